From an optimization exercise on the open Yosys and OpenROAD flow, aimed at small area, a short achievable clock period and few clock cycles; shortcuts taken in it are not production practice. In this exercise RTL edits were held to simulation tests only and were not proved equivalent to the original. Order is by start time. A run may have started before the one above it ended, and the first run may already hold edits. Not every run is shown, and edits may drop behaviour that the tests do not exercise.

===== design.v =====
`timescale 1ns / 1ps
`default_nettype none
package mpq_pkg;
    localparam int LEVELS_DEF     = 16;
    localparam int CAPACITY_DEF   = 64;
    localparam int ELEM_WIDTH_DEF = 32;
    localparam int LEVEL_W  = 4;
    localparam int STATUS_W = 2;
    localparam logic [LEVEL_W-1:0] LOWEST_RESET = 4'd15;
    typedef enum logic [STATUS_W-1:0] {
        ST_OK        = 2'd0,
        ST_BAD_LEVEL = 2'd1,
        ST_FULL      = 2'd2,
        ST_EMPTY     = 2'd3
    } t_status;
    typedef enum logic [0:0] {
        OP_ENQ = 1'b0,
        OP_DEQ = 1'b1
    } t_op;
    typedef enum logic [3:0] {
        S_IDLE,
        S_ENQ0,
        S_ENQ1,
        S_DEQ0,
        S_DEQ1,
        S_DEQ2,
        S_SCAN,
        S_HEAD0,
        S_HEAD1,
        S_DONE
    } t_state;
endpackage
`default_nettype wire
`timescale 1ns / 1ps
`default_nettype none
module mpq_ram #(
    parameter int WIDTH = 8,
    parameter int DEPTH = 16
) (
    input  logic                     i_clk,
    input  logic                     i_we,
    input  logic [$clog2(DEPTH)-1:0] i_waddr,
    input  logic [WIDTH-1:0]         i_wdata,
    input  logic [$clog2(DEPTH)-1:0] i_raddr,
    output logic [WIDTH-1:0]         o_rdata
);
    logic [WIDTH-1:0] r_mem [DEPTH];
    logic [WIDTH-1:0] r_rdata;
    always_ff @(posedge i_clk) begin
        if (i_we) begin
            r_mem[i_waddr] <= i_wdata;
        end
        r_rdata <= r_mem[i_raddr];
    end
    assign o_rdata = r_rdata;
endmodule
`default_nettype wire
`timescale 1ns / 1ps
`default_nettype none
module multilevel_priority_queue_top #(
    parameter int LEVELS     = mpq_pkg::LEVELS_DEF,
    parameter int CAPACITY   = mpq_pkg::CAPACITY_DEF,
    parameter int ELEM_WIDTH = mpq_pkg::ELEM_WIDTH_DEF
) (
    input  logic                               i_clk,
    input  logic                               i_rst_n,
    input  logic                               i_cfg_we,
    input  logic [mpq_pkg::LEVEL_W-1:0]        i_cfg_data,
    input  logic                               i_in_valid,
    output logic                               o_in_stall,
    input  logic                               i_operation,
    input  logic [ELEM_WIDTH-1:0]              i_element,
    input  logic [mpq_pkg::LEVEL_W-1:0]        i_level,
    output logic                               o_out_valid,
    input  logic                               i_out_stall,
    output logic [mpq_pkg::STATUS_W-1:0]       o_status,
    output logic [ELEM_WIDTH-1:0]              o_removed_element,
    output logic [ELEM_WIDTH-1:0]              o_head_element,
    output logic [mpq_pkg::LEVEL_W-1:0]        o_head_level,
    output logic [$clog2(CAPACITY+1)-1:0]      o_count,
    output logic                               o_is_empty
);
    localparam int SLOT_W = $clog2(CAPACITY);
    localparam int LVL_AW = $clog2(LEVELS);
    localparam int CNT_W  = $clog2(CAPACITY+1);
    mpq_pkg::t_state                r_state, n_state;
    mpq_pkg::t_op                   r_op, n_op;
    logic [ELEM_WIDTH-1:0] r_elem, n_elem;
    logic [mpq_pkg::LEVEL_W-1:0]    r_level, n_level;
    mpq_pkg::t_status               r_status, n_status;
    logic [ELEM_WIDTH-1:0] r_removed, n_removed;
    logic [mpq_pkg::LEVEL_W-1:0]    r_lowest, n_lowest;
    logic [LEVELS-1:0]     r_nonempty, n_nonempty;
    logic [CNT_W-1:0]      r_count, n_count;
    logic [mpq_pkg::LEVEL_W-1:0]    r_best, n_best;
    logic [mpq_pkg::LEVEL_W-1:0]    r_scan, n_scan;
    logic [SLOT_W-1:0]     r_free_rd, n_free_rd;
    logic [CNT_W-1:0]      r_fill, n_fill;
    logic                  r_out_valid, n_out_valid;
    mpq_pkg::t_status               r_o_status, n_o_status;
    logic [ELEM_WIDTH-1:0] r_o_removed, n_o_removed;
    logic [ELEM_WIDTH-1:0] r_o_head_elem, n_o_head_elem;
    logic [mpq_pkg::LEVEL_W-1:0]    r_o_head_level, n_o_head_level;
    logic [CNT_W-1:0]      r_o_count, n_o_count;
    logic                  r_o_empty, n_o_empty;
    logic [LVL_AW-1:0]     lvl_idx, best_idx, scan_idx;
    logic                  reject, full, fl_fresh, last;
    logic [SLOT_W-1:0]     new_slot, rd_next, free_wr_pos;
    logic [SLOT_W:0]       free_wr_sum;
    logic [CNT_W-1:0]      cnt_dec;
    logic                  es_we, nl_we, lh_we, lt_we, fl_we;
    logic [LVL_AW-1:0]     lh_waddr, lt_raddr;
    logic [SLOT_W-1:0]     lh_wdata;
    logic [ELEM_WIDTH-1:0] es_rdata;
    logic [SLOT_W-1:0]     nl_rdata, lh_rdata, lt_rdata, fl_rdata;
    assign lvl_idx  = LVL_AW'(r_level);
    assign best_idx = LVL_AW'(r_best);
    assign scan_idx = LVL_AW'(r_scan);
    assign reject   = (r_level > r_lowest) || (32'(r_level) >= LEVELS);
    assign full     = (r_count == CNT_W'(CAPACITY));
    assign fl_fresh = (CNT_W'(r_free_rd) >= r_fill);
    assign new_slot = fl_fresh ? r_free_rd : fl_rdata;
    assign rd_next  = (r_free_rd == SLOT_W'(CAPACITY-1)) ? '0 : r_free_rd + 1'b1;
    assign cnt_dec  = r_count - 1'b1;
    assign last     = (lh_rdata == lt_rdata);
    assign free_wr_sum = (SLOT_W+1)'(r_free_rd) + (SLOT_W+1)'(CNT_W'(CAPACITY) - r_count);
    assign free_wr_pos = (free_wr_sum >= (SLOT_W+1)'(CAPACITY))
                       ? SLOT_W'(free_wr_sum - (SLOT_W+1)'(CAPACITY))
                       : SLOT_W'(free_wr_sum);
    assign lt_raddr = (r_op == mpq_pkg::OP_ENQ) ? lvl_idx : best_idx;
    mpq_ram #(.WIDTH(ELEM_WIDTH), .DEPTH(CAPACITY)) u_elem_ram (
        .i_clk   (i_clk),
        .i_we    (es_we),
        .i_waddr (new_slot),
        .i_wdata (r_elem),
        .i_raddr (lh_rdata),
        .o_rdata (es_rdata)
    );
    mpq_ram #(.WIDTH(SLOT_W), .DEPTH(CAPACITY)) u_link_ram (
        .i_clk   (i_clk),
        .i_we    (nl_we),
        .i_waddr (lt_rdata),
        .i_wdata (new_slot),
        .i_raddr (lh_rdata),
        .o_rdata (nl_rdata)
    );
    mpq_ram #(.WIDTH(SLOT_W), .DEPTH(LEVELS)) u_head_ram (
        .i_clk   (i_clk),
        .i_we    (lh_we),
        .i_waddr (lh_waddr),
        .i_wdata (lh_wdata),
        .i_raddr (best_idx),
        .o_rdata (lh_rdata)
    );
    mpq_ram #(.WIDTH(SLOT_W), .DEPTH(LEVELS)) u_tail_ram (
        .i_clk   (i_clk),
        .i_we    (lt_we),
        .i_waddr (lvl_idx),
        .i_wdata (new_slot),
        .i_raddr (lt_raddr),
        .o_rdata (lt_rdata)
    );
    mpq_ram #(.WIDTH(SLOT_W), .DEPTH(CAPACITY)) u_free_ram (
        .i_clk   (i_clk),
        .i_we    (fl_we),
        .i_waddr (free_wr_pos),
        .i_wdata (lh_rdata),
        .i_raddr (r_free_rd),
        .o_rdata (fl_rdata)
    );
    always_comb begin
        n_state        = r_state;
        n_op           = r_op;
        n_elem         = r_elem;
        n_level        = r_level;
        n_status       = r_status;
        n_removed      = r_removed;
        n_lowest       = r_lowest;
        n_nonempty     = r_nonempty;
        n_count        = r_count;
        n_best         = r_best;
        n_scan         = r_scan;
        n_free_rd      = r_free_rd;
        n_fill         = r_fill;
        n_out_valid    = r_out_valid && i_out_stall;
        n_o_status     = r_o_status;
        n_o_removed    = r_o_removed;
        n_o_head_elem  = r_o_head_elem;
        n_o_head_level = r_o_head_level;
        n_o_count      = r_o_count;
        n_o_empty      = r_o_empty;
        es_we          = 1'b0;
        nl_we          = 1'b0;
        lh_we          = 1'b0;
        lt_we          = 1'b0;
        fl_we          = 1'b0;
        lh_waddr       = lvl_idx;
        lh_wdata       = new_slot;
        if (i_cfg_we) begin
            n_lowest = i_cfg_data;
        end
        case (r_state)
            mpq_pkg::S_IDLE: begin
                if (i_in_valid) begin
                    n_op      = mpq_pkg::t_op'(i_operation);
                    n_elem    = i_element;
                    n_level   = i_level;
                    n_status  = mpq_pkg::ST_OK;
                    n_removed = '0;
                    n_state   = (mpq_pkg::t_op'(i_operation) == mpq_pkg::OP_DEQ) ? mpq_pkg::S_DEQ0 : mpq_pkg::S_ENQ0;
                end
            end
            mpq_pkg::S_ENQ0: begin
                if (reject) begin
                    n_status = mpq_pkg::ST_BAD_LEVEL;
                    n_state  = (r_count == '0) ? mpq_pkg::S_DONE : mpq_pkg::S_HEAD0;
                end else if (full) begin
                    n_status = mpq_pkg::ST_FULL;
                    n_state  = mpq_pkg::S_HEAD0;
                end else begin
                    n_state = mpq_pkg::S_ENQ1;
                end
            end
            mpq_pkg::S_ENQ1: begin
                es_we = 1'b1;
                lt_we = 1'b1;
                if (r_nonempty[lvl_idx]) begin
                    nl_we = 1'b1;
                end else begin
                    lh_we = 1'b1;
                end
                n_nonempty[lvl_idx] = 1'b1;
                if (r_count == '0 || r_level < r_best) begin
                    n_best = r_level;
                end
                n_count   = r_count + 1'b1;
                n_free_rd = rd_next;
                n_state   = mpq_pkg::S_HEAD0;
            end
            mpq_pkg::S_DEQ0: begin
                if (r_count == '0) begin
                    n_status = mpq_pkg::ST_EMPTY;
                    n_state  = mpq_pkg::S_DONE;
                end else begin
                    n_state = mpq_pkg::S_DEQ1;
                end
            end
            mpq_pkg::S_DEQ1: begin
                n_state = mpq_pkg::S_DEQ2;
            end
            mpq_pkg::S_DEQ2: begin
                n_removed = es_rdata;
                if (last) begin
                    n_nonempty[best_idx] = 1'b0;
                end else begin
                    lh_we    = 1'b1;
                    lh_waddr = best_idx;
                    lh_wdata = nl_rdata;
                end
                fl_we = 1'b1;
                if (r_fill != CNT_W'(CAPACITY)) begin
                    n_fill = r_fill + 1'b1;
                end
                n_count = cnt_dec;
                if (cnt_dec == '0) begin
                    n_best  = '0;
                    n_state = mpq_pkg::S_DONE;
                end else if (last) begin
                    n_scan  = r_best;
                    n_state = mpq_pkg::S_SCAN;
                end else begin
                    n_state = mpq_pkg::S_HEAD0;
                end
            end
            mpq_pkg::S_SCAN: begin
                if (r_nonempty[scan_idx]) begin
                    n_best  = r_scan;
                    n_state = mpq_pkg::S_HEAD0;
                end else begin
                    n_scan = r_scan + 1'b1;
                end
            end
            mpq_pkg::S_HEAD0: begin
                n_state = mpq_pkg::S_HEAD1;
            end
            mpq_pkg::S_HEAD1: begin
                n_state = mpq_pkg::S_DONE;
            end
            mpq_pkg::S_DONE: begin
                if (!r_out_valid || !i_out_stall) begin
                    n_out_valid    = 1'b1;
                    n_o_status     = r_status;
                    n_o_removed    = r_removed;
                    n_o_head_elem  = (r_count == '0) ? '0 : es_rdata;
                    n_o_head_level = (r_count == '0) ? '0 : r_best;
                    n_o_count      = r_count;
                    n_o_empty      = (r_count == '0);
                    n_state        = mpq_pkg::S_IDLE;
                end
            end
            default: begin
                n_state = mpq_pkg::S_IDLE;
            end
        endcase
    end
    always_ff @(posedge i_clk) begin
        if (!i_rst_n) begin
            r_state     <= mpq_pkg::S_IDLE;
            r_lowest    <= mpq_pkg::LOWEST_RESET;
            r_nonempty  <= '0;
            r_count     <= '0;
            r_best      <= '0;
            r_free_rd   <= '0;
            r_fill      <= '0;
            r_out_valid <= 1'b0;
        end else begin
            r_state     <= n_state;
            r_lowest    <= n_lowest;
            r_nonempty  <= n_nonempty;
            r_count     <= n_count;
            r_best      <= n_best;
            r_free_rd   <= n_free_rd;
            r_fill      <= n_fill;
            r_out_valid <= n_out_valid;
        end
    end
    always_ff @(posedge i_clk) begin
        r_op           <= n_op;
        r_elem         <= n_elem;
        r_level        <= n_level;
        r_status       <= n_status;
        r_removed      <= n_removed;
        r_scan         <= n_scan;
        r_o_status     <= n_o_status;
        r_o_removed    <= n_o_removed;
        r_o_head_elem  <= n_o_head_elem;
        r_o_head_level <= n_o_head_level;
        r_o_count      <= n_o_count;
        r_o_empty      <= n_o_empty;
    end
    assign o_in_stall        = (r_state != mpq_pkg::S_IDLE);
    assign o_out_valid       = r_out_valid;
    assign o_status          = r_o_status;
    assign o_removed_element = r_o_removed;
    assign o_head_element    = r_o_head_elem;
    assign o_head_level      = r_o_head_level;
    assign o_count           = r_o_count;
    assign o_is_empty        = r_o_empty;
endmodule
`default_nettype wire

===== config.mk =====
export PLATFORM = sky130hd
export DESIGN_NAME = multilevel_priority_queue_top
export DESIGN_NICKNAME = multilevel_priority_queue_top
export VERILOG_FILES = /design/flow/design.v
export SDC_FILE = /design/flow/constraint.sdc
export NUM_CORES = 4
export LEC_CHECK = 0
export CAP_MARGIN = 20
export CORE_MARGIN = 2
export CORE_UTILIZATION = 40
export SLEW_MARGIN = 20

===== constraint.sdc =====
create_clock -name core_clock -period 10.0 [get_ports {i_clk}]
set_input_delay 2.0000 -clock core_clock [delete_from_list [all_inputs] [get_ports {i_clk}]]
set_output_delay 2.0000 -clock core_clock [all_outputs]
set_load 0.01 [all_outputs]

===== run.sh =====
#!/bin/bash
# synth_recipe.tcl (not shown) runs the flow's synth.tcl, then flattens the netlist and writes it again
# the make line also repeats each setting of config.mk as NAME=value (left out here)
make -C /OpenROAD-flow-scripts/flow DESIGN_CONFIG=/design/flow/config.mk WORK_HOME=/design/flow/orfs CLKGATE_MAP_FILE= SYNTH_SCRIPT=/design/flow/synth_recipe.tcl finish

==> results of run 1 <==
[worst max-delay path, delay by kind of cell, from the launching register on]
family | cells | cell delay (ps)
AO/OA/AOI/OAI | 3 | 1320
buffers and inverters | 3 | 2230
flip-flops | 1 | 660
multiplexers | 2 | 440
[cell usage after synthesis (10+ instances only)]
master	n	area, µm²
nor4_1	68	425
nor3_1	47	235
buf_2	112	561
buf_1	45	169
nor2_1	230	863
nand2_1	97	364
nand3_1	60	300
mux2i_1	159	1590
nand2b_1	17	106
ha_1	35	438
nand4_1	13	81.3
or4_1	13	97.6
a31oi_1	29	181
and2_1	71	444
edfxtp_1	3161	94900
inv_1	33	124
dfxtp_1	105	2100
clkbuf_1	186	698
o21ai_0	31	155
a22oi_1	243	1820
xnor2_1	10	87.6
a221oi_1	87	762
a211oi_1	15	113
o211ai_1	24	180
o22ai_1	11	68.8
a22o_1	59	517
nor2b_1	29	181
xor2_1	18	158
a21oi_1	112	561
mux4_2	708	15900
[path summary, 6_finish.rpt]
path,from,endpoint,slack [ps],cells after the start
worst max-delay path,u_head_ram.r_rdata[1],u_elem_ram.r_rdata[30],5070,8
worst min-delay path,r_removed[14],r_o_removed[14],420,0
worst max register to register,u_head_ram.r_rdata[1],u_elem_ram.r_rdata[30],5070,8
worst min register to register,r_removed[14],r_o_removed[14],420,0
[kinds of logic (layout without fill, tap and decap cells)]
group	after synthesis	after routing	share of synthesized area, %
buffers and inverters	389	1042	1.31
and+or+nand+nor	696	696	2.79
DFF	3266	3266	77.4
xor gates and xnor gates	28	28	0.196
muxes	875	875	14.1
AOI/OAI and AO/OA	661	661	3.84
other	0	3	0
adders and majority gates	36	36	0.365
[area by class of cell]
type / instances / area (µm²) / area share [%]
timing repair buffer: 378 / 3540 / 2.45
sequential: 3266 / 97100 / 67.1
multi-input combinational: 2296 / 27500 / 19.0
tap: 4140 / 5180 / 3.58
clock inverter: 193 / 2050 / 1.42
inverter: 35 / 131 / 0.0909
clock buffer: 436 / 9110 / 6.30
antenna: 3 / 7.51 / 0.00519
[layer usage]
metal | routed length, µm | GRT usage [%]
met1 | 134000 | 28.5
met2 | 160000 | 33.3
met3 | 26000 | 3.30
met4 | 9440 | 5.87
met5 | 27 | 0
[sequential cells by signal (all words and copies together), names as in the netlist, 16 cells and up]
signal	flops
u_elem_ram.r_mem	2048
u_free_ram.r_mem	384
u_link_ram.r_mem	384
u_head_ram.r_mem	96
u_tail_ram.r_mem	96
r_elem	32
r_o_head_elem	32
r_o_removed	32
r_removed	32
u_elem_ram.r_rdata	32
r_nonempty	16
[per-stage QoR]
step | utilization [%] | hold WS [ps] | setup WS [ps] | std cells | cell area (µm²)
2_1_floorplan | - | 400 | 3590 | 5951 | 125000
3_3_place_gp | 42.6 | 402 | 3890 | 10100 | 133000
3_5_place_dp | 42.8 | 405 | 4960 | 10100 | 133000
4_1_cts | 46.3 | 418 | 5000 | 10700 | 145000
5_1_grt | 46.3 | 421 | 4800 | 10700 | 145000
6_report | 46.3 | 417 | 5070 | 10700 | 145000
==> results.py, run 1 <==
metrics = {
    "hold_path": {
        "holdCritPathClass": "flop to flop",
    },
    "synth": {
        "synth-seq-cells": 3266,
        "async_reset_ff_share_pct": 0,
        "netlist_area_um2": 125000,
        "syn-num-nets": 6033,
        "syn_inst": 5951,
        "yosysSeqAreaShare_pct": 77.4,
        "synthFlopType": "edfxtp_1",
        "yosysUniqueCellTypes": 70,
        "synth_warnings": 4,
        "synth_edf_count": 3161,
        "synth_area_per_cell_um2": 21.1,
    },
    "run": {
        "maxCapViolCount": 0,
    },
    "timing": {
        "setup_viol": 0,
        "tightest_slew_ps": 1210,
        "setup-tns-final_ps": 0,
        "slew_viol_final": 0,
        "fin_worst_skew_ps": 87.6,
        "fin_crit_ps": 4930,
        "timing.fmax_ghz": 0.203,
        "slew-limit-headroom_pct": 19.4,
        "min_period_over_period_pct": 49.3,
        "rsz0062_at_grt": "false",
        "hold_violations": 0,
    },
    "detailed_routing": {
        "dr.pass1.iters": 6,
        "drt_iter0_markers": 7841,
        "vias": 62900,
        "drc_errors": 0,
        "antenna_left": 0,
        "wl_per_cell_um": 30.7,
        "wirelength_um": 330000,
        "vias_per_cell": 5.86,
    },
    "cts": {
        "cts_buffer_depth": 4,
        "cts.sinks": 3266,
        "cts-buffers-inserted": 341,
        "postCtsHoldBufs": 0,
        "clk_latency_ps": 920,
        "cts_setup_buffers": 0,
        "cts_tree": "done",
        "htree_levels": 5,
        "cts-root-buf": "clkbuf_16",
        "clk_pin_slew_worst_paths_ps": 60,
        "cts_resized": 0,
    },
    "critical_path": {
        "start_kind": "flop",
        "max_stage_delay_ps": 870,
        "slowest_stage": "buf_4",
        "crit_top_cell": "buf_4",
        "cp.required_ps": 10820,
        "crit_path_end_kind": "flop",
        "cp_max_fo": 130,
        "cp.arrival_ps": 5750,
        "crit_chain": "buf_4 > buf_4 > buf_12 > mux4_2 > mux2i_1 > o21ai_0 > a21oi_1 > a221oi_1",
        "crit_type": "flop to flop",
    },
    "layout": {
        "final_cell_mix": "edfxtp_1 (3161), mux4_2 (708), clkbuf_16 (343)",
        "syn2layout_area_growth_pct": 15.4,
        "nets": 6400,
        "fill_cells": 25800,
        "mostFrequentLayoutCell": "edfxtp_1",
        "drive_gt1_share_pct": 24.3,
    },
    "global_routing": {
        "grt_max_degree": 131,
        "grt_pass1_wl_um": 467000,
        "gr-total-overflow": 0,
        "grtUsageTotal_pct": 20.5,
        "grt_antenna_before_repair": 17,
        "grt_pass1_vias": 63200,
    },
    "outcome": {
        "status": "complete, no violations",
    },
    "placed_design": {
        "place.gp.congestion": 0.842,
        "hpwlAfterDp_um": 188000,
        "port_buffers": 125,
    },
    "floorplanning": {
        "die_h_um": 564,
        "row_count": 205,
        "pin_count": 126,
        "dieArea_um2": 318000,
        "fp.dieW_um": 564,
        "core_region_area_um2": 312000,
        "start_util_pct": 40.2,
    },
}
Testbench counts, summed over its fixed seeds: cycles 88,327.
Power of run 1 is not shown: the default activity estimate is doubtful for this run.
==> run 2, diff against run 1 <==
==> design.v (replaced) <==
`timescale 1ns / 1ps
`default_nettype none
package mpq_pkg;
    localparam int LEVELS_DEF     = 16;
    localparam int CAPACITY_DEF   = 64;
    localparam int ELEM_WIDTH_DEF = 32;
    localparam int LEVEL_W  = 4;
    localparam int STATUS_W = 2;
    localparam logic [LEVEL_W-1:0] LOWEST_RESET = 4'd15;
    typedef enum logic [STATUS_W-1:0] {
        ST_OK        = 2'd0,
        ST_BAD_LEVEL = 2'd1,
        ST_FULL      = 2'd2,
        ST_EMPTY     = 2'd3
    } t_status;
    typedef enum logic [0:0] {
        OP_ENQ = 1'b0,
        OP_DEQ = 1'b1
    } t_op;
    typedef enum logic [3:0] {
        S_IDLE,
        S_ENQ0,
        S_ENQ1,
        S_DEQ0,
        S_DEQ1,
        S_DEQ2,
        S_SCAN,
        S_HEAD0,
        S_HEAD1,
        S_DONE
    } t_state;
endpackage
`default_nettype wire
`timescale 1ns / 1ps
`default_nettype none
module mpq_ram #(
    parameter int WIDTH = 8,
    parameter int DEPTH = 16
) (
    input  logic                     i_clk,
    input  logic                     i_we,
    input  logic [$clog2(DEPTH)-1:0] i_waddr,
    input  logic [WIDTH-1:0]         i_wdata,
    input  logic [$clog2(DEPTH)-1:0] i_raddr,
    output logic [WIDTH-1:0]         o_rdata
);
    logic [WIDTH-1:0] r_mem [DEPTH];
    logic [WIDTH-1:0] r_rdata;
    always_ff @(posedge i_clk) begin
        if (i_we) begin
            r_mem[i_waddr] <= i_wdata;
        end
        r_rdata <= r_mem[i_raddr];
    end
    assign o_rdata = r_rdata;
endmodule
`default_nettype wire
`timescale 1ns / 1ps
`default_nettype none
module multilevel_priority_queue_top #(
    parameter int LEVELS     = mpq_pkg::LEVELS_DEF,
    parameter int CAPACITY   = mpq_pkg::CAPACITY_DEF,
    parameter int ELEM_WIDTH = mpq_pkg::ELEM_WIDTH_DEF
) (
    input  logic                               i_clk,
    input  logic                               i_rst_n,
    input  logic                               i_cfg_we,
    input  logic [mpq_pkg::LEVEL_W-1:0]        i_cfg_data,
    input  logic                               i_in_valid,
    output logic                               o_in_stall,
    input  logic                               i_operation,
    input  logic [ELEM_WIDTH-1:0]              i_element,
    input  logic [mpq_pkg::LEVEL_W-1:0]        i_level,
    output logic                               o_out_valid,
    input  logic                               i_out_stall,
    output logic [mpq_pkg::STATUS_W-1:0]       o_status,
    output logic [ELEM_WIDTH-1:0]              o_removed_element,
    output logic [ELEM_WIDTH-1:0]              o_head_element,
    output logic [mpq_pkg::LEVEL_W-1:0]        o_head_level,
    output logic [$clog2(CAPACITY+1)-1:0]      o_count,
    output logic                               o_is_empty
);
    localparam int LW    = mpq_pkg::LEVEL_W;
    localparam int CNT_W = $clog2(CAPACITY+1);
    localparam int RES_W = mpq_pkg::STATUS_W + 2*ELEM_WIDTH + LW + CNT_W + 1;
    logic                  r_in_v;
    logic                  r_in_op;
    logic [ELEM_WIDTH-1:0] r_in_elem;
    logic [LW-1:0]         r_in_lvl;
    logic [ELEM_WIDTH-1:0] r_elem [CAPACITY];
    logic [LW-1:0]         r_lvl  [CAPACITY];
    logic [CNT_W-1:0]      r_count;
    logic [LW-1:0]         r_lowest;
    logic                  r_out_v, r_skid_v;
    logic [RES_W-1:0]      r_out, r_skid;
    logic                  exec, is_enq, is_deq, empty, full, bad, enq_ok, deq_ok;
    logic [CAPACITY-1:0]   occ, le;
    logic [CNT_W-1:0]      n_count;
    mpq_pkg::t_status      st;
    logic [ELEM_WIDTH-1:0] removed, head_elem;
    logic [LW-1:0]         head_lvl;
    logic [RES_W-1:0]      res;
    logic                  out_free;
    assign exec   = r_in_v && !r_skid_v;
    assign is_enq = (mpq_pkg::t_op'(r_in_op) == mpq_pkg::OP_ENQ);
    assign is_deq = !is_enq;
    assign empty  = (r_count == '0);
    assign full   = (r_count == CNT_W'(CAPACITY));
    assign bad    = (r_in_lvl > r_lowest);
    assign enq_ok = exec && is_enq && !bad && !full;
    assign deq_ok = exec && is_deq && !empty;
    always_comb begin
        for (int i = 0; i < CAPACITY; i++) begin
            occ[i] = (CNT_W'(i) < r_count);
            le[i]  = occ[i] && (r_lvl[i] <= r_in_lvl);
        end
    end
    always_comb begin
        if (is_enq) begin
            st = bad ? mpq_pkg::ST_BAD_LEVEL : (full ? mpq_pkg::ST_FULL : mpq_pkg::ST_OK);
        end else begin
            st = empty ? mpq_pkg::ST_EMPTY : mpq_pkg::ST_OK;
        end
        removed   = '0;
        n_count   = r_count;
        head_elem = r_elem[0];
        head_lvl  = r_lvl[0];
        if (is_enq) begin
            if (!bad && !full) begin
                n_count = r_count + 1'b1;
                if (empty || (r_in_lvl < r_lvl[0])) begin
                    head_elem = r_in_elem;
                    head_lvl  = r_in_lvl;
                end
            end
        end else if (!empty) begin
            removed   = r_elem[0];
            n_count   = r_count - 1'b1;
            head_elem = r_elem[1];
            head_lvl  = r_lvl[1];
        end
        if (n_count == '0) begin
            head_elem = '0;
            head_lvl  = '0;
        end
        res = {st, removed, head_elem, head_lvl, n_count, (n_count == '0)};
    end
    always_ff @(posedge i_clk) begin
        for (int i = 0; i < CAPACITY; i++) begin
            if (deq_ok) begin
                if (i < CAPACITY-1) begin
                    r_elem[i] <= r_elem[i+1];
                    r_lvl[i]  <= r_lvl[i+1];
                end
            end else if (enq_ok && !le[i]) begin
                if (i == 0 || le[(i == 0) ? 0 : i-1]) begin
                    r_elem[i] <= r_in_elem;
                    r_lvl[i]  <= r_in_lvl;
                end else begin
                    r_elem[i] <= r_elem[(i == 0) ? 0 : i-1];
                    r_lvl[i]  <= r_lvl[(i == 0) ? 0 : i-1];
                end
            end
        end
    end
    assign out_free = !r_out_v || !i_out_stall;
    always_ff @(posedge i_clk) begin
        if (!i_rst_n) begin
            r_in_v   <= 1'b0;
            r_count  <= '0;
            r_lowest <= mpq_pkg::LOWEST_RESET;
            r_out_v  <= 1'b0;
            r_skid_v <= 1'b0;
        end else begin
            if (!o_in_stall) begin
                r_in_v <= i_in_valid;
            end
            if (exec) begin
                r_count <= n_count;
            end
            if (i_cfg_we) begin
                r_lowest <= i_cfg_data;
            end
            if (out_free) begin
                r_out_v  <= r_skid_v || exec;
                r_skid_v <= 1'b0;
            end else if (exec) begin
                r_skid_v <= 1'b1;
            end
        end
    end
    always_ff @(posedge i_clk) begin
        if (!o_in_stall) begin
            r_in_op   <= i_operation;
            r_in_elem <= i_element;
            r_in_lvl  <= i_level;
        end
        if (out_free) begin
            r_out <= r_skid_v ? r_skid : res;
        end
        if (!out_free && exec) begin
            r_skid <= res;
        end
    end
    assign o_in_stall = r_in_v && r_skid_v;
    assign {o_status, o_removed_element, o_head_element, o_head_level, o_count, o_is_empty} = r_out;
    assign o_out_valid = r_out_v;
endmodule
`default_nettype wire
==> results.py, run 2 <==
metrics = {
    "outcome": {
        "status": "complete, no violations",
    },
    "timing": {
        "rsz0062_at_grt": "false",
        "min_period_over_period_pct": 56.0,
        "setup-tns-final_ps": 0,
        "hold_violations": 0,
        "fin_crit_ps": 5600,
        "tightest_slew_ps": 1200,
        "fin_worst_skew_ps": 93.1,
        "timing.fmax_ghz": 0.178,
        "setup_viol": 0,
        "slew-limit-headroom_pct": 19.8,
        "slew_viol_final": 0,
    },
    "critical_path": {
        "crit_path_end_kind": "flop",
        "cp.required_ps": 10590,
        "max_stage_delay_ps": 750,
        "slowest_stage": "buf_12",
        "cp_max_fo": 248,
        "start_kind": "flop",
        "cp.arrival_ps": 6190,
        "crit_type": "flop to flop",
        "path_buf_inv": 5,
        "crit_chain": "inv_1 > ha_1 > nor2b_1 > a21oi_4 > buf_4 > nand2_4 > buf_4 > buf_12 > buf_12 > a21oi_1",
        "crit_family": "buffers and inverters",
    },
    "floorplanning": {
        "dieArea_um2": 335000,
        "pin_count": 126,
        "core_region_area_um2": 330000,
        "die_h_um": 579,
        "row_count": 211,
        "fp.dieW_um": 579,
        "start_util_pct": 40.1,
    },
    "synth": {
        "synth.most_common_cell": "edfxtp_1",
        "async_reset_ff_share_pct": 0,
        "yosysUniqueCellTypes": 58,
        "synth.area.mux_share_pct": 18.1,
        "synth_top_area_share_pct": 56.7,
        "synth_xor_area_share_pct": 0.0132,
        "synth_warnings": 3,
        "yosysSeqAreaShare_pct": 56.9,
        "synth_common_cells": "edfxtp_1 (2497), nor2_1 (2315), a21oi_1 (2276)",
        "synth_area_leaders": "edfxtp_1 (57%), mux2i_1 (17%), a21oi_1 (8.6%)",
        "synth_edf_count": 2497,
        "synthFlopType": "edfxtp_1",
        "syn-num-nets": 12100,
        "syn_inst": 11800,
        "synth_comb_area_leader": "multiplexers",
        "synth_area_per_cell_um2": 11.2,
        "netlist_area_um2": 132000,
        "yosysTopAreaCell": "edfxtp_1",
        "synth_adder_area_share_pct": 2.50,
        "synth_compound_area_share_pct": 10.2,
        "synth-seq-cells": 2511,
        "yosys.area_share.simple_pct": 8.67,
    },
    "detailed_routing": {
        "wirelength_um": 389000,
        "antenna_left": 0,
        "dr.pass1.iters": 6,
        "drt_iter0_markers": 9753,
        "vias": 93000,
        "wl_per_cell_um": 24.4,
        "vias_per_cell": 5.83,
        "drc_errors": 0,
    },
    "global_routing": {
        "grt_pass1_vias": 93900,
        "grt_antenna_before_repair": 18,
        "grt_pass1_wl_um": 585000,
        "grt_max_degree": 272,
        "grtUsageTotal_pct": 22.5,
        "gr-total-overflow": 0,
    },
    "cts": {
        "postCtsHoldBufs": 0,
        "cts-buffers-inserted": 292,
        "clk_pin_slew_worst_paths_ps": 60,
        "cts_setup_buffers": 0,
        "cts_tree": "done",
        "clk_latency_ps": 940,
        "cts-root-buf": "clkbuf_16",
        "cts_resized": 0,
        "htree_levels": 5,
        "cts.sinks": 2511,
        "cts_buffer_depth": 4,
    },
    "placed_design": {
        "place_inst": 15400,
        "place.gp.congestion": 0.890,
        "hpwlAfterDp_um": 252000,
        "port_buffers": 125,
    },
    "layout": {
        "nets": 11700,
        "fill_cells": 30300,
        "syn2layout_area_growth_pct": 10.6,
        "largest_reg_flops": 2048,
        "fin_cells": 15900,
        "top_regs": "r_elem x2048, r_lvl x256",
        "mostFrequentLayoutCell": "edfxtp_1",
        "drive_gt1_share_pct": 7.66,
        "final_cell_mix": "edfxtp_1 (2497), nor2_1 (2312), a21oi_1 (2274)",
        "max_flop_register": "r_elem",
    },
    "hold_path": {
        "holdCritPathClass": "flop to flop",
    },
    "run": {
        "maxCapViolCount": 0,
    },
}
run 2: cell types whose count changed after synthesis, moves of 91 or more:
| cell | previous run | this run |
|---|---|---|
| o21ai_0 | 31 | 168 |
| mux4_2 | 708 | 0 |
| clkbuf_1 | 186 | 779 |
| edfxtp_1 | 3161 | 2497 |
| ha_1 | 35 | 264 |
| mux2_2 | 7 | 144 |
| nand2_1 | 97 | 274 |
| dfxtp_1 | 105 | 14 |
| a21oi_1 | 112 | 2276 |
| buf_2 | 112 | 240 |
| a22oi_1 | 243 | 1 |
| nor2_1 | 230 | 2315 |
| mux2i_1 | 159 | 2232 |
run 2: per-stage QoR:
stage | worst slack (ps) | utilization [%] | hold WS [ps] | cell area, µm²
2_1_floorplan | 2230 | - | 446 | 132000
3_3_place_gp | 4680 | 41.7 | 496 | 137000
3_5_place_dp | 4570 | 41.7 | 512 | 137000
4_1_cts | 4550 | 44.3 | 527 | 146000
5_1_grt | 4150 | 44.3 | 542 | 146000
6_report | 4400 | 44.4 | 525 | 146000
run 2: final cells by class:
class                   count  area (µm²)  share of cell area (%)
flip-flops and latches   2511       75300                    51.5
well taps                4366        5460                    3.74
clock buffers             364        7640                    5.22
clock inverters           147        1160                   0.793
diodes                      4        10.0                 0.00684
multi-input cells        8097       53100                    36.3
repair buffers            374        3300                    2.26
inverters                  81         308                   0.210
run 2: layer usage:
metal  global-route usage [%]  up-vias  wire (µm)
li1                         -    42000          -
met4                     8.00        0      14300
met1                     30.4    47100     166000
met2                     36.3     3225     181000
met3                     3.80      663      28000
met5                        0        -          0
run 2: worst register-to-register path: stages (launching register included):
cell,delay (ps)
dfxtp_1,530
inv_1,260
ha_1,270
nor2b_1,360
a21oi_4,130
buf_4,300
nand2_4,700
buf_4,760
buf_12,650
buf_12,1040
a21oi_1,330
run 2: cell families (layout without fill, tap and decap cells):
| group | Yosys count | count (layout) |
|---|---|---|
| simple gates | 2859 | 2859 |
| compound gates | 2596 | 2596 |
| flops | 2511 | 2511 |
| mux | 2376 | 2376 |
| buf+inv | 1163 | 966 |
| fa+ha+maj | 264 | 264 |
| xor+xnor | 2 | 2 |
| other cells | 0 | 4 |
run 2: path summary, 6_finish.rpt:
path / endpoint / startpoint / slack (ps) / depth (start not counted)
max: r_elem[44][23] / r_count[1] / 4400 / 10
min: r_out[8] / r_skid[8] / 520 / 2
min reg2reg: r_out[8] / r_skid[8] / 520 / 2
max reg2reg: r_elem[44][23] / r_count[1] / 4400 / 10
Testbench counts for the RTL of run 2, summed over its fixed seeds: cycles 12,016.
Power of run 2 is not shown: the default activity estimate is doubtful for this run.
==> run 3, diff against run 2 <==
==> design.v (replaced) <==
`timescale 1ns / 1ps
`default_nettype none
package mpq_pkg;
    localparam int LEVELS_DEF     = 16;
    localparam int CAPACITY_DEF   = 64;
    localparam int ELEM_WIDTH_DEF = 32;
    localparam int LEVEL_W  = 4;
    localparam int STATUS_W = 2;
    localparam logic [LEVEL_W-1:0] LOWEST_RESET = 4'd15;
    typedef enum logic [STATUS_W-1:0] {
        ST_OK        = 2'd0,
        ST_BAD_LEVEL = 2'd1,
        ST_FULL      = 2'd2,
        ST_EMPTY     = 2'd3
    } t_status;
    typedef enum logic [0:0] {
        OP_ENQ = 1'b0,
        OP_DEQ = 1'b1
    } t_op;
    typedef enum logic [3:0] {
        S_IDLE,
        S_ENQ0,
        S_ENQ1,
        S_DEQ0,
        S_DEQ1,
        S_DEQ2,
        S_SCAN,
        S_HEAD0,
        S_HEAD1,
        S_DONE
    } t_state;
endpackage
`default_nettype wire
`timescale 1ns / 1ps
`default_nettype none
module mpq_ram #(
    parameter int WIDTH = 8,
    parameter int DEPTH = 16
) (
    input  logic                     i_clk,
    input  logic                     i_we,
    input  logic [$clog2(DEPTH)-1:0] i_waddr,
    input  logic [WIDTH-1:0]         i_wdata,
    input  logic [$clog2(DEPTH)-1:0] i_raddr,
    output logic [WIDTH-1:0]         o_rdata
);
    logic [WIDTH-1:0] r_mem [DEPTH];
    logic [WIDTH-1:0] r_rdata;
    always_ff @(posedge i_clk) begin
        if (i_we) begin
            r_mem[i_waddr] <= i_wdata;
        end
        r_rdata <= r_mem[i_raddr];
    end
    assign o_rdata = r_rdata;
endmodule
`default_nettype wire
`timescale 1ns / 1ps
`default_nettype none
module multilevel_priority_queue_top #(
    parameter int LEVELS     = mpq_pkg::LEVELS_DEF,
    parameter int CAPACITY   = mpq_pkg::CAPACITY_DEF,
    parameter int ELEM_WIDTH = mpq_pkg::ELEM_WIDTH_DEF
) (
    input  logic                               i_clk,
    input  logic                               i_rst_n,
    input  logic                               i_cfg_we,
    input  logic [mpq_pkg::LEVEL_W-1:0]        i_cfg_data,
    input  logic                               i_in_valid,
    output logic                               o_in_stall,
    input  logic                               i_operation,
    input  logic [ELEM_WIDTH-1:0]              i_element,
    input  logic [mpq_pkg::LEVEL_W-1:0]        i_level,
    output logic                               o_out_valid,
    input  logic                               i_out_stall,
    output logic [mpq_pkg::STATUS_W-1:0]       o_status,
    output logic [ELEM_WIDTH-1:0]              o_removed_element,
    output logic [ELEM_WIDTH-1:0]              o_head_element,
    output logic [mpq_pkg::LEVEL_W-1:0]        o_head_level,
    output logic [$clog2(CAPACITY+1)-1:0]      o_count,
    output logic                               o_is_empty
);
    localparam int LW    = mpq_pkg::LEVEL_W;
    localparam int CNT_W = $clog2(CAPACITY+1);
    localparam int RES_W = mpq_pkg::STATUS_W + 2*ELEM_WIDTH + LW + CNT_W + 1;
    logic                  r_in_v;
    logic                  r_in_op;
    logic [ELEM_WIDTH-1:0] r_in_elem, r_in_elem_n;
    logic [LW-1:0]         r_in_lvl;
    logic [ELEM_WIDTH-1:0] r_elem [CAPACITY];
    logic [CNT_W-1:0]      r_le [LEVELS];
    logic [LW-1:0]         r_lowest;
    logic                  r_out_v, r_skid_v, r_skid_deq;
    logic [RES_W-1:0]      r_out;
    mpq_pkg::t_status      r_skid_st;
    logic                  exec, is_enq, empty, full, bad, enq_ok, deq_ok;
    logic [CNT_W-1:0]      count, pos;
    logic [CAPACITY-1:0]   below;
    logic [LEVELS-1:0]     ge_lvl, nz;
    logic [LEVELS-2:0]     z_after;
    logic [CNT_W-1:0]      n_count;
    mpq_pkg::t_status      st;
    logic [ELEM_WIDTH-1:0] removed, head_elem;
    logic [LW-1:0]         head_lvl;
    logic [RES_W-1:0]      res;
    logic                  out_free;
    assign count  = r_le[LEVELS-1];
    assign exec   = r_in_v && !r_skid_v;
    assign is_enq = (mpq_pkg::t_op'(r_in_op) == mpq_pkg::OP_ENQ);
    assign empty  = (count == '0);
    assign full   = (count == CNT_W'(CAPACITY));
    assign bad    = (r_in_lvl > r_lowest);
    logic                  r_enq_ok, r_deq_ok, r_in_stall, in_stall;
    logic                  nx_cnt_z, nx_cnt_one, nx_full;
    logic [LEVELS-1:0]     nx_z;
    localparam int GRP  = 4;
    localparam int NGRP = CAPACITY / GRP;
    logic [NGRP-1:0]       r_enq_g, r_deq_g;
    logic                  nx_in_v, nx_in_op, nx_skid_v, nx_exec, nx_enq_ok, nx_deq_ok;
    logic [LW-1:0]         nx_in_lvl, nx_lowest;
    logic [CNT_W-1:0]      nx_le [LEVELS];
    assign enq_ok = r_enq_ok;
    assign deq_ok = r_deq_ok;
    logic [CNT_W-1:0] r_pos;
    assign pos = r_pos;
    logic [7:0] pos_hi_gt, pos_hi_eq, pos_lo_gt;
    always_comb begin
        for (int j = 0; j < 8; j++) begin
            pos_hi_gt[j] = (pos[CNT_W-1:3] > 4'(j));
            pos_hi_eq[j] = (pos[CNT_W-1:3] == 4'(j));
            pos_lo_gt[j] = (pos[2:0] > 3'(j));
        end
        for (int i = 0; i < CAPACITY; i++) begin
            below[i] = pos_hi_gt[i/8] || (pos_hi_eq[i/8] && pos_lo_gt[i%8]);
        end
    end
    always_comb begin
        for (int k = 0; k < LEVELS; k++) begin
            ge_lvl[k] = (LW'(k) >= r_in_lvl);
            nz[k]     = (r_le[k] != '0);
        end
    end
    logic empty_after;
    logic r_hnew, r_hzero;
    always_comb begin
        if (r_skid_v) begin
            st = r_skid_st;
        end else if (is_enq) begin
            st = bad ? mpq_pkg::ST_BAD_LEVEL : (full ? mpq_pkg::ST_FULL : mpq_pkg::ST_OK);
        end else begin
            st = empty ? mpq_pkg::ST_EMPTY : mpq_pkg::ST_OK;
        end
        n_count = nx_le[LEVELS-1];
        if (r_skid_v) begin
            removed = r_skid_deq ? o_head_element : '0;
        end else begin
            removed = deq_ok ? r_elem[0] : '0;
        end
        empty_after = r_hzero;
        if (deq_ok) begin
            head_elem = ~r_elem[1];
        end else if (r_hnew) begin
            head_elem = r_in_elem;
        end else begin
            head_elem = r_elem[0];
        end
        for (int k = 0; k < LEVELS-1; k++) begin
            if (deq_ok) begin
                z_after[k] = (r_le[k] <= CNT_W'(1));
            end else if (enq_ok) begin
                z_after[k] = !nz[k] && !ge_lvl[k];
            end else begin
                z_after[k] = !nz[k];
            end
        end
        head_lvl = '0;
        for (int k = 0; k < LEVELS-1; k++) begin
            if (z_after[k]) begin
                head_lvl = LW'(k + 1);
            end
        end
        if (empty_after) begin
            head_elem = '0;
            head_lvl  = '0;
        end
        res = {st, removed, head_elem, head_lvl, n_count, empty_after};
    end
    logic [CAPACITY-1:0] sel_up, sel_new, en;
    always_comb begin
        for (int i = 0; i < CAPACITY; i++) begin
            if (i == 0) begin
                sel_new[i] = r_enq_g[i/GRP] && !below[i];
                sel_up[i]  = 1'b0;
            end else begin
                sel_new[i] = r_enq_g[i/GRP] && !below[i] && below[(i == 0) ? 0 : i-1];
                sel_up[i]  = r_enq_g[i/GRP] && !below[(i == 0) ? 0 : i-1];
            end
            en[i] = r_deq_g[i/GRP] || (r_enq_g[i/GRP] && !below[i]);
        end
    end
    always_ff @(posedge i_clk) begin
        for (int i = 0; i < CAPACITY; i++) begin
            if (en[i]) begin
                r_elem[i] <= ~(({ELEM_WIDTH{sel_up[i]}} & ((i == 0) ? '0 : r_elem[(i == 0) ? 0 : i-1]))
                             | ({ELEM_WIDTH{r_deq_g[i/GRP]}} & ((i == CAPACITY-1) ? '0 : r_elem[(i == CAPACITY-1) ? 0 : i+1]))
                             | ({ELEM_WIDTH{sel_new[i]}} & ((i % 2 == 1) ? r_in_elem : r_in_elem_n)));
            end
        end
    end
    assign out_free = !r_out_v || !i_out_stall;
    always_comb begin
        nx_in_v   = in_stall ? r_in_v : i_in_valid;
        nx_in_op  = in_stall ? r_in_op : i_operation;
        nx_in_lvl = in_stall ? r_in_lvl : i_level;
        nx_lowest = i_cfg_we ? i_cfg_data : r_lowest;
        nx_skid_v = out_free ? 1'b0 : (r_skid_v || exec);
        for (int k = 0; k < LEVELS; k++) begin
            nx_le[k] = r_le[k];
            if (enq_ok && ge_lvl[k]) begin
                nx_le[k] = r_le[k] + 1'b1;
            end else if (deq_ok && nz[k]) begin
                nx_le[k] = r_le[k] - 1'b1;
            end
        end
        if (!i_rst_n) begin
            nx_in_v   = 1'b0;
            nx_skid_v = 1'b0;
        end
        for (int k = 0; k < LEVELS; k++) begin
            nx_z[k] = (!nz[k] && !(enq_ok && ge_lvl[k])) || (deq_ok && (r_le[k] == CNT_W'(1)));
        end
        nx_cnt_z   = nx_z[LEVELS-1];
        nx_cnt_one = (deq_ok && (count == CNT_W'(2))) || (enq_ok && empty)
                     || (!deq_ok && !enq_ok && (count == CNT_W'(1)));
        nx_full    = (enq_ok && (count == CNT_W'(CAPACITY-1))) || (!deq_ok && full);
        nx_exec   = nx_in_v && !nx_skid_v;
        nx_enq_ok = nx_exec && !nx_in_op && (nx_in_lvl <= nx_lowest)
                    && !nx_full;
        nx_deq_ok = nx_exec && nx_in_op && !nx_cnt_z;
    end
    always_ff @(posedge i_clk) begin
        if (!i_rst_n) begin
            for (int k = 0; k < LEVELS; k++) begin
                r_le[k] <= '0;
            end
            r_lowest <= mpq_pkg::LOWEST_RESET;
            r_out_v  <= 1'b0;
            r_enq_ok <= 1'b0;
            r_deq_ok <= 1'b0;
            r_enq_g  <= '0;
            r_hnew   <= 1'b0;
            r_hzero  <= 1'b1;
            r_deq_g  <= '0;
        end else begin
            for (int k = 0; k < LEVELS; k++) begin
                r_le[k] <= nx_le[k];
            end
            r_lowest <= nx_lowest;
            if (out_free) begin
                r_out_v <= r_skid_v || exec;
            end
            r_enq_ok <= nx_enq_ok;
            r_deq_ok <= nx_deq_ok;
            r_hnew   <= nx_enq_ok && nx_z[nx_in_lvl];
            r_hzero  <= nx_deq_ok ? nx_cnt_one : (!nx_enq_ok && nx_cnt_z);
            for (int g = 0; g < NGRP; g++) begin
                r_enq_g[g] <= nx_exec && !nx_in_op && (nx_in_lvl <= nx_lowest)
                              && !nx_full && (nx_le[LEVELS-1] >= CNT_W'(g*GRP));
                r_deq_g[g] <= nx_exec && nx_in_op && (nx_le[LEVELS-1] > CNT_W'(g*GRP));
            end
        end
        r_in_v   <= nx_in_v;
        r_pos    <= nx_le[nx_in_lvl];
        r_skid_v <= nx_skid_v;
        r_in_stall <= nx_in_v && nx_skid_v;
    end
    always_ff @(posedge i_clk) begin
        if (!in_stall) begin
            r_in_op     <= i_operation;
            r_in_elem   <= i_element;
            r_in_elem_n <= ~i_element;
            r_in_lvl    <= i_level;
        end
        if (out_free) begin
            r_out <= res;
        end
        if (!out_free && exec) begin
            r_skid_st  <= st;
            r_skid_deq <= deq_ok;
        end
    end
    assign in_stall   = r_in_v && r_skid_v;
    assign o_in_stall = r_in_stall;
    assign {o_status, o_removed_element, o_head_element, o_head_level, o_count, o_is_empty} = r_out;
    assign o_out_valid = r_out_v;
endmodule
`default_nettype wire
==> flow/run.sh (new file) <==
#!/bin/bash
# Layout flow: the standard ORFS flow (standard.sh), unchanged scripts,
# with a few extra ORFS settings passed to make:
#  - BUFFER_PORTS_ARGS: buffer every input and output port, as the standard
#    flow does, but with buf_4 rather than the default pick (a delay buffer).
# Everything make prints goes to standard.log; ORFS keeps its per-step logs
# under orfs/logs.
set -euo pipefail
bash standard.sh \
  SETUP_SLACK_MARGIN=6.4 \
  TNS_END_PERCENT=100 \
  "BUFFER_PORTS_ARGS=-buffer_cell sky130_fd_sc_hd__buf_4" \
  finish > standard.log 2>&1
==> standard.sh (new file) <==
#!/bin/bash
# synth_recipe.tcl (not shown) runs the flow's synth.tcl, then flattens the netlist and writes it again
# the make line also repeats each setting of config.mk as NAME=value (left out here)
make -C /OpenROAD-flow-scripts/flow DESIGN_CONFIG=/design/flow/config.mk WORK_HOME=/design/flow/orfs CLKGATE_MAP_FILE= SYNTH_SCRIPT=/design/flow/synth_recipe.tcl "${@:-finish}"
--- a/config.mk
+++ b/config.mk
@@ -6,6 +6,11 @@
 export NUM_CORES = 4
 export LEC_CHECK = 0
 export CAP_MARGIN = 20
+export CELL_PAD_IN_SITES_DETAIL_PLACEMENT = 1
+export CELL_PAD_IN_SITES_GLOBAL_PLACEMENT = 1
 export CORE_MARGIN = 2
 export CORE_UTILIZATION = 40
-export SLEW_MARGIN = 20
+export CTS_CLUSTER_DIAMETER = 60
+export CTS_CLUSTER_SIZE = 30
+export PLACE_DENSITY = 0.5
+export SLEW_MARGIN = 65
removed: run.sh
==> results.py, run 3 <==
metrics = {
    "outcome": {
        "status": "complete, no violations",
    },
    "critical_path": {
        "cp.arrival_ps": 1810,
        "reg2reg_from": "r_le[15][0]",
        "reg2reg_depth": 10,
        "slowest_stage": "edfxtp_1",
        "cp.required_ps": 8000,
        "cp_max_fo": 1,
        "start_kind": "flop",
        "path_buf_inv": 1,
        "path_depth": 1,
        "critical_path.startpoint": "r_out[44]",
        "max_stage_delay_ps": 690,
        "crit_path_end_kind": "output port",
        "crit_chain": "buf_6",
        "crit_family": "flip-flops",
        "crit_type": "flop to output port",
    },
    "run": {
        "maxCapViolCount": 0,
    },
    "synth": {
        "yosysTopAreaCell": "edfxtp_1",
        "synth.most_common_cell": "edfxtp_1",
        "synth-seq-cells": 2360,
        "synth_area_leaders": "edfxtp_1 (63%), a222oi_1 (17%), clkbuf_1 (3.3%)",
        "synthFlopType": "edfxtp_1",
        "async_reset_ff_share_pct": 0,
        "synth_area_per_cell_um2": 14.2,
        "synth_top_area_share_pct": 62.7,
        "synth_edf_count": 2193,
        "yosysUniqueCellTypes": 105,
        "synth_common_cells": "edfxtp_1 (2193), a222oi_1 (1794), clkbuf_1 (935)",
        "syn_inst": 7382,
        "netlist_area_um2": 105000,
        "syn-num-nets": 7492,
        "synth_warnings": 4,
        "yosysSeqAreaShare_pct": 65.9,
    },
    "detailed_routing": {
        "drt_iter0_markers": 20900,
        "wirelength_um": 454000,
        "wl_per_cell_um": 42.1,
        "vias_per_cell": 7.51,
        "vias": 81000,
        "dr.pass1.iters": 15,
        "antenna_left": 0,
        "drc_errors": 0,
    },
    "layout": {
        "mostFrequentLayoutCell": "edfxtp_1",
        "top_regs": "r_elem x2048, r_le x112, r_out x78",
        "max_flop_register": "r_elem",
        "seqCellArea_um2": 69300,
        "stdcell_area_um2": 121000,
        "syn2layout_area_growth_pct": 15.2,
        "multi_input_area_um2": 32600,
        "largest_reg_flops": 2048,
        "nets": 7214,
        "drive_gt1_share_pct": 17.2,
        "final_cell_mix": "edfxtp_1 (2193), a222oi_1 (1794), a21oi_1 (300)",
        "fill_cells": 25200,
    },
    "global_routing": {
        "grt_antenna_before_repair": 10,
        "gr-total-overflow": 0,
        "grtUsageTotal_pct": 33.0,
        "grt_max_degree": 82,
        "grt_pass1_wl_um": 636000,
        "grt_pass1_vias": 78700,
    },
    "timing": {
        "tightest_slew_ps": 586,
        "setup-tns-final_ps": 0,
        "fin_worst_skew_ps": 71.4,
        "hold_violations": 0,
        "fin_crit_ps": 3810,
        "slew_viol_final": 0,
        "rsz0062_at_grt": "true",
        "min_period_over_period_pct": 38.1,
        "setup_viol": 0,
        "slew-limit-headroom_pct": 60.9,
        "timing.fmax_ghz": 0.263,
    },
    "floorplanning": {
        "pin_count": 126,
        "dieArea_um2": 267000,
        "start_util_pct": 40.1,
        "row_count": 188,
        "core_region_area_um2": 262000,
        "fp.dieW_um": 516,
        "die_h_um": 516,
    },
    "placed_design": {
        "hpwlAfterDp_um": 298000,
        "place_area_um2": 113000,
        "port_buffers": 125,
        "place.gp.congestion": 0.887,
    },
    "cts": {
        "htree_levels": 4,
        "cts.sinks": 2360,
        "postCtsHoldBufs": 0,
        "cts-buffers-inserted": 210,
        "clk_latency_ps": 920,
        "cts_buffer_depth": 4,
        "cts_tree": "done",
        "cts-root-buf": "clkbuf_16",
        "clk_pin_slew_worst_paths_ps": 80,
    },
    "hold_path": {
        "hold_path_depth": 2,
        "holdCritPathClass": "flop to flop",
        "hold_start": "r_lowest[3]",
    },
}
## run 3: per-layer routing
layer	up-vias	wire length, µm	global-route usage, %
met5	-	0	0
met2	5167	197000	48.5
met4	0	16000	10.6
li1	32300	-	-
met1	43000	190000	48.7
met3	585	50400	6.77
## run 3: area by class of cell
type | instances | area share (%)
Inverter | 107 | 0.338
Antenna cell | 5 | 0.0103
Timing Repair Buffer | 546 | 5.90
Clock inverter | 158 | 1.49
Multi-Input combinational cell | 3879 | 26.9
Tap cell | 3515 | 3.64
Clock buffer | 223 | 4.45
Sequential cell | 2360 | 57.3
## run 3: through the flow
stage | std cells | utilization, % | setup slack (ps) | hold WS, ps
global placement | 10200 | 41.5 | 5240 | 552
detailed placement | 10400 | 43.0 | 5850 | 522
floorplan | 7382 | - | 6440 | 406
finish | 10800 | 46.2 | 6190 | 530
global route | 10800 | 46.2 | 6190 | 587
CTS | 10800 | 45.9 | 6130 | 543
## run 3: final timing paths
path | to | slack, ps
min | r_lowest[3] | 530
max reg2reg | r_pos[6] | 6570
min reg2reg | r_lowest[3] | 530
max | o_removed_element[0] | 6190
## run 3: cell families (layout without fill, tap and decap cells)
group	after synthesis	count (layout)	share of synthesized area (%)
multiplexers	42	42	0.441
flip-flops	2360	2360	65.9
AO/OA/AOI/OAI	2748	2748	23.3
XOR/XNOR	76	76	0.634
adder cells (fa/ha/maj)	64	64	0.763
AND/OR/NAND/NOR	949	949	4.74
buffers and inverters	1143	1034	4.22
other	0	5	0
## run 3: timing repair
action,in CTS,in global routing
endpoints found under the hold margin,0,0
setup endpoints to repair,28,23
setup buffers,12,4
resized for setup,33,3
cloned,0,0
Testbench counts for the RTL of run 3, summed over its fixed seeds: cycles 12,016.
Power of run 3 is not shown: the default activity estimate is doubtful for this run.
==> run 4, diff against run 3 <==
==> flow/run.sh (replaced) <==
#!/bin/bash
# Layout flow: the standard ORFS flow (standard.sh), unchanged scripts,
# with a few extra ORFS settings passed to make:
#  - BUFFER_PORTS_ARGS: buffer every input and output port, as the standard
#    flow does, but with buf_4 rather than the default pick (a delay buffer);
#  - FASTROUTE_TCL: flow/fastroute.tcl, the platform's global routing setup
#    with less met1/met2 capacity offered to the global router.
# Everything make prints goes to standard.log; ORFS keeps its per-step logs
# under orfs/logs.
set -euo pipefail
bash standard.sh \
  SETUP_SLACK_MARGIN=6.4 \
  TNS_END_PERCENT=100 \
  "BUFFER_PORTS_ARGS=-buffer_cell sky130_fd_sc_hd__buf_4" \
  "FASTROUTE_TCL=$PWD/flow/fastroute.tcl" \
  finish > standard.log 2>&1
==> flow/fastroute.tcl (new file) <==
# Global routing setup: as the platform's fastroute.tcl, but with less of
# met1 and met2 offered to the global router, so that more signal routing
# goes to met3/met4 and the detailed router has room for pin access.
set_global_routing_layer_adjustment met1 0.6
set_global_routing_layer_adjustment met2 0.35
set_global_routing_layer_adjustment met3-$::env(MAX_ROUTING_LAYER) 0.2

set_routing_layers -clock $::env(MIN_CLK_ROUTING_LAYER)-$::env(MAX_ROUTING_LAYER)
set_routing_layers -signal $::env(MIN_ROUTING_LAYER)-$::env(MAX_ROUTING_LAYER)
==> results.py, run 4 <==
metrics = {
    "outcome": {
        "status": "complete, no violations",
    },
    "layout": {
        "largest_reg_flops": 2048,
        "top_regs": "r_elem x2048, r_le x112, r_out x78",
        "syn2layout_area_growth_pct": 15.9,
        "final_cell_mix": "edfxtp_1 (2193), a222oi_1 (1794), a21oi_1 (302)",
        "mostFrequentLayoutCell": "edfxtp_1",
        "drive_gt1_share_pct": 17.7,
        "fill_cells": 25200,
        "fin_cells": 10800,
        "nets": 7233,
        "max_flop_register": "r_elem",
    },
    "global_routing": {
        "grtUsageTotal_pct": 43.9,
        "grt_antenna_before_repair": 19,
        "grt_max_degree": 110,
        "grt_pass1_vias": 86200,
        "grt_pass1_wl_um": 647000,
        "gr-total-overflow": 0,
    },
    "timing": {
        "tightest_slew_ps": 528,
        "setup_viol": 0,
        "fin_crit_ps": 3820,
        "rsz0062_at_grt": "true",
        "slew_viol_final": 0,
        "slew-limit-headroom_pct": 64.8,
        "fin_worst_skew_ps": 62.0,
        "timing.fmax_ghz": 0.262,
        "min_period_over_period_pct": 38.2,
        "hold_violations": 0,
        "setup-tns-final_ps": 0,
    },
    "critical_path": {
        "cp.required_ps": 8000,
        "path_depth": 2,
        "cp.arrival_ps": 1820,
        "crit_type": "flop to output port",
        "crit_top_cell": "buf_6",
        "cp_max_fo": 2,
        "reg2reg_depth": 10,
        "max_stage_delay_ps": 550,
        "path_buf_inv": 2,
        "crit_chain": "buf_6 > buf_6",
        "crit_family": "flip-flops",
        "start_kind": "flop",
        "slowest_stage": "edfxtp_1",
        "crit_path_end_kind": "output port",
    },
    "floorplanning": {
        "fp.dieW_um": 516,
        "start_util_pct": 40.1,
        "die_h_um": 516,
        "dieArea_um2": 267000,
        "core_region_area_um2": 262000,
        "pin_count": 126,
        "row_count": 188,
    },
    "placed_design": {
        "place_inst": 10400,
        "port_buffers": 125,
        "hpwlAfterDp_um": 303000,
        "place.gp.congestion": 0.955,
    },
    "synth": {
        "netlist_area_um2": 105000,
        "yosysSeqAreaShare_pct": 65.9,
        "syn-num-nets": 7492,
        "synth.most_common_cell": "edfxtp_1",
        "async_reset_ff_share_pct": 0,
        "yosysUniqueCellTypes": 105,
        "synth_area_per_cell_um2": 14.2,
        "syn_inst": 7382,
        "synth_top_area_share_pct": 62.7,
        "synth_edf_count": 2193,
        "synth_warnings": 4,
        "synth_area_leaders": "edfxtp_1 (63%), a222oi_1 (17%), clkbuf_1 (3.3%)",
        "synthFlopType": "edfxtp_1",
        "synth-seq-cells": 2360,
        "synth_common_cells": "edfxtp_1 (2193), a222oi_1 (1794), clkbuf_1 (935)",
        "yosysTopAreaCell": "edfxtp_1",
    },
    "detailed_routing": {
        "met2WireLength_um": 189000,
        "wl_per_cell_um": 42.1,
        "top_layer": "met5",
        "m1WireLength_um": 157000,
        "vias_per_cell": 7.32,
        "drt_iter0_markers": 11500,
        "vias": 79300,
        "drc_errors": 0,
        "antenna_left": 0,
        "dr.pass1.iters": 14,
        "wirelength_um": 455000,
        "wl_met3_um": 81300,
    },
    "hold_path": {
        "hold_path_depth": 2,
        "holdCritPathClass": "flop to flop",
    },
    "cts": {
        "clk_pin_slew_worst_paths_ps": 70,
        "cts-buffers-inserted": 219,
        "cts_buffer_depth": 4,
        "htree_levels": 4,
        "clk_latency_ps": 930,
        "postCtsHoldBufs": 0,
        "cts-root-buf": "clkbuf_16",
        "cts.sinks": 2360,
        "cts_tree": "done",
    },
    "run": {
        "maxCapViolCount": 0,
    },
}
-- run 4: repair_timing --
action / CTS / global route
resized for setup: 40 / 8
setup buffers: 12 / 1
setup endpoints to repair: 33 / 31
endpoints found under the hold margin: 0 / 0
cloned: 0 / 0
-- run 4: final timing paths --
path / end / slack, ps / start
worst min register to register: r_lowest[1] / 550 / r_lowest[1]
worst max register to register: r_elem[34][14] / 6600 / r_pos[3]
worst max-delay path: o_head_element[0] / 6180 / r_out[12]
worst min-delay path: r_lowest[1] / 550 / r_lowest[1]
-- run 4: cell families (layout without fill, tap and decap cells) --
family	after synthesis	in the layout	synth area share (%)
other	0	10	0
muxes	42	42	0.441
DFF	2360	2360	65.9
buffers and inverters	1143	1062	4.22
AOI/OAI and AO/OA	2748	2748	23.3
adders and majority gates	64	64	0.763
xor gates and xnor gates	76	76	0.634
and+or+nand+nor	949	949	4.74
-- run 4: area by class of cell --
type | instances | area [µm²] | share of cell area [%]
antenna | 10 | 25.0 | 0.0206
clock buffer | 238 | 5610 | 4.62
clock inverter | 161 | 1880 | 1.54
inverter | 107 | 407 | 0.334
multi-input combinational | 3879 | 32700 | 26.9
sequential | 2360 | 69300 | 57.0
tap | 3515 | 4400 | 3.62
timing repair buffer | 556 | 7360 | 6.05
-- run 4: through the flow --
step / worst slack, ps / hold slack (ps) / utilization [%] / cell area [µm²]
final: 6180 / 555 / 46.5 / 122000
after global routing: 6140 / 583 / 46.5 / 122000
after CTS: 6170 / 557 / 46.0 / 121000
after detailed placement: 5930 / 533 / 43.1 / 113000
after global placement: 5140 / 527 / 41.5 / 109000
after floorplan: 6440 / 406 / - / 105000
-- run 4: worst register-to-register path: cells and delay by family (launching register included) --
| family | cells | cell delay, ps |
|---|---|---|
| buf+inv | 4 | 1030 |
| compound gates | 3 | 620 |
| simple gates | 3 | 1130 |
| flops | 1 | 350 |
-- run 4: per-layer routing --
layer | GRT usage, % | vias up
met3 | 29.3 | 1079
met2 | 58.4 | 5806
met4 | 19.2 | 45
li1 | - | 32300
met5 | 4.38 | -
met1 | 71.7 | 40000
Power of run 4 is not shown: the default activity estimate is doubtful for this run.
==> run 5, diff against run 4 <==
--- a/config.mk
+++ b/config.mk
@@ -10,7 +10,8 @@
 export CELL_PAD_IN_SITES_GLOBAL_PLACEMENT = 1
 export CORE_MARGIN = 2
 export CORE_UTILIZATION = 40
-export CTS_CLUSTER_DIAMETER = 60
+export CTS_BUF_LIST = sky130_fd_sc_hd__clkbuf_8 sky130_fd_sc_hd__clkbuf_16
+export CTS_CLUSTER_DIAMETER = 70
 export CTS_CLUSTER_SIZE = 30
 export PLACE_DENSITY = 0.5
 export SLEW_MARGIN = 65
==> results.py, run 5 <==
metrics = {
    "outcome": {
        "status": "complete, no violations",
    },
    "hold_path": {
        "holdPathEnd": "r_lowest[3]",
        "holdCritPathClass": "flop to flop",
        "hold_start": "r_lowest[3]",
        "hold_path_depth": 2,
    },
    "cts": {
        "cts.sinks": 2360,
        "cts-root-buf": "clkbuf_16",
        "htree_levels": 4,
        "cts-buffers-inserted": 179,
        "cts_buffer_depth": 4,
        "cts_tree": "done",
        "clk_pin_slew_worst_paths_ps": 80,
        "clk_latency_ps": 900,
    },
    "floorplanning": {
        "die_h_um": 516,
        "fp.dieW_um": 516,
        "pin_count": 126,
        "row_count": 188,
        "core_region_area_um2": 262000,
        "start_util_pct": 40.1,
        "dieArea_um2": 267000,
    },
    "global_routing": {
        "gr-total-overflow": 0,
        "grtUsageTotal_pct": 43.8,
        "grt_max_degree": 110,
        "grt_antenna_before_repair": 17,
        "grt_pass1_wl_um": 645000,
        "grt_pass1_vias": 85500,
    },
    "placed_design": {
        "hpwlAfterDp_um": 303000,
        "place.gp.congestion": 0.955,
        "port_buffers": 125,
    },
    "layout": {
        "top_regs": "r_elem x2048, r_le x112, r_out x78",
        "final_cell_mix": "edfxtp_1 (2193), a222oi_1 (1794), a21oi_1 (302)",
        "syn2layout_area_growth_pct": 14.6,
        "max_flop_register": "r_elem",
        "mostFrequentLayoutCell": "edfxtp_1",
        "nets": 7191,
        "largest_reg_flops": 2048,
        "drive_gt1_share_pct": 17.0,
    },
    "critical_path": {
        "reg2reg_from": "r_le[15][1]",
        "start_kind": "flop",
        "cp.arrival_ps": 1780,
        "reg2reg_depth": 10,
        "rr_endpoint": "r_pos[6]",
        "crit_path_end_kind": "output port",
        "cp_max_fo": 2,
        "crit_type": "flop to output port",
        "rrSetupSlack_ps": 6630,
        "cp.required_ps": 8000,
    },
    "synth": {
        "synth_warnings": 4,
        "synth_common_cells": "edfxtp_1 (2193), a222oi_1 (1794), clkbuf_1 (935)",
        "synth.most_common_cell": "edfxtp_1",
        "synthFlopType": "edfxtp_1",
        "syn_inst": 7382,
        "syn-num-nets": 7492,
        "synth_top_area_share_pct": 62.7,
        "synth_area_leaders": "edfxtp_1 (63%), a222oi_1 (17%), clkbuf_1 (3.3%)",
        "yosysUniqueCellTypes": 105,
        "yosysTopAreaCell": "edfxtp_1",
        "synth_edf_count": 2193,
        "synth_area_per_cell_um2": 14.2,
        "synth-seq-cells": 2360,
        "yosysSeqAreaShare_pct": 65.9,
        "async_reset_ff_share_pct": 0,
        "netlist_area_um2": 105000,
    },
    "detailed_routing": {
        "vias_per_cell": 7.34,
        "drc_errors": 0,
        "dr.pass1.iters": 13,
        "wl_per_cell_um": 42.3,
        "vias": 78900,
        "antenna_left": 0,
        "wirelength_um": 454000,
        "drt_iter0_markers": 11500,
    },
    "timing": {
        "timing.fmax_ghz": 0.265,
        "fin_crit_ps": 3780,
        "rsz0062_at_grt": "true",
        "min_period_over_period_pct": 37.8,
        "hold_violations": 0,
        "setup-tns-final_ps": 0,
        "tightest_slew_ps": 540,
        "fin_worst_skew_ps": 82.0,
        "slew-limit-headroom_pct": 64.0,
        "slew_viol_final": 0,
        "setup_viol": 0,
    },
    "run": {
        "maxCapViolCount": 0,
    },
}
run 5: worst max path at each step:
| stage | startpoint | to | depth (start not counted) |
|---|---|---|---|
| finish | r_out[12] | o_head_element[0] | 2 |
| global route | r_out[12] | o_head_element[0] | 2 |
| CTS | r_out[12] | o_head_element[0] | 2 |
| global placement | i_rst_n | r_hzero | 6 |
| floorplan | i_level[2] | r_pos[6] | 7 |
| detailed placement | i_out_stall | r_enq_g[15] | 9 |
run 5: what timing repair did:
item,CTS,global route
resized for setup,37,6
endpoints found under the hold margin,0,0
setup buffers,11,0
setup endpoints to repair,30,25
hold buffers,0,0
cloned,0,0
run 5: critical path, stage by stage, from the launching register on:
cell      delay [ps]
edfxtp_1         540
buf_6            230
buf_6            130
run 5: layer usage:
| layer | wire, µm | share of wire, % | vias to the layer above | global-route usage, % |
|---|---|---|---|---|
| li1 | - | - | 32200 | - |
| met4 | 26600 | 5.8 | 54 | 19.1 |
| met5 | 1460 | 0.32 | - | 3.75 |
| met3 | 81400 | 18 | 1086 | 29.0 |
| met2 | 189000 | 42 | 5741 | 58.4 |
| met1 | 156000 | 34 | 39800 | 71.9 |
run 5: through the flow:
step	worst slack, ps	std cells	utilization, %	hold WS (ps)	area (µm²)
floorplan	6440	7382	-	406	105000
global placement	5140	10200	41.5	527	109000
detailed placement	5930	10400	43.1	533	113000
CTS	6200	10700	45.6	559	119000
global route	6170	10700	46.0	581	120000
finish	6220	10700	46.0	556	120000
run 5: kinds of logic after synthesis:
group	share of synthesized area, %
mux	0.441
xor+xnor	0.634
compound gates	23.3
flops	65.9
fa+ha+maj	0.763
simple gates	4.74
buf+inv	4.22
run 5: layout make-up:
cell class / count / area [µm²]
Clock buffer: 185 / 4610
Inverter: 107 / 407
Multi-Input combinational cell: 3879 / 32700
Timing Repair Buffer: 554 / 7300
Tap cell: 3515 / 4400
Clock inverter: 137 / 1630
Sequential cell: 2360 / 69300
Antenna cell: 10 / 25.0
Fill cell: 25200 / 141000
Power of run 5 is not shown: the default activity estimate is doubtful for this run.
==> run 6, diff against run 5 <==
--- a/config.mk
+++ b/config.mk
@@ -9,9 +9,8 @@
 export CELL_PAD_IN_SITES_DETAIL_PLACEMENT = 1
 export CELL_PAD_IN_SITES_GLOBAL_PLACEMENT = 1
 export CORE_MARGIN = 2
-export CORE_UTILIZATION = 40
-export CTS_BUF_LIST = sky130_fd_sc_hd__clkbuf_8 sky130_fd_sc_hd__clkbuf_16
-export CTS_CLUSTER_DIAMETER = 70
+export CORE_UTILIZATION = 50
+export CTS_CLUSTER_DIAMETER = 60
 export CTS_CLUSTER_SIZE = 30
-export PLACE_DENSITY = 0.5
+export PLACE_DENSITY = 0.58
 export SLEW_MARGIN = 65
==> results.py, run 6 <==
metrics = {
    "synth": {
        "yosysSeqAreaShare_pct": 65.9,
        "synth_edf_count": 2193,
        "synth_top_area_share_pct": 62.7,
        "async_reset_ff_share_pct": 0,
        "synth-seq-cells": 2360,
        "netlist_area_um2": 105000,
        "yosysUniqueCellTypes": 105,
        "yosysTopAreaCell": "edfxtp_1",
        "syn-num-nets": 7492,
        "synthFlopType": "edfxtp_1",
        "synth_common_cells": "edfxtp_1 (2193), a222oi_1 (1794), clkbuf_1 (935)",
        "synth_warnings": 4,
        "synth_area_per_cell_um2": 14.2,
        "syn_inst": 7382,
        "synth_area_leaders": "edfxtp_1 (63%), a222oi_1 (17%), clkbuf_1 (3.3%)",
        "synth.most_common_cell": "edfxtp_1",
    },
    "critical_path": {
        "reg2reg_from": "r_pos[2]",
        "cp.required_ps": 8000,
        "rrSetupSlack_ps": 6550,
        "crit_end": "o_removed_element[0]",
        "cp_max_fo": 1,
        "cp.arrival_ps": 1760,
        "crit_type": "flop to output port",
        "start_kind": "flop",
        "reg2reg_depth": 10,
        "rr_endpoint": "r_elem[48][17]",
        "crit_path_end_kind": "output port",
        "critical_path.startpoint": "r_out[44]",
    },
    "floorplanning": {
        "fp.dieW_um": 462,
        "pin_count": 126,
        "row_count": 168,
        "start_util_pct": 50.2,
        "die_h_um": 462,
        "dieArea_um2": 214000,
        "core_region_area_um2": 209000,
    },
    "timing": {
        "hold_violations": 0,
        "rsz0062_at_grt": "true",
        "timing.fmax_ghz": 0.266,
        "fin_crit_ps": 3760,
        "slew_viol_final": 0,
        "min_period_over_period_pct": 37.6,
        "setup_viol": 0,
        "holdWs_ps": 543,
        "setup-tns-final_ps": 0,
        "fin_worst_skew_ps": 66.4,
        "slew-limit-headroom_pct": 62.6,
        "tightest_slew_ps": 557,
    },
    "cts": {
        "cts-root-buf": "clkbuf_16",
        "cts-buffers-inserted": 177,
        "clk_latency_ps": 880,
        "htree_levels": 4,
        "postCtsHoldBufs": 0,
        "cts_tree": "done",
        "cts.sinks": 2360,
        "cts_buffer_depth": 3,
        "clk_pin_slew_worst_paths_ps": 90,
    },
    "global_routing": {
        "grt_max_degree": 87,
        "grt_antenna_before_repair": 32,
        "grt_pass1_vias": 88400,
        "grtUsageTotal_pct": 51.5,
        "grt_pass1_wl_um": 613000,
        "gr-total-overflow": 0,
    },
    "detailed_routing": {
        "wl_per_cell_um": 42.4,
        "vias_per_cell": 8.02,
        "wirelength_um": 425000,
        "drt_iter0_markers": 12800,
        "dr.pass1.iters": 15,
        "vias": 80400,
        "antenna_left": 0,
        "drc_errors": 0,
    },
    "layout": {
        "final_cell_mix": "edfxtp_1 (2193), a222oi_1 (1794), a21oi_1 (301)",
        "nets": 7162,
        "largest_reg_flops": 2048,
        "syn2layout_area_growth_pct": 13.2,
        "drive_gt1_share_pct": 16.6,
        "top_regs": "r_elem x2048, r_le x112, r_out x78",
        "max_flop_register": "r_elem",
        "fill_cells": 19200,
        "mostFrequentLayoutCell": "edfxtp_1",
    },
    "hold_path": {
        "hold_path_depth": 2,
        "holdCritPathClass": "flop to flop",
    },
    "run": {
        "maxCapViolCount": 0,
    },
    "outcome": {
        "status": "complete, no violations",
    },
    "placed_design": {
        "port_buffers": 125,
        "place.gp.congestion": 1.00,
        "hpwlAfterDp_um": 278000,
    },
}
-- run 6: layout make-up --
class	count	area, µm²	area share, %
repair buffers	527	6710	5.65
clock inverters	135	1640	1.38
diodes	16	40.0	0.0337
inverters	107	407	0.342
multi-input cells	3879	32500	27.4
flip-flops and latches	2360	69300	58.3
clock buffers	195	4700	3.95
well taps	2805	3510	2.95
-- run 6: kinds of logic (layout without fill, tap and decap cells) --
family          after synthesis  after routing  share of synthesized area (%)
mux                          42             42                          0.441
buf+inv                    1143            964                           4.22
xor+xnor                     76             76                          0.634
compound gates             2748           2748                           23.3
flops                      2360           2360                           65.9
fa+ha+maj                    64             64                          0.763
simple gates                949            949                           4.74
other cells                   0             16                              0
-- run 6: worst max-delay path, cell delays in order, from the launching register on --
cell and delay, ps:
edfxtp_1 540, buf_8 220, buf_6 120
-- run 6: metrics by stage --
stage          utilization (%)  instances  instance area [µm²]  worst slack (ps)
2_1_floorplan                -       7382               105000              6440
3_3_place_gp              51.5       9519               108000              5290
3_5_place_dp              53.1       9627               111000              5900
4_1_cts                   56.1       9959               117000              6200
5_1_grt                   56.8      10000               119000              6220
6_report                  56.8      10000               119000              6240
-- run 6: how the worst min path moves through the flow --
stage	from	endpoint
detailed placement	r_lowest[3]	r_lowest[3]
floorplan	r_hzero	r_out[0]
finish	r_lowest[3]	r_lowest[3]
CTS	r_lowest[3]	r_lowest[3]
global route	r_lowest[2]	r_lowest[2]
global placement	r_lowest[1]	r_lowest[1]
-- run 6: per-layer routing --
metal | wire [µm] | part of all wire, % | up-vias | global-route usage (%)
li1 | - | - | 32100 | -
met1 | 135000 | 32 | 40000 | 76.8
met2 | 180000 | 42 | 6657 | 67.8
met3 | 77800 | 18 | 1523 | 35.7
met4 | 30200 | 7.1 | 87 | 29.8
met5 | 1830 | 0.43 | - | 8.98
-- run 6: repair_timing --
item,CTS,global route
endpoints found under the setup margin,11,9
pin swaps,0,0
endpoints found under the hold margin,0,0
gates resized for setup,12,2
gates cloned,0,0
setup buffers,2,0
Power of run 6 is not shown: the default activity estimate is doubtful for this run.

re-timing with driven ports:
The flow's constraints put no driver on any port. The routed layouts listed below were extracted and timed again, unchanged, in two steps.
Step 1: set_driving_cell puts a clkbuf_16 on i_clk and a buf_2 on each other input, an assumption about the parent block.
Step 2, shift: input delay + t, output delay - t, t = (earliest + latest rising clock arrival at the registers) / 2. This alone moves slack from input paths to output paths.
a / b / c = ideal ports / drivers / drivers and shift; a / b = the first two.
run	shift t [ns]	slack for setup (ns)	worst setup path at the end	latest minus earliest clock arrival (ns)
run 1	0.983	5.074 / 5.074 / 5.074	register to register	0.104 / 0.104
run 2	1.004	4.398 / 4.398 / 4.398	register to register	0.093 / 0.093
run 3	0.979	6.193 / 6.097 / 5.815	input to register	0.076 / 0.076
run 4	1.002	6.181 / 6.073 / 5.902	input to register	0.073 / 0.074
run 5	0.962	6.223 / 6.125 / 5.904	input to register	0.092 / 0.093
run 6	0.955	6.240 / 6.134 / 5.860	input to register	0.066 / 0.066
After both steps setup and hold are still met in every run listed. For run 6, which loses most, drivers alone change the setup slack by -0.106 ns; drivers and shift together by -0.380 ns.
